Source: an optimization exercise on an open RTL-to-GDS flow (aim: small area). Production flows keep margins and buffers that such runs may drop.
At most, simulation tests tie the RTL to the original design; equivalence was not proved.
The runs stand in the order in which they began. Some may have run side by side, so a run need not build on the results above it, and the first need not be the original design.
Some runs may be left out. An edit can pass the tests and still lose a function that they never use.
Function not checked in runs 1 to 5: the RTL went through the layout flow alone.
No activity file was given, so power comes from the tool's default toggle rates.

$ cat flow/config.mk
export PLATFORM = sky130hd
export DESIGN_NAME = uartDevice
export DESIGN_NICKNAME = uartDevice
export VERILOG_FILES = /design/flow/design.v
export SDC_FILE = /design/flow/constraint.sdc
export NUM_CORES = 4
export LEC_CHECK = 0
export CAP_MARGIN = 20
export CORE_MARGIN = 2
export CORE_UTILIZATION = 40
export SLEW_MARGIN = 20
$ cat flow/constraint.sdc
create_clock -name core_clock -period 10.0 [get_ports {clk}]
set_input_delay 2.0000 -clock core_clock [delete_from_list [all_inputs] [get_ports {clk}]]
set_output_delay 2.0000 -clock core_clock [all_outputs]
set_load 0.01 [all_outputs]
$ cat flow/design.v
package uartPkg;
	localparam logic [11:0] configAddr = 12'h000;
	localparam logic [11:0] clearAddr = 12'h004;
	localparam logic [11:0] statusAddr = 12'h008;
	localparam logic [11:0] rxAddr = 12'h010;
	localparam logic [11:0] txAddr = 12'h014;
	localparam int configWidth = 21;
	localparam logic [configWidth-1:0] configDefault = 21'h01047;
	localparam int divisorWidth = 16;
	localparam int cfgWaitForTxSpace = 16;
	localparam int cfgEnable = 17;
	localparam int cfgLostIrqEn = 18;
	localparam int cfgRxIrqEn = 19;
	localparam int cfgTxDoneIrqEn = 20;
	localparam int stRxAvail = 0;
	localparam int stRxFull = 1;
	localparam int stRxLost = 2;
	localparam int stTxAvail = 3;
	localparam int stTxFull = 4;
	localparam int stTxLost = 5;
	localparam int clrRx = 0;
	localparam int clrTx = 1;
	localparam int clrRxFifo = 2;
	localparam int clrTxFifo = 3;
endpackage
`timescale 1ns/1ns
module byteFifo #(
	parameter int depth = 32
) (
	input logic clk,
	input logic rst,
	input logic [7:0] dataIn,
	input logic we,
	input logic oe,
	output logic [7:0] dataOut,
	output logic isData,
	output logic bufferFull,
	output logic dataLost
);
	localparam int ptrWidth = $clog2(depth);
	logic [7:0] mem [depth];
	logic [ptrWidth-1:0] rdPtr;
	logic [ptrWidth-1:0] wrPtr;
	logic [ptrWidth:0] count;
	logic doPush;
	logic doPop;
	assign isData = count != '0;
	assign bufferFull = count == (ptrWidth + 1)'(depth);
	assign dataOut = mem[rdPtr];
	assign doPush = we && (!bufferFull || oe);
	assign doPop = oe && isData;
	always_ff @(posedge clk) begin
		if (doPush) begin
			mem[wrPtr] <= dataIn;
		end
	end
	always_ff @(posedge clk) begin
		if (rst) begin
			rdPtr <= '0;
			wrPtr <= '0;
			count <= '0;
			dataLost <= 1'b0;
		end else begin
			if (doPush) begin
				wrPtr <= wrPtr + 1'b1;
			end
			if (doPop) begin
				rdPtr <= rdPtr + 1'b1;
			end
			case ({doPush, doPop})
				2'b10: count <= count + 1'b1;
				2'b01: count <= count - 1'b1;
				default: count <= count;
			endcase
			if (we && !doPush) begin
				dataLost <= 1'b1;
			end
		end
	end
endmodule
`timescale 1ns/1ns
import uartPkg::*;
module uartRx (
	input logic clk,
	input logic rst,
	input logic [uartPkg::divisorWidth-1:0] cyclesPerBit,
	input logic rx,
	output logic [7:0] rxByte,
	output logic rxValid
);
	typedef enum logic [1:0] {
		rxIdle,
		rxStartBit,
		rxDataBits,
		rxStopBit
	} stateType;
	stateType state;
	logic rxMeta;
	logic rxSync;
	logic rxLast;
	logic [divisorWidth-1:0] counter;
	logic [2:0] bitIndex;
	logic [7:0] shiftReg;
	logic tick;
	assign tick = counter == '0;
	always_ff @(posedge clk) begin
		if (rst) begin
			rxMeta <= 1'b1;
			rxSync <= 1'b1;
			rxLast <= 1'b1;
		end else begin
			rxMeta <= rx;
			rxSync <= rxMeta;
			rxLast <= rxSync;
		end
	end
	always_ff @(posedge clk) begin
		if (rst) begin
			state <= rxIdle;
			counter <= '0;
			bitIndex <= '0;
			rxValid <= 1'b0;
		end else begin
			rxValid <= 1'b0;
			if (state != rxIdle) begin
				counter <= tick ? cyclesPerBit : counter - 1'b1;
			end
			case (state)
				rxIdle: begin
					if (rxLast && !rxSync) begin
						state <= rxStartBit;
						counter <= cyclesPerBit >> 1;
					end
				end
				rxStartBit: begin
					bitIndex <= '0;
					if (tick) begin
						state <= rxSync ? rxIdle : rxDataBits;
					end
				end
				rxDataBits: begin
					if (tick) begin
						bitIndex <= bitIndex + 1'b1;
						if (bitIndex == 3'd7) begin
							state <= rxStopBit;
						end
					end
				end
				rxStopBit: begin
					if (tick) begin
						state <= rxIdle;
						rxValid <= rxSync;
					end
				end
				default: state <= rxIdle;
			endcase
		end
	end
	always_ff @(posedge clk) begin
		if (state == rxDataBits && tick) begin
			shiftReg <= {rxSync, shiftReg[7:1]};
		end
		if (state == rxStopBit && tick) begin
			rxByte <= shiftReg;
		end
	end
endmodule
`timescale 1ns/1ns
import uartPkg::*;
module uartTx (
	input logic clk,
	input logic rst,
	input logic [uartPkg::divisorWidth-1:0] cyclesPerBit,
	input logic txStart,
	input logic [7:0] txByteIn,
	input logic block,
	output logic tx,
	output logic txBusy
);
	logic [9:0] shiftReg;
	logic [divisorWidth-1:0] counter;
	logic [3:0] bitCount;
	logic launch;
	logic tick;
	assign launch = txStart && !txBusy && !block;
	assign tick = counter == '0;
	always_ff @(posedge clk) begin
		if (rst) begin
			txBusy <= 1'b0;
			counter <= '0;
			bitCount <= '0;
		end else if (block) begin
			txBusy <= 1'b0;
		end else if (!txBusy) begin
			if (txStart) begin
				txBusy <= 1'b1;
				counter <= cyclesPerBit;
				bitCount <= '0;
			end
		end else if (tick) begin
			counter <= cyclesPerBit;
			bitCount <= bitCount + 1'b1;
			if (bitCount == 4'd9) begin
				txBusy <= 1'b0;
			end
		end else begin
			counter <= counter - 1'b1;
		end
	end
	always_ff @(posedge clk) begin
		if (launch) begin
			shiftReg <= {1'b1, txByteIn, 1'b0};
		end else if (txBusy && tick) begin
			shiftReg <= {1'b1, shiftReg[9:1]};
		end
	end
	assign tx = (txBusy && !block) ? shiftReg[0] : 1'b1;
endmodule
`timescale 1ns/1ns
import uartPkg::*;
module uartRegisters #(
	parameter logic [3:0] deviceId = 4'h0
) (
	input logic clk,
	input logic rst,
	input logic peripheralEnable,
	input logic busWe,
	input logic busOe,
	input logic [15:0] busAddress,
	input logic [3:0] busByteSelect,
	input logic [31:0] busDataWrite,
	output logic [31:0] busDataRead,
	output logic requestOutput,
	output logic busBusy,
	input logic [5:0] status,
	input logic [7:0] rxHead,
	input logic rxAvail,
	input logic txFull,
	output logic [uartPkg::divisorWidth-1:0] cyclesPerBit,
	output logic enable,
	output logic waitForTxSpace,
	output logic lostIrqEn,
	output logic rxIrqEn,
	output logic txDoneIrqEn,
	output logic txPush,
	output logic [7:0] txByte,
	output logic rxPop,
	output logic [3:0] clearPulses
);
	logic select;
	logic [11:0] localAddress;
	logic writeCycle;
	logic readCycle;
	logic readHit;
	logic txWrite;
	logic txStall;
	logic clearWrite;
	logic [31:0] readMux;
	logic [31:0] readData;
	logic [configWidth-1:0] configuration;
	assign select = peripheralEnable && (busAddress[15:12] == deviceId);
	assign localAddress = busAddress[11:0];
	assign writeCycle = select && busWe;
	assign readCycle = select && busOe;
	always_ff @(posedge clk) begin
		if (rst) begin
			configuration <= configDefault;
		end else if (writeCycle && localAddress == configAddr) begin
			for (int i = 0; i < configWidth; i++) begin
				if (busByteSelect[i / 8]) begin
					configuration[i] <= busDataWrite[i];
				end
			end
		end
	end
	assign cyclesPerBit = configuration[divisorWidth-1:0];
	assign waitForTxSpace = configuration[cfgWaitForTxSpace];
	assign enable = configuration[cfgEnable];
	assign lostIrqEn = configuration[cfgLostIrqEn];
	assign rxIrqEn = configuration[cfgRxIrqEn];
	assign txDoneIrqEn = configuration[cfgTxDoneIrqEn];
	assign clearWrite = writeCycle && localAddress == clearAddr && busByteSelect[0];
	assign clearPulses = clearWrite ? busDataWrite[3:0] : 4'b0;
	assign txWrite = writeCycle && localAddress == txAddr && busByteSelect[0];
	assign txStall = waitForTxSpace && enable && txFull;
	assign txPush = txWrite && !txStall;
	assign busBusy = txWrite && txStall;
	assign txByte = busDataWrite[7:0];
	assign rxPop = readCycle && localAddress == rxAddr && rxAvail;
	always_comb begin
		readHit = readCycle;
		case (localAddress)
			configAddr: readMux = {{(32 - configWidth){1'b0}}, configuration};
			clearAddr: readMux = 32'h0;
			statusAddr: readMux = {26'h0, status};
			rxAddr: readMux = rxAvail ? {23'h0, 1'b1, rxHead} : 32'h0;
			txAddr: readMux = 32'h0;
			default: begin
				readMux = 32'hffff_ffff;
				readHit = 1'b0;
			end
		endcase
	end
	always_ff @(posedge clk) begin
		if (rst) begin
			requestOutput <= 1'b0;
		end else begin
			requestOutput <= readHit;
		end
	end
	always_ff @(posedge clk) begin
		readData <= readMux;
	end
	assign busDataRead = requestOutput ? readData : 32'hffff_ffff;
endmodule
`timescale 1ns/1ns
import uartPkg::*;
module uartDevice #(
	parameter logic [3:0] deviceId = 4'h0,
	parameter int rxDepth = 32,
	parameter int txDepth = 32
) (
	input logic clk,
	input logic rst,
	input logic peripheralEnable,
	input logic busWe,
	input logic busOe,
	input logic [15:0] busAddress,
	input logic [3:0] busByteSelect,
	input logic [31:0] busDataWrite,
	output logic [31:0] busDataRead,
	output logic busBusy,
	output logic requestOutput,
	output logic uartEn,
	input logic uartRx,
	output logic uartTx,
	output logic uartIrq
);
	logic [divisorWidth-1:0] cyclesPerBit;
	logic enable;
	logic waitForTxSpace;
	logic lostIrqEn;
	logic rxIrqEn;
	logic txDoneIrqEn;
	logic txPush;
	logic [7:0] txByte;
	logic rxPop;
	logic [3:0] clearPulses;
	logic [7:0] rxHead;
	logic rxAvail;
	logic rxFull;
	logic rxLost;
	logic [7:0] txHead;
	logic txAvail;
	logic txFull;
	logic txLost;
	logic [7:0] rxByte;
	logic rxValid;
	logic txBusy;
	logic txStart;
	logic rxLine;
	logic [5:0] flags;
	logic [5:0] buffered;
	logic [5:0] status;
	logic wasSending;
	uartRegisters #(.deviceId(deviceId)) uartRegisters_i (
		.clk(clk),
		.rst(rst),
		.peripheralEnable(peripheralEnable),
		.busWe(busWe),
		.busOe(busOe),
		.busAddress(busAddress),
		.busByteSelect(busByteSelect),
		.busDataWrite(busDataWrite),
		.busDataRead(busDataRead),
		.requestOutput(requestOutput),
		.busBusy(busBusy),
		.status(status),
		.rxHead(rxHead),
		.rxAvail(rxAvail),
		.txFull(txFull),
		.cyclesPerBit(cyclesPerBit),
		.enable(enable),
		.waitForTxSpace(waitForTxSpace),
		.lostIrqEn(lostIrqEn),
		.rxIrqEn(rxIrqEn),
		.txDoneIrqEn(txDoneIrqEn),
		.txPush(txPush),
		.txByte(txByte),
		.rxPop(rxPop),
		.clearPulses(clearPulses)
	);
	assign uartEn = enable;
	assign rxLine = enable ? uartRx : 1'b1;
	assign txStart = txAvail && enable && !txBusy;
	byteFifo #(.depth(rxDepth)) rxFifo_i (
		.clk(clk),
		.rst(rst || clearPulses[clrRxFifo]),
		.dataIn(rxByte),
		.we(rxValid && enable),
		.oe(rxPop),
		.dataOut(rxHead),
		.isData(rxAvail),
		.bufferFull(rxFull),
		.dataLost(rxLost)
	);
	byteFifo #(.depth(txDepth)) txFifo_i (
		.clk(clk),
		.rst(rst || clearPulses[clrTxFifo]),
		.dataIn(txByte),
		.we(txPush),
		.oe(txStart),
		.dataOut(txHead),
		.isData(txAvail),
		.bufferFull(txFull),
		.dataLost(txLost)
	);
	uartRx uartRx_i (
		.clk(clk),
		.rst(rst || clearPulses[clrRx]),
		.cyclesPerBit(cyclesPerBit),
		.rx(rxLine),
		.rxByte(rxByte),
		.rxValid(rxValid)
	);
	uartTx uartTx_i (
		.clk(clk),
		.rst(rst || clearPulses[clrTx]),
		.cyclesPerBit(cyclesPerBit),
		.txStart(txStart),
		.txByteIn(txHead),
		.block(!enable),
		.tx(uartTx),
		.txBusy(txBusy)
	);
	always_comb begin
		flags = '0;
		flags[stRxAvail] = rxAvail;
		flags[stRxFull] = rxFull;
		flags[stRxLost] = rxLost;
		flags[stTxAvail] = txAvail;
		flags[stTxFull] = txFull;
		flags[stTxLost] = txLost;
	end
	always_ff @(posedge clk) begin
		if (rst) begin
			buffered <= '0;
			status <= '0;
			wasSending <= 1'b0;
		end else begin
			buffered <= flags;
			status <= buffered;
			wasSending <= buffered[stTxAvail];
		end
	end
	assign uartIrq = (lostIrqEn && (buffered[stRxLost] || buffered[stTxLost]))
		|| (rxIrqEn && buffered[stRxAvail])
		|| (txDoneIrqEn && wasSending && !buffered[stTxAvail]);
endmodule
$ cat flow/run.sh
#!/bin/bash
# synth_recipe.tcl (not shown) runs the flow's synth.tcl, then flattens the netlist and writes it again
# the make line also repeats each setting of config.mk as NAME=value (left out here)
make -C /OpenROAD-flow-scripts/flow DESIGN_CONFIG=/design/flow/config.mk WORK_HOME=/design/flow/orfs CLKGATE_MAP_FILE= SYNTH_SCRIPT=/design/flow/synth_recipe.tcl finish
==> impl_metrics.yaml, run 1 <==
detailed_routing:
  num_vias: 15900
  ant_nets: 0
  first_pass_iters: 5
  drt-initial-drc-count: 1424
  viasPerCell: 5.54
  routedWlPerCell_um: 22.2
  finalWirelength_um: 63600
  drc: 0
hold_path:
  min_from: "uartRx_i.rxMeta"
  min_path_cells: 1
  hold_path_end: "uartRx_i.rxSync"
  hp-class: "flop to flop"
synthesis:
  syn-num-nets: 1900
  yosys.area_share.adder: 0.0103
  ys_seq_elements: 683
  syn_avg_cell_area_um2: 15.4
  yosys_warnings: 5
  synth_xor_area_frac: 0.00783
  yosys.area_share.simple: 0.0818
  synth.area.mux_share: 0.131
  ys_seq_area_frac: 0.680
  synth_area_um2: 28000
  syn_inst: 1819
  async_reset_ff_frac: 0
  synth_compound_gate_area_share: 0.0663
  synth_ff_type: "edfxtp_1"
  synth_comb_area_leader: "multiplexers"
  ys_types: 72
  synth-edff-count: 536
critical_path:
  worst-setup-path-type: "input port to output pin"
  reg2reg_depth: 11
  r2r_start: "uartTx_i.txBusy"
  ff2ff_setup_slack_ns: 5.79
  worstPathMaxFanout: 6
  required_ns: 8.00
  r2r-end: "txFifo_i.count[4]"
  crit_path_end_kind: "output pin"
  worstPathArrival_ns: 4.83
  crit_path_start_kind: "input port"
die:
  dieWidth_um: 268
  rows: 96
  die_h_um: 268
  start_util: 0.406
  dieArea_um2: 72100
  fp.coreArea_um2: 68900
  ios: 95
clock_tree:
  cts_root_buf: "clkbuf_16"
  postCtsSetupBuffers: 0
  clk_pin_slew_ns: 0.06
  cts_hold_buf: 0
  clockBufferDepth: 3
  cts_buffers: 73
  clk_latency_ns: 0.62
  cts_tree: "built"
  numClockSinks: 683
  cts_resized: 0
  htree_num_levels: 3
outcome:
  status: "complete, no violations"
finish:
  antenna_cells: 0
  areaGrowthSynthToFinish_pct: 14.7
  finalNetCount: 1965
  drive_gt1_frac: 0.159
  n_fill_cell: 6010
global_route:
  first_global_vias: 16000
  grt_pass1_wl_um: 96600
  grt_max_degree: 63
  track_usage: 0.177
  antenna_found_initial: 0
  gr-total-overflow: 0
sta:
  finalSetupViolCount: 0
  fin_crit_sh: 0.683
  final.setup.tns_ns: 0
  slew_headroom: 0.229
  rsz0062_at_grt: "no"
  drv_slew: 0
  period_minus_slack_ns: 6.83
  worst_slew_pin_slew_ns: 1.15
  finClkSkew_ns: 0.0356
  timing.final.hold_violations: 0
  clock.fmax_mhz: 146
placed_design:
  dp_hpwl_um: 39700
  io_buffers: 82
  place_congestion: 0.822
run:
  maxCapViolations: 0
-- metrics by stage --
stage	std cells	utilization	cell area, um2	hold slack (ns)	setup slack (ns)
after global placement	2733	0.430	29700	0.399	3.22
after CTS	2866	0.464	32000	0.416	3.17
after global routing	2873	0.465	32100	0.414	2.98
final	2873	0.465	32100	0.413	3.17
after floorplan	1819	-	28000	0.393	4.53
after detailed placement	2733	0.430	29700	0.401	3.18
-- registers in the layout, indices dropped and copies added, names as in the netlist, 3 cells and up, named ones only --
signal / flops
uartTx_i.counter: 16
txFifo_i.wrPtr: 5
uartTx_i.shiftReg: 9
uartRx_i.rxByte: 8
txFifo_i.mem: 256
buffered: 6
rxFifo_i.count: 6
uartRx_i.counter: 16
uartRegisters_i.configuration: 21
rxFifo_i.rdPtr: 5
rxFifo_i.wrPtr: 5
rxFifo_i.mem: 256
txFifo_i.rdPtr: 5
status: 6
uartTx_i.bitCount: 4
txFifo_i.count: 6
uartRx_i.shiftReg: 8
uartRegisters_i.readData: 22
uartRx_i.bitIndex: 3
-- synth_stat cells, types with 9 or more instances --
cell	instances	share of area
nand2_1	72	0.0097
and4_1	9	0.0028
mux4_2	124	0.10
a211oi_1	10	0.0027
nor4_1	10	0.0022
nor2_1	151	0.020
mux2i_1	66	0.024
a21o_1	16	0.0043
or2_2	10	0.0022
a22oi_1	26	0.0070
nand3_1	27	0.0048
buf_1	17	0.0023
clkbuf_1	89	0.012
o22ai_1	14	0.0031
nand3b_1	14	0.0038
nor2b_1	19	0.0042
o211ai_1	13	0.0035
buf_4	10	0.0027
xor2_1	12	0.0038
xnor2_1	13	0.0041
nor3_1	34	0.0061
a21oi_1	68	0.012
mux2_2	20	0.0080
ha_1	23	0.010
nand4_1	15	0.0034
nand2b_1	36	0.0080
o21ai_0	41	0.0073
inv_1	29	0.0039
or3_1	20	0.0045
dfxtp_1	147	0.11
edfxtp_1	536	0.58
-- metal layers --
layer | share of wire | track usage
met1 | 0.44 | 0.245
met2 | 0.48 | 0.289
met3 | 0.054 | 0.0305
met4 | 0.026 | 0.0532
met5 | 0 | 0
-- cell type report --
cell class / instances / area [um2] / area share
Clock buffer: 104 / 2040 / 0.0635
Clock inverter: 29 / 259 / 0.00807
Inverter: 30 / 113 / 0.00351
Multi-Input combinational cell: 985 / 8360 / 0.261
Sequential cell: 683 / 19000 / 0.594
Tap cell: 931 / 1160 / 0.0363
Timing Repair Buffer: 111 / 1110 / 0.0345
-- layout by cell type (no fill, tap or decap), types with 36 or more instances in the layout --
| cell type | n |
|---|---|
| edfxtp_1 | 536 |
| nor2_1 | 151 |
| dfxtp_1 | 142 |
| mux4_2 | 124 |
| clkdlybuf4s50_1 | 78 |
| clkbuf_16 | 76 |
| nand2_1 | 72 |
| a21oi_1 | 68 |
| mux2i_1 | 66 |
| o21ai_0 | 41 |
| nand2b_1 | 36 |
-- how the worst max path moves through the flow --
stage                              from           endpoint  slack [ns]
after floorplan           busAddress[9]  rxFifo_i.count[4]        4.53
after global placement    busAddress[9]            busBusy        3.22
after detailed placement  busAddress[9]            busBusy        3.18
after CTS                 busAddress[9]            busBusy        3.17
after global routing      busAddress[9]            busBusy        2.98
final                     busAddress[9]            busBusy        3.17
-- kinds of logic after synthesis --
kind of cell,after synthesis
AO/OA/AOI/OAI,275
multiplexers,210
buffers and inverters,151
flip-flops,683
AND/OR/NAND/NOR,452
adder cells (fa/ha/maj),23
XOR/XNOR,25
-- critical path: stages --
cell and delay [ns]:
clkdlybuf4s50_1 0.40, nor4_1 0.53, nand4b_1 0.53, nor3_1 0.45, and4_1 0.32, clkdlybuf4s50_1 0.60
Power of run 1 is not shown: the default activity estimate is doubtful for this run.
==> inputs of run 2 (changes only) <==
--- a/flow/config.mk
+++ b/flow/config.mk
@@ -6,6 +6,9 @@
 export NUM_CORES = 4
 export LEC_CHECK = 0
+export ABC_AREA = 1
 export CAP_MARGIN = 20
 export CORE_MARGIN = 2
-export CORE_UTILIZATION = 40
+export CORE_UTILIZATION = 60
+export CTS_BUF_LIST = sky130_fd_sc_hd__clkbuf_8
+export CTS_CLUSTER_SIZE = 20
 export SLEW_MARGIN = 20
==> run 2 against run 1 <==
  * Count of clock-buffer cells in the layout increased by 10
  * Worst setup slack improved by 1.1 ns
  * Via count increased by 30%
  * Synthesized cell count increased by 57%
  * Sequential share of layout area decreased by 0.97 points
  * Design area increased by 1.6%
  * Non-clock buffer count unchanged
  * Global-route usage increased by 9.9 points
  * First-iteration DRC count increased by 60%
  * Flip-flop and latch count unchanged
==> impl_metrics.yaml, run 2 <==
global_route:
  gr-total-overflow: 0
  track_usage: 0.277
  grt-busiest-layer: "met2"
  antenna_found_initial: 0
  grt_pass1_wl_um: 108000
  grt_max_degree: 108
  groute.layer.met1.usage: 0.399
  globalRouteMet3Util: 0.0588
  first_global_vias: 19500
  use_met2: 0.419
die:
  ios: 95
  die_h_um: 226
  dieWidth_um: 226
  dieArea_um2: 50900
  rows: 81
  start_util: 0.605
  fp.coreArea_um2: 48700
clock_tree:
  htree_num_levels: 3
  clockBufferDepth: 3
  numClockSinks: 683
  clk_pin_slew_ns: 0.06
  cts_root_buf: "clkbuf_8"
  cts_resized: 0
  cts_hold_buf: 0
  postCtsSetupBuffers: 0
  clk_latency_ns: 0.70
  cts_tree: "built"
  cts_buffers: 106
placed_design:
  preCtsSetupSlack_ns: 4.27
  dp_hpwl_um: 43300
  dp.cells: 3481
  io_buffers: 82
  place_congestion: 0.897
power_and_ir_drop:
  seq_power_share: 0.572
  powerDensity_nw_per_um2: 163
  p_total_mw: 5.31
  power.switching_mw: 1.14
  leakagePower_nw: 11.8
  power.share.clock: 0.406
  combPwrFrac: 0.022
  ir_drop_mv: 0.122
  internal_power_mw: 4.18
  switching_share: 0.214
critical_path:
  slowest_stage: "clkdlybuf4s50_1"
  required_ns: 8.00
  critPathMaxStageDelay_ns: 0.58
  worst-setup-path-type: "input port to output pin"
  worstPathMaxFanout: 4
  crit_path_start_kind: "input port"
  crit_chain: "clkdlybuf4s50_1 -> nor2_2 -> inv_1 -> nor2_2 -> nand3_1 -> nor3_1 -> clkdlybuf4s50_1"
  worstPathArrival_ns: 3.73
  crit_path_end_kind: "output pin"
  reg2reg_depth: 13
sta:
  drv_slew: 0
  slew_headroom: 0.251
  period_minus_slack_ns: 5.73
  worst_slack_ns: 4.27
  finalSetupViolCount: 0
  whs_ns: 0.414
  final.setup.tns_ns: 0
  worst_slew_pin_slew_ns: 1.11
  fin_crit_sh: 0.573
  clock.fmax_mhz: 175
  finClkSkew_ns: 0.0282
  rsz0062_at_grt: "no"
  timing.final.hold_violations: 0
synthesis:
  async_reset_ff_frac: 0
  synth_top_area_frac: 0.546
  ys_seq_area_frac: 0.646
  syn_inst: 2861
  synthTopCellsByArea: "edfxtp_1, dfxtp_1, nor2_1, nand3_1, nand2_1"
  syn_avg_cell_area_um2: 10.3
  yosys_warnings: 5
  synth_most_common_cell: "edfxtp_1"
  synth_commonest_cells: "edfxtp_1, nor2_1, nand2_1"
  ys_types: 47
  synth-edff-count: 536
  synth_ff_type: "edfxtp_1"
  yosys.area.top_type: "edfxtp_1"
  syn-num-nets: 2942
  synth_area_um2: 29500
  ys_seq_elements: 683
finish:
  instances_no_fill: 3678
  n_fill_cell: 3910
  final_common_cell: "edfxtp_1"
  areaGrowthSynthToFinish_pct: 10.6
  antenna_cells: 0
  reg_top3: "rxFifo_i.mem: 256 flops, txFifo_i.mem: 256 flops, uartRegisters_i.readData: 22 flops"
  drive_gt1_frac: 0.0886
  final_cell_mix: "edfxtp_1, nor2_1, nand2_1"
  finalNetCount: 3007
detailed_routing:
  routedWlPerCell_um: 19.0
  drc: 0
  drt-initial-drc-count: 2285
  viasPerCell: 5.63
  ant_nets: 0
  num_vias: 20700
  first_pass_iters: 8
  finalWirelength_um: 69900
hold_path:
  min_path_cells: 2
  hp-class: "flop to flop"
run:
  maxCapViolations: 0
outcome:
  status: "complete, no violations"
## run 2: changes by cell type after synthesis, sizes merged, moves of 22 or more
cell / before / now
a22oi: 26 / 4
buf: 30 / 101
clkbuf: 91 / 53
inv: 30 / 213
mux2i: 66 / 0
mux4: 124 / 0
nand2: 72 / 368
nand2b: 36 / 0
nand3: 27 / 307
nor2: 151 / 538
o211ai: 13 / 67
o21ai: 41 / 272
## run 2: power groups by stage
stage	registers, mW	clock network, mW	logic, mW
after detailed placement	3.10	0	0.113
final	3.04	2.16	0.115
after CTS	3.04	2.19	0.113
after global placement	3.10	0	0.112
after global routing	3.04	2.31	0.125
after floorplan	3.10	0	0.0601
## run 2: per-stage QoR
stage	area, um2	util
after floorplan	29500	-
after global placement	30500	0.626
after detailed placement	30500	0.626
after CTS	32500	0.666
after global routing	32600	0.669
final	32600	0.669
## run 2: worst paths after layout
path / from / end / slack [ns]
worst max-delay path: busAddress[7] / busBusy / 4.27
worst min-delay path: buffered[1] / status[1] / 0.41
worst max register to register: uartRegisters_i.configuration[17] / rxFifo_i.count[4] / 6.44
worst min register to register: buffered[1] / status[1] / 0.41
## run 2: logic make-up after synthesis
group | Yosys count | share of synthesized area
AO/OA/AOI/OAI | 452 | 0.0856
XOR/XNOR | 32 | 0.00951
adder cells (fa/ha/maj) | 23 | 0.00976
buffers and inverters | 372 | 0.0567
flip-flops | 683 | 0.646
AND/OR/NAND/NOR | 1299 | 0.193
## run 2: routing by layer
metal / share of wire / wire, um
met2: 0.45 / 31500
met1: 0.45 / 31200
met3: 0.079 / 5530
met5: 0 / 0
met4: 0.024 / 1650
## run 2: critical path, delay by kind of cell
kind,cells,cell delay (ns)
simple gates,4,0.65
buf+inv,3,1.07
## run 2: final cells by class
type	instances	area (um2)	share of cell area
sequential	683	19000	0.584
inverter	218	827	0.0254
clock inverter	82	390	0.0120
clock buffer	114	1570	0.0481
timing repair buffer	111	1060	0.0324
tap	664	831	0.0255
multi-input combinational	1806	8890	0.273
==> inputs of run 3 (changes only) <==
--- a/flow/design.v
+++ b/flow/design.v
@@ -25,7 +25,5 @@
 endpackage
 `timescale 1ns/1ns
-module byteFifo #(
-	parameter int depth = 32
-) (
+module rxFifo (
 	input logic clk,
 	input logic rst,
@@ -38,34 +36,129 @@
 	output logic dataLost
 );
-	localparam int ptrWidth = $clog2(depth);
-	logic [7:0] mem [depth];
-	logic [ptrWidth-1:0] rdPtr;
-	logic [ptrWidth-1:0] wrPtr;
-	logic [ptrWidth:0] count;
+	logic [7:0] ring [32];
+	logic [4:0] rdPos;
+	logic [7:0] lvl1 [16];
+	logic [7:0] lvl2 [8];
+	logic [7:0] lvl3 [4];
+	logic [7:0] lvl4 [2];
+	logic [7:0] ringHead;
+	logic [4:0] wrPos;
+	logic [4:0] wrNext;
+	logic [5:0] count;
+	logic pend;
 	logic doPush;
 	logic doPop;
+	logic nowWrite;
+	logic pendWrite;
+	logic [4:0] port;
 	assign isData = count != '0;
-	assign bufferFull = count == (ptrWidth + 1)'(depth);
-	assign dataOut = mem[rdPtr];
+	assign bufferFull = count[5];
 	assign doPush = we && (!bufferFull || oe);
 	assign doPop = oe && isData;
-	always_ff @(posedge clk) begin
-		if (doPush) begin
-			mem[wrPtr] <= dataIn;
+	assign wrNext = wrPos + 1'b1;
+	assign nowWrite = doPush && (wrNext == 5'd0 || wrNext == 5'd11 || wrNext == 5'd22);
+	assign pendWrite = pend && (wrPos == 5'd0 || wrPos == 5'd11 || wrPos == 5'd22);
+	assign port = pend ? wrPos : wrNext;
+	always_ff @(posedge clk) begin
+		for (int q = 0; q < 32; q++) begin
+			if ((q == 0 || q == 11 || q == 22) && (nowWrite || pendWrite) && port == 5'(q)) begin
+				ring[q] <= dataIn;
+			end else begin
+				ring[q] <= ring[(q + 31) % 32];
+			end
 		end
 	end
+	always_comb begin
+		for (int i = 0; i < 16; i++) lvl1[i] = rdPos[0] ? ring[2 * i + 1] : ring[2 * i];
+		for (int i = 0; i < 8; i++) lvl2[i] = rdPos[1] ? lvl1[2 * i + 1] : lvl1[2 * i];
+		for (int i = 0; i < 4; i++) lvl3[i] = rdPos[2] ? lvl2[2 * i + 1] : lvl2[2 * i];
+		for (int i = 0; i < 2; i++) lvl4[i] = rdPos[3] ? lvl3[2 * i + 1] : lvl3[2 * i];
+		ringHead = rdPos[4] ? lvl4[1] : lvl4[0];
+	end
+	assign dataOut = (pend && count == 6'd1) ? dataIn : ringHead;
 	always_ff @(posedge clk) begin
 		if (rst) begin
-			rdPtr <= '0;
-			wrPtr <= '0;
+			rdPos <= '0;
+			wrPos <= '0;
 			count <= '0;
+			pend <= 1'b0;
 			dataLost <= 1'b0;
 		end else begin
-			if (doPush) begin
-				wrPtr <= wrPtr + 1'b1;
+			rdPos <= rdPos + 5'd1 + 5'(doPop);
+			wrPos <= wrPos + 5'd1 + 5'(doPush);
+			case ({doPush, doPop})
+				2'b10: count <= count + 1'b1;
+				2'b01: count <= count - 1'b1;
+				default: count <= count;
+			endcase
+			pend <= pend ? !pendWrite : (doPush && !nowWrite);
+			if (we && !doPush) begin
+				dataLost <= 1'b1;
 			end
-			if (doPop) begin
-				rdPtr <= rdPtr + 1'b1;
+		end
+	end
+endmodule
+module txFifo (
+	input logic clk,
+	input logic rst,
+	input logic [7:0] dataIn,
+	input logic we,
+	input logic oe,
+	output logic [7:0] dataOut,
+	output logic isData,
+	output logic bufferFull,
+	output logic dataLost
+);
+	logic [7:0] ring [32];
+	logic [7:0] stage;
+	logic [7:0] portData;
+	logic [4:0] rdPos;
+	logic [7:0] lvl1 [16];
+	logic [7:0] lvl2 [8];
+	logic [7:0] lvl3 [4];
+	logic [7:0] lvl4 [2];
+	logic [7:0] ringHead;
+	logic [4:0] wrPos;
+	logic [4:0] port;
+	logic [5:0] count;
+	logic pend;
+	logic doPush;
+	logic doPop;
+	logic doWrite;
+	assign isData = count != '0;
+	assign bufferFull = count[5];
+	assign doPush = we && (!bufferFull || oe);
+	assign doPop = oe && isData;
+	assign doWrite = pend || (doPush && wrPos[0]);
+	assign port = pend ? wrPos : wrPos + 1'b1;
+	assign portData = pend ? stage : dataIn;
+	always_ff @(posedge clk) begin
+		stage <= dataIn;
+		for (int q = 0; q < 32; q++) begin
+			if (q % 2 == 0 && doWrite && port == 5'(q)) begin
+				ring[q] <= portData;
+			end else begin
+				ring[q] <= ring[(q + 31) % 32];
 			end
+		end
+	end
+	always_comb begin
+		for (int i = 0; i < 16; i++) lvl1[i] = rdPos[0] ? ring[2 * i + 1] : ring[2 * i];
+		for (int i = 0; i < 8; i++) lvl2[i] = rdPos[1] ? lvl1[2 * i + 1] : lvl1[2 * i];
+		for (int i = 0; i < 4; i++) lvl3[i] = rdPos[2] ? lvl2[2 * i + 1] : lvl2[2 * i];
+		for (int i = 0; i < 2; i++) lvl4[i] = rdPos[3] ? lvl3[2 * i + 1] : lvl3[2 * i];
+		ringHead = rdPos[4] ? lvl4[1] : lvl4[0];
+	end
+	assign dataOut = (pend && count == 6'd1) ? stage : ringHead;
+	always_ff @(posedge clk) begin
+		if (rst) begin
+			rdPos <= '0;
+			wrPos <= '0;
+			count <= '0;
+			pend <= 1'b0;
+			dataLost <= 1'b0;
+		end else begin
+			rdPos <= rdPos + 5'd1 + 5'(doPop);
+			wrPos <= wrPos + 5'd1 + 5'(doPush);
 			case ({doPush, doPop})
 				2'b10: count <= count + 1'b1;
@@ -73,4 +166,5 @@
 				default: count <= count;
 			endcase
+			pend <= doPush && !wrPos[0];
 			if (we && !doPush) begin
 				dataLost <= 1'b1;
@@ -116,23 +210,28 @@
 	end
 	always_ff @(posedge clk) begin
+		if (state != rxIdle) begin
+			counter <= tick ? cyclesPerBit : counter - 1'b1;
+		end else begin
+			counter <= cyclesPerBit >> 1;
+		end
+		if (state == rxStartBit) begin
+			bitIndex <= '0;
+		end else if (tick) begin
+			bitIndex <= bitIndex + 1'b1;
+		end
+	end
+	always_ff @(posedge clk) begin
 		if (rst) begin
 			state <= rxIdle;
-			counter <= '0;
-			bitIndex <= '0;
 			rxValid <= 1'b0;
 		end else begin
 			rxValid <= 1'b0;
-			if (state != rxIdle) begin
-				counter <= tick ? cyclesPerBit : counter - 1'b1;
-			end
 			case (state)
 				rxIdle: begin
 					if (rxLast && !rxSync) begin
 						state <= rxStartBit;
-						counter <= cyclesPerBit >> 1;
 					end
 				end
 				rxStartBit: begin
-					bitIndex <= '0;
 					if (tick) begin
 						state <= rxSync ? rxIdle : rxDataBits;
@@ -140,12 +239,9 @@
 				end
 				rxDataBits: begin
-					if (tick) begin
-						bitIndex <= bitIndex + 1'b1;
-						if (bitIndex == 3'd7) begin
-							state <= rxStopBit;
-						end
+					if (tick && bitIndex == 3'd7) begin
+						state <= rxStopBit;
 					end
 				end
-				rxStopBit: begin
+				default: begin
 					if (tick) begin
 						state <= rxIdle;
@@ -153,5 +249,4 @@
 					end
 				end
-				default: state <= rxIdle;
 			endcase
 		end
@@ -178,9 +273,10 @@
 	output logic txBusy
 );
-	logic [9:0] shiftReg;
+	logic [7:0] txData;
 	logic [divisorWidth-1:0] counter;
 	logic [3:0] bitCount;
 	logic launch;
 	logic tick;
+	logic lineBit;
 	assign launch = txStart && !txBusy && !block;
 	assign tick = counter == '0;
@@ -188,20 +284,19 @@
 		if (rst) begin
 			txBusy <= 1'b0;
-			counter <= '0;
-			bitCount <= '0;
 		end else if (block) begin
 			txBusy <= 1'b0;
 		end else if (!txBusy) begin
-			if (txStart) begin
-				txBusy <= 1'b1;
-				counter <= cyclesPerBit;
-				bitCount <= '0;
-			end
+			txBusy <= txStart;
+		end else if (tick && bitCount == 4'd9) begin
+			txBusy <= 1'b0;
+		end
+	end
+	always_ff @(posedge clk) begin
+		if (!txBusy) begin
+			counter <= cyclesPerBit;
+			bitCount <= '0;
 		end else if (tick) begin
 			counter <= cyclesPerBit;
 			bitCount <= bitCount + 1'b1;
-			if (bitCount == 4'd9) begin
-				txBusy <= 1'b0;
-			end
 		end else begin
 			counter <= counter - 1'b1;
@@ -210,10 +305,22 @@
 	always_ff @(posedge clk) begin
 		if (launch) begin
-			shiftReg <= {1'b1, txByteIn, 1'b0};
-		end else if (txBusy && tick) begin
-			shiftReg <= {1'b1, shiftReg[9:1]};
+			txData <= txByteIn;
 		end
 	end
-	assign tx = (txBusy && !block) ? shiftReg[0] : 1'b1;
+	always_comb begin
+		case (bitCount)
+			4'd0: lineBit = 1'b0;
+			4'd1: lineBit = txData[0];
+			4'd2: lineBit = txData[1];
+			4'd3: lineBit = txData[2];
+			4'd4: lineBit = txData[3];
+			4'd5: lineBit = txData[4];
+			4'd6: lineBit = txData[5];
+			4'd7: lineBit = txData[6];
+			4'd8: lineBit = txData[7];
+			default: lineBit = 1'b1;
+		endcase
+	end
+	assign tx = (txBusy && !block) ? lineBit : 1'b1;
 endmodule
 `timescale 1ns/1ns
@@ -256,6 +363,10 @@
 	logic txStall;
 	logic clearWrite;
-	logic [31:0] readMux;
-	logic [31:0] readData;
+	logic isConfig;
+	logic isStatus;
+	logic isRx;
+	logic rxData;
+	logic [configWidth-1:0] readMux;
+	logic [configWidth-1:0] readData;
 	logic [configWidth-1:0] configuration;
 	assign select = peripheralEnable && (busAddress[15:12] == deviceId);
@@ -288,17 +399,19 @@
 	assign txByte = busDataWrite[7:0];
 	assign rxPop = readCycle && localAddress == rxAddr && rxAvail;
+	assign isConfig = localAddress == configAddr;
+	assign isStatus = localAddress == statusAddr;
+	assign isRx = localAddress == rxAddr;
+	assign readHit = readCycle && (isConfig || isStatus || isRx
+		|| localAddress == clearAddr || localAddress == txAddr);
+	assign rxData = isRx && rxAvail;
 	always_comb begin
-		readHit = readCycle;
-		case (localAddress)
-			configAddr: readMux = {{(32 - configWidth){1'b0}}, configuration};
-			clearAddr: readMux = 32'h0;
-			statusAddr: readMux = {26'h0, status};
-			rxAddr: readMux = rxAvail ? {23'h0, 1'b1, rxHead} : 32'h0;
-			txAddr: readMux = 32'h0;
-			default: begin
-				readMux = 32'hffff_ffff;
-				readHit = 1'b0;
-			end
-		endcase
+		readMux = '0;
+		if (isConfig) begin
+			readMux = configuration;
+		end else if (isStatus) begin
+			readMux[5:0] = status;
+		end else if (rxData) begin
+			readMux[8:0] = {1'b1, rxHead};
+		end
 	end
 	always_ff @(posedge clk) begin
@@ -308,9 +421,7 @@
 			requestOutput <= readHit;
 		end
+		readData <= (rst || !readHit) ? '1 : readMux;
 	end
-	always_ff @(posedge clk) begin
-		readData <= readMux;
-	end
-	assign busDataRead = requestOutput ? readData : 32'hffff_ffff;
+	assign busDataRead = {{(32 - configWidth){!requestOutput}}, readData};
 endmodule
 `timescale 1ns/1ns
@@ -363,5 +474,4 @@
 	logic [5:0] buffered;
 	logic [5:0] status;
-	logic wasSending;
 	uartRegisters #(.deviceId(deviceId)) uartRegisters_i (
 		.clk(clk),
@@ -394,5 +504,5 @@
 	assign rxLine = enable ? uartRx : 1'b1;
 	assign txStart = txAvail && enable && !txBusy;
-	byteFifo #(.depth(rxDepth)) rxFifo_i (
+	rxFifo rxFifo_i (
 		.clk(clk),
 		.rst(rst || clearPulses[clrRxFifo]),
@@ -405,5 +515,5 @@
 		.dataLost(rxLost)
 	);
-	byteFifo #(.depth(txDepth)) txFifo_i (
+	txFifo txFifo_i (
 		.clk(clk),
 		.rst(rst || clearPulses[clrTxFifo]),
@@ -447,13 +557,11 @@
 			buffered <= '0;
 			status <= '0;
-			wasSending <= 1'b0;
 		end else begin
 			buffered <= flags;
 			status <= buffered;
-			wasSending <= buffered[stTxAvail];
 		end
 	end
 	assign uartIrq = (lostIrqEn && (buffered[stRxLost] || buffered[stTxLost]))
 		|| (rxIrqEn && buffered[stRxAvail])
-		|| (txDoneIrqEn && wasSending && !buffered[stTxAvail]);
+		|| (txDoneIrqEn && status[stTxAvail] && !buffered[stTxAvail]);
 endmodule
--- a/flow/config.mk
+++ b/flow/config.mk
@@ -6,9 +6,9 @@
 export NUM_CORES = 4
 export LEC_CHECK = 0
-export ABC_AREA = 1
 export CAP_MARGIN = 20
 export CORE_MARGIN = 2
 export CORE_UTILIZATION = 60
-export CTS_BUF_LIST = sky130_fd_sc_hd__clkbuf_8
-export CTS_CLUSTER_SIZE = 20
+export CTS_BUF_LIST = sky130_fd_sc_hd__clkbuf_16
+export CTS_CLUSTER_DIAMETER = 70
+export CTS_CLUSTER_SIZE = 26
 export SLEW_MARGIN = 20
==> run 3 against run 2 <==
  * Worst hold slack got worse by 0.079 ns
  * Sequential power decreased by 9.2%
  * Synthesized cell count decreased by 31%
==> impl_metrics.yaml, run 3 <==
synthesis:
  async_reset_ff_frac: 0
  synth-edff-count: 24
  syn_avg_cell_area_um2: 11.9
  syn_inst: 1981
  synth_top_area_frac: 0.557
  yosys_warnings: 16
  syn-num-nets: 2076
  synthTopCellsByArea: "dfxtp_1, mux4_2, edfxtp_1, nand2_1, a21oi_1"
  ys_seq_area_frac: 0.588
  synth_most_common_cell: "dfxtp_1"
  yosys.area.top_type: "dfxtp_1"
  synth_area_um2: 23600
  ys_types: 74
  ys_seq_elements: 681
  synth_ff_type: "dfxtp_1"
  synth_commonest_cells: "dfxtp_1, nand2_1, nor2_1"
critical_path:
  r2r_start: "txFifo_i.count[0]"
  worst-setup-path-type: "input port to output pin"
  r2r-end: "txFifo_i.ring[22][6]"
  ff2ff_setup_slack_ns: 6.05
  required_ns: 8.00
  worstPathArrival_ns: 4.83
  crit_path_end: "busBusy"
  crit_start: "busAddress[0]"
  worstPathMaxFanout: 3
  reg2reg_depth: 11
  crit_path_end_kind: "output pin"
  crit_path_start_kind: "input port"
clock_tree:
  cts_resized: 0
  clk_pin_slew_ns: 0.10
  postCtsSetupBuffers: 0
  htree_num_levels: 2
  cts_buffers: 35
  clockBufferDepth: 3
  cts_tree: "built"
  numClockSinks: 681
  cts_root_buf: "clkbuf_16"
  cts_hold_buf: 0
  clk_latency_ns: 0.58
placed_design:
  preCtsSetupSlack_ns: 3.14
  io_buffers: 82
  place_congestion: 0.797
  dp_hpwl_um: 32900
power_and_ir_drop:
  powerDensity_nw_per_um2: 176
  ir_drop_mv: 0.171
  leakagePower_nw: 9.63
detailed_routing:
  drc: 0
  routedWlPerCell_um: 19.8
  first_pass_iters: 5
  drt-initial-drc-count: 937
  ant_nets: 0
  viasPerCell: 5.82
  finalWirelength_um: 50100
  num_vias: 14700
finish:
  final_cell_mix: "dfxtp_1, nand2_1, nor2_1"
  areaGrowthSynthToFinish_pct: 9.21
  reg_top3: "rxFifo_i.ring: 256 flops, txFifo_i.ring: 256 flops"
  final_common_cell: "dfxtp_1"
  antenna_cells: 0
  drive_gt1_frac: 0.126
  finalNetCount: 2087
global_route:
  antenna_found_initial: 0
  grt_max_degree: 67
  track_usage: 0.251
  grt_pass1_wl_um: 80800
  first_global_vias: 14600
  gr-total-overflow: 0
sta:
  drv_slew: 0
  rsz0062_at_grt: "no"
  worst_slew_pin_slew_ns: 1.12
  slew_headroom: 0.248
  worst_slack_ns: 3.17
  finalSetupViolCount: 0
  clock.fmax_mhz: 146
  timing.final.hold_violations: 0
  fin_crit_sh: 0.683
  final.setup.tns_ns: 0
  period_minus_slack_ns: 6.83
  finClkSkew_ns: 0.0198
die:
  fp.coreArea_um2: 38700
  ios: 95
  dieWidth_um: 202
  start_util: 0.609
  die_h_um: 202
  dieArea_um2: 40900
  rows: 72
outcome:
  status: "complete, no violations"
hold_path:
  hp-class: "flop to flop"
run:
  maxCapViolations: 0
[run 3: layout make-up]
type | instances | area, um2
well taps | 518 | 648
flip-flops and latches | 681 | 13900
repair buffers | 95 | 918
clock buffers | 39 | 976
clock inverters | 15 | 136
inverters | 33 | 124
fillers | 3020 | 13000
multi-input cells | 1146 | 9080
[run 3: per-stage QoR]
| step | cell area, um2 | hold slack (ns) | power (mW) | utilization | instances |
|---|---|---|---|---|---|
| detailed placement | 24700 | 0.331 | 2.98 | 0.636 | 2473 |
| floorplan | 23600 | 0.326 | 2.93 | - | 1981 |
| global placement | 24600 | 0.328 | 2.98 | 0.636 | 2473 |
| finish | 25800 | 0.335 | 4.52 | 0.665 | 2527 |
| global route | 25800 | 0.337 | 4.68 | 0.665 | 2527 |
| CTS | 25800 | 0.336 | 4.56 | 0.665 | 2527 |
[run 3: how the worst min path moves through the flow]
stage                         startpoint                    to  slack (ns)  cells after the start
global placement    txFifo_i.ring[14][0]  txFifo_i.ring[15][0]        0.33                      0
CTS                  rxFifo_i.ring[4][1]   rxFifo_i.ring[5][1]        0.34                      0
floorplan           rxFifo_i.ring[14][0]  rxFifo_i.ring[15][0]        0.33                      0
finish               rxFifo_i.ring[4][1]   rxFifo_i.ring[5][1]        0.33                      0
global route         rxFifo_i.ring[4][1]   rxFifo_i.ring[5][1]        0.34                      0
detailed placement  txFifo_i.ring[26][0]  txFifo_i.ring[27][0]        0.33                      0
[run 3: logic make-up after synthesis]
family | Yosys count | share of synthesized area
xor gates and xnor gates | 55 | 0.0204
adders and majority gates | 37 | 0.0196
AOI/OAI and AO/OA | 348 | 0.0887
and+or+nand+nor | 515 | 0.104
DFF | 681 | 0.588
muxes | 191 | 0.151
buffers and inverters | 154 | 0.0282
[run 3: report_power, final]
part           internal, mW  switching [mW]  total [mW]
logic                0.0729          0.0861       0.159
registers              2.73          0.0273        2.76
clock network         0.724           0.881        1.61
total                  3.53           0.994        4.52
[run 3: critical path: stages]
cell and delay, ns:
clkdlybuf4s50_1 0.40, nor4_1 0.41, nand3_1 0.20, nor4_1 0.90, nand3_1 0.21, nor2_1 0.16, clkdlybuf4s50_1 0.55
[run 3: per-layer routing]
metal | vias to the layer above | track usage | part of all wire
met5 | - | 0 | 0
met2 | 336 | 0.396 | 0.46
met1 | 7237 | 0.362 | 0.47
met3 | 82 | 0.0311 | 0.048
met4 | 0 | 0.0811 | 0.027
li1 | 7047 | - | -
==> inputs of run 4 (changes only) <==
==> flow/flow/run.sh (new file) <==
#!/bin/bash
# Standard ORFS layout with two changes: port buffers use the smallest
# buffer, and clock tree synthesis builds larger sink clusters without
# dummy loads.
set -euo pipefail
export BUFFER_PORTS_ARGS="-buffer_cell sky130_fd_sc_hd__buf_1"
export CTS_ARGS="-sink_clustering_enable -repair_clock_nets -dont_use_dummy_load -buf_list sky130_fd_sc_hd__clkbuf_16 -sink_clustering_size 30 -sink_clustering_max_diameter 70"
bash standard.sh > standard_run.log 2>&1
==> flow/standard.sh (new file) <==
#!/bin/bash
# synth_recipe.tcl (not shown) runs the flow's synth.tcl, then flattens the netlist and writes it again
# the make line also repeats each setting of config.mk as NAME=value (left out here)
make -C /OpenROAD-flow-scripts/flow DESIGN_CONFIG=/design/flow/config.mk WORK_HOME=/design/flow/orfs CLKGATE_MAP_FILE= SYNTH_SCRIPT=/design/flow/synth_recipe.tcl "${@:-finish}"
--- a/flow/config.mk
+++ b/flow/config.mk
@@ -8,7 +8,4 @@
 export CAP_MARGIN = 20
 export CORE_MARGIN = 2
-export CORE_UTILIZATION = 60
-export CTS_BUF_LIST = sky130_fd_sc_hd__clkbuf_16
-export CTS_CLUSTER_DIAMETER = 70
-export CTS_CLUSTER_SIZE = 26
+export CORE_UTILIZATION = 70
 export SLEW_MARGIN = 20
removed: flow/run.sh
==> run 4 against run 3 <==
  * Still clean
  * Clock skew grew 0.035 ns
  * Count of clock-buffer cells in the layout shrank 3
  * First-iteration DRC count grew 18%
  * Critical path depth is the same
  * Power shrank 3.8%
  * Global-route usage grew 3.2 points
  * Flip-flop and latch count is the same
  * Worst hold slack lost 0.028 ns
  * Combinational power shrank 6%
==> impl_metrics.yaml, run 4 <==
clock_tree:
  htree_num_levels: 2
  numClockSinks: 681
  cts_resized: 0
  cts_root_buf: "clkbuf_16"
  clockBufferDepth: 3
  postCtsSetupBuffers: 0
  clk_pin_slew_ns: 0.10
  cts_buffers: 36
  cts_hold_buf: 0
  clk_latency_ns: 0.56
  cts_tree: "built"
critical_path:
  critPathMaxStageDelay_ns: 0.89
  crit_path_start_kind: "input port"
  crit_path_end_kind: "output pin"
  crit_chain: "buf_1 -> nor4_1 -> nand3_1 -> nor4_1 -> nand3_1 -> nor2_1 -> buf_1"
  crit_start: "busAddress[0]"
  worstPathArrival_ns: 4.16
  worstPathMaxFanout: 3
  slowest_stage: "nor4_1"
  required_ns: 8.00
  worst-setup-path-type: "input port to output pin"
  r2r_start: "txFifo_i.count[0]"
detailed_routing:
  ant_nets: 0
  viasPerCell: 6.04
  drt-initial-drc-count: 1104
  finalWirelength_um: 49300
  first_pass_iters: 5
  num_vias: 14700
  routedWlPerCell_um: 20.2
  drc: 0
synthesis:
  yosys.area.top_type: "dfxtp_1"
  synth_area_um2: 23600
  ys_seq_area_frac: 0.588
  async_reset_ff_frac: 0
  synth_xor_area_frac: 0.0204
  yosys.area_share.simple: 0.104
  syn_avg_cell_area_um2: 11.9
  syn_inst: 1981
  ys_seq_elements: 681
  ys_types: 74
  synthTopCellsByArea: "dfxtp_1, mux4_2, edfxtp_1, nand2_1, a21oi_1"
  synth_ff_type: "dfxtp_1"
  synth-edff-count: 24
  synth_top_area_frac: 0.557
  synth.area.mux_share: 0.151
  synth_comb_area_leader: "multiplexers"
  syn-num-nets: 2076
  yosys.area_share.adder: 0.0196
  synth_most_common_cell: "dfxtp_1"
  synth_compound_gate_area_share: 0.0887
  synth_commonest_cells: "dfxtp_1, nand2_1, nor2_1"
  yosys_warnings: 16
die:
  ios: 95
  fp.coreArea_um2: 33400
  dieArea_um2: 35200
  rows: 67
  die_h_um: 188
  dieWidth_um: 188
  start_util: 0.707
finish:
  fin_util: 0.748
  ff_latch_area_um2: 13900
  final_cell_mix: "dfxtp_1, nand2_1, nor2_1"
  antenna_cells: 0
  final_common_cell: "dfxtp_1"
  reg_top3: "rxFifo_i.ring: 256 flops, txFifo_i.ring: 256 flops"
  multi_input_area_um2: 9080
  areaGrowthSynthToFinish_pct: 5.79
  n_fill_cell: 2287
  finalNetCount: 2089
  drive_gt1_frac: 0.120
global_route:
  grt_max_degree: 67
  gr-total-overflow: 0
  track_usage: 0.282
  antenna_found_initial: 0
  grt_pass1_wl_um: 78400
  first_global_vias: 14600
hold_path:
  min_from: "rxFifo_i.ring[3][7]"
  hp-class: "flop to flop"
sta:
  rsz0062_at_grt: "no"
  final.setup.tns_ns: 0
  timing.final.hold_violations: 0
  clock.fmax_mhz: 162
  drv_slew: 0
  finalSetupViolCount: 0
  finClkSkew_ns: 0.0547
  worst_slack_ns: 3.84
  slew_headroom: 0.281
  fin_crit_sh: 0.616
  worst_slew_pin_slew_ns: 1.08
  period_minus_slack_ns: 6.16
power_and_ir_drop:
  leakagePower_nw: 9.30
  ir_drop_mv: 0.159
  powerDensity_nw_per_um2: 174
outcome:
  status: "complete, no violations"
placed_design:
  place_congestion: 0.872
  dp_hpwl_um: 32000
  preCtsSetupSlack_ns: 3.79
  io_buffers: 82
run:
  maxCapViolations: 0
==> run 4: worst max-delay path: cells and delay by family <==
kind          cells  cell delay, ns
buf+inv           2            0.23
simple gates      5            1.92
==> run 4: power by group <==
part	total (mW)	leakage, nW	internal, mW	switching, mW
registers	2.76	5.50	2.73	0.0249
clock network	1.44	0.444	0.645	0.800
logic	0.150	3.36	0.0618	0.0885
total	4.35	9.30	3.44	0.913
==> run 4: cells by family after synthesis <==
family	Yosys count
XOR/XNOR	55
multiplexers	191
flip-flops	681
AND/OR/NAND/NOR	515
buffers and inverters	154
AO/OA/AOI/OAI	348
adder cells (fa/ha/maj)	37
==> run 4: final timing paths <==
path,to,slack (ns),cells past startpoint
min reg2reg,rxFifo_i.ring[4][7],0.31,0
min,rxFifo_i.ring[4][7],0.31,0
max reg2reg,txFifo_i.ring[22][4],6.10,12
max,busBusy,3.84,7
==> run 4: layout make-up <==
class / count / share of cell area
clock buffer: 36 / 0.0361
inverter: 33 / 0.00496
multi-input combinational: 1146 / 0.364
sequential: 681 / 0.556
tap: 448 / 0.0225
timing repair buffer: 96 / 0.0166
==> run 4: metrics by stage <==
step | hold WS, ns | power, mW | cell area [um2] | instances
detailed placement | 0.331 | 2.97 | 24100 | 2404
finish | 0.307 | 4.35 | 25000 | 2440
global route | 0.301 | 4.48 | 25000 | 2440
CTS | 0.302 | 4.37 | 25000 | 2440
global placement | 0.327 | 2.97 | 24100 | 2404
floorplan | 0.326 | 2.93 | 23600 | 1981
==> run 4: metal layers <==
layer	wire, um	track usage
met1	22600	0.402
met2	23100	0.459
met3	2330	0.0382
met4	1250	0.0812
met5	0	0
==> inputs of run 5 (changes only) <==
==> flow/flow/run.sh (replaced) <==
#!/bin/bash
# Standard ORFS layout with two changes: port buffers use the smallest
# buffer, and clock tree synthesis builds larger sink clusters without
# dummy loads.
set -euo pipefail
export BUFFER_PORTS_ARGS="-buffer_cell sky130_fd_sc_hd__buf_1"
export CTS_ARGS="-sink_clustering_enable -repair_clock_nets -dont_use_dummy_load -buf_list sky130_fd_sc_hd__clkbuf_16 -sink_clustering_size 26 -sink_clustering_max_diameter 70"
bash standard.sh > standard_run.log 2>&1
==> run 5 against run 4 <==
  * Non-clock buffer count unchanged
  * Power is essentially flat
  * Clock power about the same
  * Via count fell by 0.11%
  * Sequential share of layout area unchanged
  * Maximum frequency up 0.18%
  * Highest routed layer unchanged
  * Clock skew shrank 0.0069 ns
  * Global-route usage increased by 0.44 points
  * Critical endpoint unchanged
  * Wire length up 1.3%
==> impl_metrics.yaml, run 5 <==
outcome:
  status: "complete, no violations"
clock_tree:
  cts_hold_buf: 0
  numClockSinks: 681
  cts_buffers: 36
  clk_pin_slew_ns: 0.09
  cts_tree: "built"
  htree_num_levels: 2
  cts_root_buf: "clkbuf_16"
  clockBufferDepth: 3
  cts_resized: 0
  postCtsSetupBuffers: 0
  clk_latency_ns: 0.55
placed_design:
  dp.cells: 2404
  preCtsSetupSlack_ns: 3.79
  dp_hpwl_um: 32000
  place_congestion: 0.872
  io_buffers: 82
finish:
  final_cell_mix: "dfxtp_1, nand2_1, nor2_1"
  areaGrowthSynthToFinish_pct: 5.79
  finalNetCount: 2089
  fin_util: 0.748
  instances_no_fill: 2440
  n_fill_cell: 2270
  final_common_cell: "dfxtp_1"
  drive_gt1_frac: 0.120
  reg_top3: "rxFifo_i.ring: 256 flops, txFifo_i.ring: 256 flops"
  antenna_cells: 0
critical_path:
  worstPathMaxFanout: 3
  required_ns: 8.00
  reg2reg_depth: 12
  worst-setup-path-type: "input port to output pin"
  worstPathArrival_ns: 4.15
  r2r-end: "txFifo_i.ring[22][5]"
  ff2ff_setup_slack_ns: 6.14
  r2r_start: "txFifo_i.count[0]"
  crit_path_end_kind: "output pin"
  crit_path_start_kind: "input port"
  crit_start: "busAddress[0]"
power_and_ir_drop:
  leakagePower_nw: 9.30
  powerDensity_nw_per_um2: 175
  p_total_mw: 4.36
  ir_drop_mv: 0.156
run:
  maxCapViolations: 0
die:
  dieArea_um2: 35200
  die_h_um: 188
  dieWidth_um: 188
  fp.coreArea_um2: 33400
  rows: 67
  ios: 95
  start_util: 0.707
sta:
  period_minus_slack_ns: 6.15
  drv_slew: 0
  final.setup.tns_ns: 0
  worst_slack_ns: 3.85
  worst_slew_pin_slew_ns: 1.10
  slew_headroom: 0.269
  fin_crit_sh: 0.615
  rsz0062_at_grt: "no"
  finalSetupViolCount: 0
  finClkSkew_ns: 0.0479
  clock.fmax_mhz: 163
  timing.final.hold_violations: 0
synthesis:
  syn_inst: 1981
  async_reset_ff_frac: 0
  syn_avg_cell_area_um2: 11.9
  synthTopCellsByArea: "dfxtp_1, mux4_2, edfxtp_1, nand2_1, a21oi_1"
  synth_commonest_cells: "dfxtp_1, nand2_1, nor2_1"
  synth_most_common_cell: "dfxtp_1"
  yosys.area.top_type: "dfxtp_1"
  synth_top_area_frac: 0.557
  syn-num-nets: 2076
  ys_seq_elements: 681
  synth_area_um2: 23600
  ys_seq_area_frac: 0.588
  synth-edff-count: 24
  ys_types: 74
  synth_ff_type: "dfxtp_1"
  yosys_warnings: 16
global_route:
  antenna_found_initial: 0
  grt_max_degree: 67
  grt_pass1_wl_um: 79400
  gr-total-overflow: 0
  track_usage: 0.287
  first_global_vias: 14700
hold_path:
  hold_path_end: "txFifo_i.ring[15][7]"
  hp-class: "flop to flop"
  min_path_cells: 0
  min_from: "txFifo_i.ring[14][7]"
detailed_routing:
  drt-initial-drc-count: 1207
  viasPerCell: 6.04
  finalWirelength_um: 49900
  routedWlPerCell_um: 20.5
  first_pass_iters: 7
  drc: 0
  num_vias: 14700
  ant_nets: 0
[run 5: cell counts after synthesis]
Identical to the previous run, type by type.
[run 5: worst max-delay path by stage]
stage                           end
2_1_floorplan               busBusy
3_3_place_gp   txFifo_i.ring[16][4]
3_5_place_dp   txFifo_i.ring[26][4]
4_1_cts                     busBusy
5_1_grt                     busBusy
6_report                    busBusy
[run 5: logic make-up (layout without fill, tap and decap cells)]
family          after synthesis  in the layout  share of synthesized area
compound gates              348            348                     0.0887
xor+xnor                     55             55                     0.0204
fa+ha+maj                    37             37                     0.0196
buf+inv                     154            165                     0.0282
flops                       681            681                      0.588
mux                         191            191                      0.151
simple gates                515            515                      0.104
[run 5: worst max-delay path, cell delays in order]
cell and delay [ns]:
buf_1 0.07, nor4_1 0.43, nand3_1 0.20, nor4_1 0.89, nand3_1 0.25, nor2_1 0.15, buf_1 0.16
[run 5: layer usage]
layer  global-route usage  wire length, um  vias up
met5                    0                0        -
met3               0.0361             2540       83
li1                     -                -     7012
met4               0.0818             1240        0
met1                0.407            22300     7263
met2                0.470            23800      372
[run 5: final cells by class]
class / instances / area [um2] / area share
tap: 448 / 561 / 0.0225
multi-input combinational: 1146 / 9080 / 0.364
timing repair buffer: 96 / 414 / 0.0166
sequential: 681 / 13900 / 0.556
clock buffer: 36 / 901 / 0.0361
inverter: 33 / 124 / 0.00496
[run 5: power by group]
part	internal, mW	switching [mW]	leakage [nW]
Sequential	2.73	0.0251	5.50
Combinational	0.0618	0.0880	3.36
Clock	0.645	0.804	0.444
Total	3.44	0.917	9.30
[run 5: stage by stage]
stage	cell area, um2	hold WS, ns
6_report	25000	0.328
5_1_grt	25000	0.329
3_3_place_gp	24100	0.327
3_5_place_dp	24100	0.331
4_1_cts	25000	0.313
2_1_floorplan	23600	0.326
==> inputs of run 6 (changes only) <==
--- a/flow/design.v
+++ b/flow/design.v
@@ -102,8 +102,10 @@
 	input logic clk,
 	input logic rst,
+	input logic clear,
 	input logic [7:0] dataIn,
 	input logic we,
 	input logic oe,
-	output logic [7:0] dataOut,
+	output logic [7:0] loadData,
+	output logic loadEn,
 	output logic isData,
 	output logic bufferFull,
@@ -114,10 +116,6 @@
 	logic [7:0] portData;
 	logic [4:0] rdPos;
-	logic [7:0] lvl1 [16];
-	logic [7:0] lvl2 [8];
-	logic [7:0] lvl3 [4];
-	logic [7:0] lvl4 [2];
-	logic [7:0] ringHead;
 	logic [4:0] wrPos;
+	logic [4:0] rdNext;
 	logic [4:0] port;
 	logic [5:0] count;
@@ -126,4 +124,11 @@
 	logic doPop;
 	logic doWrite;
+	logic late;
+	logic readNow;
+	logic [3:0] sel;
+	logic [7:0] lvl1 [8];
+	logic [7:0] lvl2 [4];
+	logic [7:0] lvl3 [2];
+	logic [7:0] ringHead;
 	assign isData = count != '0;
 	assign bufferFull = count[5];
@@ -143,22 +148,36 @@
 		end
 	end
+	assign readNow = doPop && rdPos[0];
+	assign sel = late ? rdPos[4:1] - 1'b1 : rdPos[4:1];
+	assign loadEn = readNow || late;
 	always_comb begin
-		for (int i = 0; i < 16; i++) lvl1[i] = rdPos[0] ? ring[2 * i + 1] : ring[2 * i];
-		for (int i = 0; i < 8; i++) lvl2[i] = rdPos[1] ? lvl1[2 * i + 1] : lvl1[2 * i];
-		for (int i = 0; i < 4; i++) lvl3[i] = rdPos[2] ? lvl2[2 * i + 1] : lvl2[2 * i];
-		for (int i = 0; i < 2; i++) lvl4[i] = rdPos[3] ? lvl3[2 * i + 1] : lvl3[2 * i];
-		ringHead = rdPos[4] ? lvl4[1] : lvl4[0];
+		for (int i = 0; i < 8; i++) lvl1[i] = sel[0] ? ring[4 * i + 3] : ring[4 * i + 1];
+		for (int i = 0; i < 4; i++) lvl2[i] = sel[1] ? lvl1[2 * i + 1] : lvl1[2 * i];
+		for (int i = 0; i < 2; i++) lvl3[i] = sel[2] ? lvl2[2 * i + 1] : lvl2[2 * i];
+		ringHead = sel[3] ? lvl3[1] : lvl3[0];
+	end
+	assign loadData = (pend && count == 6'd1 && !late) ? stage : ringHead;
+	always_ff @(posedge clk) begin
+		late <= doPop && !rdPos[0];
 	end
-	assign dataOut = (pend && count == 6'd1) ? stage : ringHead;
+	assign rdNext = rdPos + 5'd1 + 5'(doPop);
 	always_ff @(posedge clk) begin
 		if (rst) begin
 			rdPos <= '0;
+		end else begin
+			rdPos <= rdNext;
+		end
+		if (rst) begin
 			wrPos <= '0;
+		end else if (clear) begin
+			wrPos <= rdNext;
+		end else begin
+			wrPos <= wrPos + 5'd1 + 5'(doPush);
+		end
+		if (rst || clear) begin
 			count <= '0;
 			pend <= 1'b0;
 			dataLost <= 1'b0;
 		end else begin
-			rdPos <= rdPos + 5'd1 + 5'(doPop);
-			wrPos <= wrPos + 5'd1 + 5'(doPush);
 			case ({doPush, doPop})
 				2'b10: count <= count + 1'b1;
@@ -268,5 +287,6 @@
 	input logic [uartPkg::divisorWidth-1:0] cyclesPerBit,
 	input logic txStart,
-	input logic [7:0] txByteIn,
+	input logic txLoad,
+	input logic [7:0] txLoadData,
 	input logic block,
 	output logic tx,
@@ -276,8 +296,6 @@
 	logic [divisorWidth-1:0] counter;
 	logic [3:0] bitCount;
-	logic launch;
 	logic tick;
 	logic lineBit;
-	assign launch = txStart && !txBusy && !block;
 	assign tick = counter == '0;
 	always_ff @(posedge clk) begin
@@ -304,6 +322,6 @@
 	end
 	always_ff @(posedge clk) begin
-		if (launch) begin
-			txData <= txByteIn;
+		if (txLoad) begin
+			txData <= txLoadData;
 		end
 	end
@@ -462,5 +480,6 @@
 	logic rxFull;
 	logic rxLost;
-	logic [7:0] txHead;
+	logic [7:0] txLoadData;
+	logic txLoad;
 	logic txAvail;
 	logic txFull;
@@ -517,9 +536,11 @@
 	txFifo txFifo_i (
 		.clk(clk),
-		.rst(rst || clearPulses[clrTxFifo]),
+		.rst(rst),
+		.clear(clearPulses[clrTxFifo]),
 		.dataIn(txByte),
 		.we(txPush),
 		.oe(txStart),
-		.dataOut(txHead),
+		.loadData(txLoadData),
+		.loadEn(txLoad),
 		.isData(txAvail),
 		.bufferFull(txFull),
@@ -539,5 +560,6 @@
 		.cyclesPerBit(cyclesPerBit),
 		.txStart(txStart),
-		.txByteIn(txHead),
+		.txLoad(txLoad),
+		.txLoadData(txLoadData),
 		.block(!enable),
 		.tx(uartTx),
==> flow/flow/run.sh (replaced) <==
#!/bin/bash
# Standard ORFS layout (standard.sh) with the smallest buffer on the
# ports instead of the default port buffer. Make's output goes to
# standard_run.log; ORFS keeps each step's log under orfs/logs.
set -euo pipefail
export BUFFER_PORTS_ARGS="-buffer_cell sky130_fd_sc_hd__buf_1"
bash standard.sh > standard_run.log 2>&1
--- a/flow/config.mk
+++ b/flow/config.mk
@@ -8,4 +8,7 @@
 export CAP_MARGIN = 20
 export CORE_MARGIN = 2
-export CORE_UTILIZATION = 70
+export CORE_UTILIZATION = 60
+export CTS_BUF_LIST = sky130_fd_sc_hd__clkbuf_16
+export CTS_CLUSTER_DIAMETER = 70
+export CTS_CLUSTER_SIZE = 26
 export SLEW_MARGIN = 20
==> run 6 against run 5 <==
  * Still clean
  * Sequential share of layout area fell by 0.15 points
  * Non-clock buffer count is the same
  * Clock power up 14%
  * Via count fell by 7.8%
  * Combinational power is 5% higher
  * Sequential power is essentially flat
  * Global-route usage fell by 4.6 points
  * Flip-flop and latch count up 1
  * Register-to-register slack better by 0.54 ns
==> impl_metrics.yaml, run 6 <==
outcome:
  status: "complete, no violations"
finish:
  areaGrowthSynthToFinish_pct: 7.96
  reg_top3: "rxFifo_i.ring: 256 flops, txFifo_i.ring: 256 flops"
  finalNetCount: 2002
  final_common_cell: "dfxtp_1"
  instances_no_fill: 2437
  fin_area_um2: 25100
  antenna_cells: 0
  final_cell_mix: "dfxtp_1, nor2_1, mux2_2"
  n_fill_cell: 3013
  ff_latch_area_um2: 13900
  drive_gt1_frac: 0.165
  multi_input_area_um2: 8770
power_and_ir_drop:
  leakagePower_nw: 9.52
  power.switching_mw: 0.986
  powerDensity_nw_per_um2: 182
  power.share.clock: 0.361
  switching_share: 0.216
  internal_power_mw: 3.58
  seq_power_share: 0.605
  combPwrFrac: 0.034
  ir_drop_mv: 0.150
die:
  dieWidth_um: 201
  dieArea_um2: 40300
  start_util: 0.605
  die_h_um: 201
  rows: 72
  fp.coreArea_um2: 38400
  ios: 95
placed_design:
  placed_cell_area_um2: 23900
  dp.cells: 2383
  dp_hpwl_um: 32100
  io_buffers: 82
  place_congestion: 0.816
sta:
  finalSetupViolCount: 0
  fin_crit_sh: 0.580
  finClkSkew_ns: 0.0179
  period_minus_slack_ns: 5.80
  rsz0062_at_grt: "no"
  drv_slew: 0
  slew_headroom: 0.242
  timing.final.hold_violations: 0
  worst_slew_pin_slew_ns: 1.13
  final.setup.tns_ns: 0
  clock.fmax_mhz: 172
hold_path:
  min_from: "txFifo_i.ring[28][2]"
  hold_path_end: "txFifo_i.ring[29][2]"
  min_path_cells: 0
  hp-class: "flop to flop"
detailed_routing:
  num_vias: 13600
  first_pass_iters: 5
  finalWirelength_um: 47400
  drt-initial-drc-count: 822
  ant_nets: 0
  viasPerCell: 5.57
  routedWlPerCell_um: 19.4
  drc: 0
clock_tree:
  clockBufferDepth: 3
  clk_pin_slew_ns: 0.09
  cts_root_buf: "clkbuf_16"
  numClockSinks: 682
  cts_tree: "built"
  postCtsSetupBuffers: 0
  cts_resized: 0
  cts_hold_buf: 0
  clk_latency_ns: 0.57
  htree_num_levels: 2
  cts_buffers: 36
critical_path:
  r2r-end: "rxFifo_i.count[5]"
  critPathMaxStageDelay_ns: 0.67
  reg2reg_depth: 13
  slowest_stage: "nor3_1"
  required_ns: 8.00
  r2r_start: "rxFifo_i.count[0]"
  worstPathMaxFanout: 5
  crit_chain: "buf_1 -> nor4_4 -> nand2_1 -> nor3_1 -> nand3_1 -> nor2_1 -> buf_1"
  worst-setup-path-type: "input port to output pin"
  ff2ff_setup_slack_ns: 6.68
  critPathBufInv: 2
  path_common_cell: "buf_1"
  worstPathArrival_ns: 3.80
  cp_top_family: "simple AND/OR/NAND/NOR gates"
  crit_path_start_kind: "input port"
  crit_path_end_kind: "output pin"
synthesis:
  ys_seq_area_frac: 0.599
  synth_top_area_frac: 0.568
  syn-num-nets: 1955
  yosys.area.top_type: "dfxtp_1"
  syn_inst: 1856
  synthTopCellsByArea: "dfxtp_1, mux4_2, mux2_2, edfxtp_1, mux2i_1"
  yosys_warnings: 15
  syn_avg_cell_area_um2: 12.5
  async_reset_ff_frac: 0
  synth_commonest_cells: "dfxtp_1, nor2_1, mux2_2"
  synth_area_um2: 23200
  ys_types: 76
  synth-edff-count: 24
  synth_ff_type: "dfxtp_1"
  ys_seq_elements: 682
  synth_most_common_cell: "dfxtp_1"
global_route:
  groute.layer.met1.usage: 0.324
  grt_max_degree: 62
  gr-total-overflow: 0
  first_global_vias: 13700
  grt_pass1_wl_um: 76000
  globalRouteMet3Util: 0.0339
  grt-busiest-layer: "met2"
  track_usage: 0.240
  use_met2: 0.398
  antenna_found_initial: 1
run:
  maxCapViolations: 0
-- run 6: kinds of logic (layout without fill, tap and decap cells) --
group | Yosys count | after routing | synth area share
DFF | 682 | 682 | 0.599
and+or+nand+nor | 412 | 412 | 0.0864
muxes | 268 | 268 | 0.174
xor gates and xnor gates | 61 | 61 | 0.0230
buffers and inverters | 134 | 197 | 0.0257
adders and majority gates | 41 | 41 | 0.0221
AOI/OAI and AO/OA | 258 | 258 | 0.0695
-- run 6: stage by stage --
step / power, mW / util / hold slack, ns / worst slack [ns]
2_1_floorplan: 2.94 / - / 0.310 / 5.03
3_3_place_gp: 2.98 / 0.623 / 0.310 / 4.20
3_5_place_dp: 2.98 / 0.623 / 0.312 / 4.21
4_1_cts: 4.61 / 0.653 / 0.327 / 4.20
5_1_grt: 4.72 / 0.653 / 0.335 / 4.08
6_report: 4.56 / 0.653 / 0.327 / 4.20
-- run 6: power groups by stage --
stage	clock, mW	combinational, mW	sequential (mW)
after floorplan	0	0.122	2.81
after global placement	0	0.157	2.82
after detailed placement	0	0.159	2.82
after CTS	1.69	0.159	2.76
after global routing	1.78	0.175	2.76
final	1.65	0.157	2.76
-- run 6: worst reg2reg max path, cell delays in order, from the launching register on --
cell and delay [ns]:
dfxtp_1 0.47, inv_1 0.11, ha_1 0.24, inv_1 0.09, o211a_1 0.18, and2_0 0.32, nand2b_1 0.24, inv_1 0.11
ha_1 0.31, or4b_2 0.61, a21oi_1 0.25, nand2_1 0.10, xor2_1 0.13, nor2_1 0.05
-- run 6: worst max path at each step --
stage | from | endpoint | slack [ns] | cells after the start
2_1_floorplan | busAddress[1] | busBusy | 5.03 | 5
5_1_grt | busAddress[1] | busBusy | 4.08 | 7
3_5_place_dp | busAddress[1] | busBusy | 4.21 | 7
3_3_place_gp | busAddress[1] | busBusy | 4.20 | 7
6_report | busAddress[1] | busBusy | 4.20 | 7
4_1_cts | busAddress[1] | busBusy | 4.20 | 7
-- run 6: layout make-up --
class                      instances  share of cell area
clock buffer                      37              0.0370
clock inverter                    17             0.00854
inverter                          47             0.00704
multi-input combinational       1040               0.350
sequential                       682               0.555
tap                              518              0.0259
timing repair buffer              96              0.0165
-- run 6: per-layer routing --
layer / vias up / routed length (um)
li1: 6621 / -
met3: 82 / 1710
met5: - / 13
met1: 6645 / 21400
met4: 2 / 1550
met2: 227 / 22700
==> inputs of run 7 (changes only) <==
--- a/flow/design.v
+++ b/flow/design.v
@@ -32,4 +32,6 @@
 	input logic oe,
 	output logic [7:0] dataOut,
+	output logic [7:0] lateHead,
+	output logic lateValid,
 	output logic isData,
 	output logic bufferFull,
@@ -38,13 +40,9 @@
 	logic [7:0] ring [32];
 	logic [4:0] rdPos;
-	logic [7:0] lvl1 [16];
-	logic [7:0] lvl2 [8];
-	logic [7:0] lvl3 [4];
-	logic [7:0] lvl4 [2];
-	logic [7:0] ringHead;
 	logic [4:0] wrPos;
 	logic [4:0] wrNext;
 	logic [5:0] count;
 	logic pend;
+	logic pendHead;
 	logic doPush;
 	logic doPop;
@@ -52,4 +50,9 @@
 	logic pendWrite;
 	logic [4:0] port;
+	logic [3:0] sel;
+	logic [7:0] lvl1 [8];
+	logic [7:0] lvl2 [4];
+	logic [7:0] lvl3 [2];
+	logic [7:0] ringHead;
 	assign isData = count != '0;
 	assign bufferFull = count[5];
@@ -57,10 +60,10 @@
 	assign doPop = oe && isData;
 	assign wrNext = wrPos + 1'b1;
-	assign nowWrite = doPush && (wrNext == 5'd0 || wrNext == 5'd11 || wrNext == 5'd22);
-	assign pendWrite = pend && (wrPos == 5'd0 || wrPos == 5'd11 || wrPos == 5'd22);
+	assign nowWrite = doPush && wrNext[2:0] == 3'd0;
+	assign pendWrite = pend && wrPos[2:0] == 3'd0;
 	assign port = pend ? wrPos : wrNext;
 	always_ff @(posedge clk) begin
 		for (int q = 0; q < 32; q++) begin
-			if ((q == 0 || q == 11 || q == 22) && (nowWrite || pendWrite) && port == 5'(q)) begin
+			if (q % 8 == 0 && (nowWrite || pendWrite) && port == 5'(q)) begin
 				ring[q] <= dataIn;
 			end else begin
@@ -69,12 +72,17 @@
 		end
 	end
+	assign sel = lateValid ? rdPos[4:1] - 1'b1 : rdPos[4:1];
 	always_comb begin
-		for (int i = 0; i < 16; i++) lvl1[i] = rdPos[0] ? ring[2 * i + 1] : ring[2 * i];
-		for (int i = 0; i < 8; i++) lvl2[i] = rdPos[1] ? lvl1[2 * i + 1] : lvl1[2 * i];
-		for (int i = 0; i < 4; i++) lvl3[i] = rdPos[2] ? lvl2[2 * i + 1] : lvl2[2 * i];
-		for (int i = 0; i < 2; i++) lvl4[i] = rdPos[3] ? lvl3[2 * i + 1] : lvl3[2 * i];
-		ringHead = rdPos[4] ? lvl4[1] : lvl4[0];
+		for (int i = 0; i < 8; i++) lvl1[i] = sel[0] ? ring[4 * i + 3] : ring[4 * i + 1];
+		for (int i = 0; i < 4; i++) lvl2[i] = sel[1] ? lvl1[2 * i + 1] : lvl1[2 * i];
+		for (int i = 0; i < 2; i++) lvl3[i] = sel[2] ? lvl2[2 * i + 1] : lvl2[2 * i];
+		ringHead = sel[3] ? lvl3[1] : lvl3[0];
+	end
+	assign pendHead = pend && count == 6'd1;
+	assign dataOut = pendHead ? dataIn : ringHead;
+	assign lateHead = ringHead;
+	always_ff @(posedge clk) begin
+		lateValid <= !rst && doPop && !rdPos[0] && !pendHead;
 	end
-	assign dataOut = (pend && count == 6'd1) ? dataIn : ringHead;
 	always_ff @(posedge clk) begin
 		if (rst) begin
@@ -360,4 +368,6 @@
 	input logic [5:0] status,
 	input logic [7:0] rxHead,
+	input logic [7:0] rxLateHead,
+	input logic rxLate,
 	input logic rxAvail,
 	input logic txFull,
@@ -441,5 +451,6 @@
 		readData <= (rst || !readHit) ? '1 : readMux;
 	end
-	assign busDataRead = {{(32 - configWidth){!requestOutput}}, readData};
+	assign busDataRead = {{(32 - configWidth){!requestOutput}}, readData[configWidth-1:8],
+		rxLate ? rxLateHead : readData[7:0]};
 endmodule
 `timescale 1ns/1ns
@@ -477,4 +488,6 @@
 	logic [3:0] clearPulses;
 	logic [7:0] rxHead;
+	logic [7:0] rxLateHead;
+	logic rxLate;
 	logic rxAvail;
 	logic rxFull;
@@ -507,4 +520,6 @@
 		.status(status),
 		.rxHead(rxHead),
+		.rxLateHead(rxLateHead),
+		.rxLate(rxLate),
 		.rxAvail(rxAvail),
 		.txFull(txFull),
@@ -530,4 +545,6 @@
 		.oe(rxPop),
 		.dataOut(rxHead),
+		.lateHead(rxLateHead),
+		.lateValid(rxLate),
 		.isData(rxAvail),
 		.bufferFull(rxFull),
==> run 7 against run 6 <==
  * Combinational power decreased by 7%
  * Area after synthesis shrank 1.1%
  * Clock power fell by 2%
  * Synthesized cell count up 5.9%
  * Count of clock-buffer cells in the layout is the same
  * Cell count rose by 3.7%
  * Critical path depth up 3
  * Critical path type is now flop to output pin
  * Via count rose by 3.5%
  * Worst setup slack worse by 0.37 ns
  * Clock skew up 0.0098 ns
  * Global-route usage up 0.61 points
  * Die area is 1.1% lower
  * Critical endpoint is now busDataRead[7]
==> impl_metrics.yaml, run 7 <==
outcome:
  status: "complete, no violations"
synthesis:
  synth_commonest_cells: "dfxtp_1, nand2_1, nor2_1"
  ys_seq_elements: 683
  synth_compound_gate_area_share: 0.0840
  syn_inst: 1966
  synth_comb_area_leader: "multiplexers"
  yosys.area_share.adder: 0.0218
  ys_seq_area_frac: 0.606
  synth_top_area_frac: 0.575
  syn-num-nets: 2064
  syn_avg_cell_area_um2: 11.7
  synthTopCellsByArea: "dfxtp_1, mux2_2, mux4_2, edfxtp_1, a21oi_1"
  synth_xor_area_frac: 0.0252
  synth_ff_type: "dfxtp_1"
  ys_types: 62
  yosys.area.top_type: "dfxtp_1"
  synth-edff-count: 24
  synth_area_um2: 23000
  synth_most_common_cell: "dfxtp_1"
  yosys_warnings: 14
  yosys.area_share.simple: 0.104
  synth.area.mux_share: 0.130
  async_reset_ff_frac: 0
die:
  ios: 95
  start_util: 0.609
  die_h_um: 200
  dieWidth_um: 200
  rows: 71
  dieArea_um2: 39800
  fp.coreArea_um2: 37700
clock_tree:
  cts_buffers: 36
  postCtsSetupBuffers: 0
  numClockSinks: 683
  cts_resized: 0
  htree_num_levels: 2
  cts_hold_buf: 0
  clockBufferDepth: 3
  cts_root_buf: "clkbuf_16"
  cts_tree: "built"
  clk_pin_slew_ns: 0.09
  clk_latency_ns: 0.57
hold_path:
  hp-class: "flop to flop"
  min_from: "txFifo_i.ring[14][3]"
  min_path_cells: 0
  hold_path_end: "txFifo_i.ring[15][3]"
detailed_routing:
  drc: 0
  drt-initial-drc-count: 695
  first_pass_iters: 4
  routedWlPerCell_um: 19.2
  viasPerCell: 5.56
  finalWirelength_um: 48600
  num_vias: 14000
  ant_nets: 0
placed_design:
  place_congestion: 0.832
  io_buffers: 82
  dp_hpwl_um: 32800
finish:
  final_common_cell: "dfxtp_1"
  drive_gt1_frac: 0.128
  fin_util: 0.656
  areaGrowthSynthToFinish_pct: 7.72
  reg_top3: "rxFifo_i.ring: 256 flops, txFifo_i.ring: 256 flops"
  finalNetCount: 2098
  antenna_cells: 0
  final_cell_mix: "dfxtp_1, nand2_1, nor2_1"
  n_fill_cell: 3000
sta:
  period_minus_slack_ns: 6.17
  fin_crit_sh: 0.617
  drv_slew: 0
  finalSetupViolCount: 0
  clock.fmax_mhz: 162
  finClkSkew_ns: 0.0277
  worst_slew_pin_slew_ns: 1.04
  slew_headroom: 0.306
  timing.final.hold_violations: 0
  final.setup.tns_ns: 0
  rsz0062_at_grt: "no"
global_route:
  grt_pass1_wl_um: 75000
  use_met2: 0.411
  globalRouteMet3Util: 0.0295
  track_usage: 0.246
  grt-busiest-layer: "met2"
  antenna_found_initial: 1
  first_global_vias: 13600
  gr-total-overflow: 0
  grt_max_degree: 70
  groute.layer.met1.usage: 0.327
critical_path:
  worstPathMaxFanout: 69
  worst-setup-path-type: "flop to output pin"
  critPathMaxStageDelay_ns: 0.78
  worstPathArrival_ns: 4.17
  crit_path_start_kind: "flop"
  slowest_stage: "nor2_1"
  ff2ff_setup_slack_ns: 6.60
  crit_path_end_kind: "output pin"
  r2r-end: "uartRegisters_i.readData[4]"
  r2r_start: "rxFifo_i.rdPos[2]"
  required_ns: 8.00
  crit_chain: "buf_4 -> inv_1 -> ha_2 -> nand2_1 -> xor2_1 -> nor2_1 -> a22oi_1 -> a221oi_1 -> mux2_2 -> buf_1"
  reg2reg_depth: 10
power_and_ir_drop:
  switching_share: 0.216
  leakagePower_nw: 9.47
  power.share.clock: 0.356
  powerDensity_nw_per_um2: 182
  power.switching_mw: 0.974
  ir_drop_mv: 0.186
  seq_power_share: 0.612
  combPwrFrac: 0.032
  internal_power_mw: 3.54
run:
  maxCapViolations: 0
run 7: cell count changes in the layout (fill, tap and decap cells not counted), sizes merged, moves of 13 or more:
cell    delta
nand3     +26
nor2      -13
nor2b     +33
o22ai     -14
a221o     +17
mux4      -50
nand2     +32
a211oi    +28
a21oi     +33
run 7: worst max-delay path: cells and delay by family, from the launching register on:
kind,cells,cell delay [ns]
compound gates,2,0.72
fa+ha+maj,1,0.20
flops,1,0.32
buf+inv,3,0.85
xor+xnor,1,0.21
simple gates,2,0.98
mux,1,0.28
run 7: worst max path at each step:
| stage | from | endpoint | slack (ns) | cells past startpoint |
|---|---|---|---|---|
| 2_1_floorplan | rxFifo_i.rdPos[2] | busDataRead[5] | 4.44 | 12 |
| 3_3_place_gp | busAddress[1] | busBusy | 4.39 | 7 |
| 3_5_place_dp | busAddress[1] | txFifo_i.ring[8][3] | 4.34 | 12 |
| 4_1_cts | rxFifo_i.rdPos[2] | busDataRead[7] | 3.80 | 10 |
| 5_1_grt | rxFifo_i.rdPos[2] | busDataRead[7] | 3.56 | 10 |
| 6_report | rxFifo_i.rdPos[2] | busDataRead[7] | 3.83 | 10 |
run 7: cells by family (layout without fill, tap and decap cells):
family	count (synthesis)	in the layout
xor gates and xnor gates	66	66
AOI/OAI and AO/OA	310	310
and+or+nand+nor	495	495
buffers and inverters	149	198
adders and majority gates	40	40
muxes	223	223
DFF	683	683
run 7: layout make-up:
type | instances | area (um2) | area share
flip-flops and latches | 683 | 13900 | 0.563
clock inverters | 16 | 168 | 0.00678
repair buffers | 103 | 467 | 0.0189
multi-input cells | 1134 | 8450 | 0.342
inverters | 42 | 158 | 0.00638
clock buffers | 37 | 926 | 0.0374
well taps | 511 | 639 | 0.0259
run 7: power by group through the flow:
stage | Sequential, mW | Combinational [mW] | Clock, mW
floorplan | 2.82 | 0.106 | 0
detailed placement | 2.82 | 0.147 | 0
global route | 2.76 | 0.160 | 1.75
global placement | 2.82 | 0.144 | 0
finish | 2.76 | 0.146 | 1.61
CTS | 2.76 | 0.147 | 1.65
run 7: per-stage QoR:
step | cells | hold slack (ns) | area (um2) | setup slack [ns] | power [mW]
final | 2526 | 0.324 | 24700 | 3.83 | 4.51
after global routing | 2526 | 0.326 | 24700 | 3.56 | 4.67
after CTS | 2526 | 0.327 | 24700 | 3.80 | 4.56
after detailed placement | 2473 | 0.312 | 23600 | 4.34 | 2.97
after global placement | 2473 | 0.310 | 23600 | 4.39 | 2.97
after floorplan | 1966 | 0.310 | 23000 | 4.44 | 2.92
run 7: metal layers:
layer,vias to the layer above,routed length (um)
met2,225,23300
met4,0,1750
met3,93,1710
li1,6900,-
met5,-,0
met1,6831,21800

## separate check: timing with driven ports
No port has a modelled driver above. Below, the same layouts with a new extraction and two added sets of constraints. Step 1: set_driving_cell puts a clkbuf_16 on clk and a buf_2 on each other input, an assumption about the parent block. Step 2 times the ports against the registers' clock, not the clock port: input delays grow and output delays shrink by t, the midpoint of the rising clock arrivals with the driver on. Slacks: ideal / step 1 / step 2; pairs: ideal / step 1.
run | shift t [ns] | setup slack, ns | worst register clock-pin slew, ns | worst data-port slew with drivers (ns)
run 1 | 0.665 | 3.171 / 3.143 / 3.143 | 0.06 / 0.06 | 0.05
run 2 | 0.741 | 4.274 / 4.252 / 4.252 | 0.07 / 0.07 | 0.04
run 3 | 0.619 | 3.173 / 3.150 / 3.150 | 0.10 / 0.10 | 0.07
run 4 | 0.589 | 3.836 / 3.815 / 3.658 | 0.11 / 0.11 | 0.06
run 5 | 0.586 | 3.847 / 3.826 / 3.710 | 0.10 / 0.10 | 0.06
run 6 | 0.623 | 4.199 / 4.177 / 4.177 | 0.10 / 0.10 | 0.06
run 7 | 0.613 | 3.833 / 3.779 / 4.347 | 0.10 / 0.10 | 0.05
After both steps setup and hold are still met in every run listed. For run 4, which loses most, drivers alone change the setup slack by -0.021 ns; drivers and shift together by -0.178 ns.
